This design comes from an exercise in tuning for small area, a short achievable clock period and few clock cycles on the open sky130 flow, not from production work.
Function was checked by simulation only, so behaviour that the tests miss may differ from the original.
Order is by start time. A run may have started before the one above it ended, and the first run may already hold edits.
Some runs may be left out. An edit can pass the tests and still lose a function that they never use.
Power figures rest on the tool's default switching activity, not on a simulated workload.

**flow/config.mk**
```make
export PLATFORM = sky130hd
export DESIGN_NAME = mips_top
export DESIGN_NICKNAME = mips_top
export VERILOG_FILES = /design/flow/design.v
export SDC_FILE = /design/flow/constraint.sdc
export NUM_CORES = 4
export LEC_CHECK = 0
export CAP_MARGIN = 20
export CORE_MARGIN = 2
export CORE_UTILIZATION = 40
export SLEW_MARGIN = 20
```
**flow/constraint.sdc**
```tcl
create_clock -name core_clock -period 10.0 [get_ports {clk}]
set_input_delay 2.0000 -clock core_clock [delete_from_list [all_inputs] [get_ports {clk}]]
set_output_delay 2.0000 -clock core_clock [all_outputs]
set_load 0.01 [all_outputs]
```
**flow/design.v**
```verilog
`timescale 1ns/1ps
module alu (
	input logic [31:0] a,
	input logic [31:0] b,
	input logic sub,
	input logic selAdd,
	input logic selSlt,
	input logic selSltu,
	input logic selAnd,
	input logic selOr,
	input logic selXor,
	input logic selNor,
	input logic selSll,
	input logic selSrl,
	input logic selSra,
	output logic [31:0] result
);
	logic [31:0] bx;
	logic [31:0] sum;
	logic carry;
	logic ltS;
	logic ltU;
	logic [31:0] shl;
	logic [31:0] shr;
	assign bx = b ^ {32{sub}};
	assign {carry, sum} = {1'b0, a} + {1'b0, bx} + {32'b0, sub};
	assign ltS = (a[31] ^ b[31]) ? a[31] : sum[31];
	assign ltU = ~carry;
	assign shl = a << b[4:0];
	assign shr = $signed({selSra & a[31], a}) >>> b[4:0];
	assign result = ({32{selAdd}} & sum) |
		({32{selAnd}} & (a & b)) |
		({32{selOr}} & (a | b)) |
		({32{selXor}} & (a ^ b)) |
		({32{selNor}} & ~(a | b)) |
		({32{selSll}} & shl) |
		({32{selSrl}} & shr) |
		{31'b0, (selSlt & ltS) | (selSltu & ltU)};
endmodule
`timescale 1ns/1ps
module registerFile (
	input logic CLK,
	input logic [4:0] readA,
	input logic [4:0] readB,
	output logic [31:0] dataA,
	output logic [31:0] dataB,
	input logic writeEn,
	input logic [4:0] writeIdx,
	input logic [31:0] writeData
);
	logic [31:0] regs [32];
	assign regs[0] = '0;
	genvar i;
	generate
		for (i = 1; i < 32; i++) begin : gen_reg
			logic [31:0] q;
			always_ff @(posedge CLK) begin
				if (writeEn && writeIdx == 5'(i)) q <= writeData;
			end
			assign regs[i] = q;
		end
	endgenerate
	assign dataA = regs[readA];
	assign dataB = regs[readB];
endmodule
`timescale 1ns/1ps
module mips_top (
	input logic clk,
	input logic reset,
	output logic mem_valid,
	output logic mem_write,
	output logic [8:0] mem_addr,
	output logic [31:0] mem_wdata,
	input logic mem_done,
	input logic [31:0] mem_rdata
);
	localparam logic [5:0] OpRType = 6'h00;
	localparam logic [5:0] OpBeq = 6'h04;
	localparam logic [5:0] OpBne = 6'h05;
	localparam logic [5:0] OpAddi = 6'h08;
	localparam logic [5:0] OpSlti = 6'h0a;
	localparam logic [5:0] OpAndi = 6'h0c;
	localparam logic [5:0] OpOri = 6'h0d;
	localparam logic [5:0] OpXori = 6'h0e;
	localparam logic [5:0] OpLui = 6'h0f;
	localparam logic [5:0] OpLw = 6'h23;
	localparam logic [5:0] OpSw = 6'h2b;
	logic reqValid;
	logic reqWrite;
	logic reqFetch;
	logic reqLoad;
	logic [8:0] reqAddr;
	logic [6:0] pc;  
	logic [31:0] ir;
	logic irValid;
	logic [31:0] aReg;
	logic [31:0] bReg;
	logic exWe;
	logic [4:0] exRd;
	logic exBranch;
	logic exBne;
	logic exSub;
	logic selAdd, selSlt, selSltu, selAnd, selOr, selXor, selNor, selSll, selSrl, selSra;
	logic [31:0] aluOut;
	assign mem_valid = reqValid;
	assign mem_write = reqWrite;
	assign mem_addr = reqAddr;
	assign mem_wdata = bReg;
	logic [5:0] rdOp;
	logic rdBranch;
	logic rdMem;
	logic fastLw;
	logic fetchDone;
	logic memDone;
	assign rdOp = mem_rdata[31:26];
	assign rdBranch = (rdOp == OpBeq) || (rdOp == OpBne);
	assign rdMem = (rdOp == OpLw) || (rdOp == OpSw);
	assign fastLw = (rdOp == OpLw) && (mem_rdata[25:21] == 5'd0);
	assign fetchDone = reqFetch && mem_done;
	assign memDone = reqValid && !reqFetch && mem_done;
	logic [5:0] op;
	logic [5:0] fn;
	logic [4:0] rs, rt, rd;
	logic [15:0] imm;
	assign op = ir[31:26];
	assign rs = ir[25:21];
	assign rt = ir[20:16];
	assign rd = ir[15:11];
	assign fn = ir[5:0];
	assign imm = ir[15:0];
	logic isR, isAddi, isSlti, isAndi, isOri, isXori, isLui, isBeq, isBne, isLw, isSw;
	assign isR = op == OpRType;
	assign isAddi = op == OpAddi;
	assign isSlti = op == OpSlti;
	assign isAndi = op == OpAndi;
	assign isOri = op == OpOri;
	assign isXori = op == OpXori;
	assign isLui = op == OpLui;
	assign isBeq = op == OpBeq;
	assign isBne = op == OpBne;
	assign isLw = op == OpLw;
	assign isSw = op == OpSw;
	logic fSll, fSrl, fSra, fAdd, fSub, fAnd, fOr, fXor, fNor, fSlt, fSltu;
	assign fSll = isR && fn == 6'h00;
	assign fSrl = isR && fn == 6'h02;
	assign fSra = isR && fn == 6'h03;
	assign fAdd = isR && fn == 6'h20;
	assign fSub = isR && fn == 6'h22;
	assign fAnd = isR && fn == 6'h24;
	assign fOr = isR && fn == 6'h25;
	assign fXor = isR && fn == 6'h26;
	assign fNor = isR && fn == 6'h27;
	assign fSlt = isR && fn == 6'h2a;
	assign fSltu = isR && fn == 6'h2b;
	logic isShift;
	logic isImmOp;
	logic isAlu;
	logic [4:0] dst;
	logic usesRtB;
	assign isShift = fSll || fSrl || fSra;
	assign isImmOp = isAddi || isSlti || isAndi || isOri || isXori || isLui;
	assign isAlu = isR || isImmOp;
	assign dst = isR ? rd : rt;
	assign usesRtB = (isR && !isShift) || isBeq || isBne || isSw;
	logic [31:0] rsVal;
	logic [31:0] rtVal;
	registerFile regs (
		.CLK(clk),
		.readA(rs),
		.readB(rt),
		.dataA(rsVal),
		.dataB(rtVal),
		.writeEn(exWe),
		.writeIdx(exRd),
		.writeData(aluOut)
	);
	logic hitRs;
	logic hitRt;
	assign hitRs = exWe && (rs == exRd);
	assign hitRt = exWe && (rt == exRd);
	logic fwdA;
	logic fwdB;
	logic [31:0] aOther;
	logic [31:0] bOther;
	logic [31:0] aNext;
	logic [31:0] bNext;
	assign fwdA = isShift ? hitRt : (hitRs && !isLui);
	assign fwdB = usesRtB && hitRt;
	always_comb begin
		if (isShift) aOther = rtVal;
		else if (isLui) aOther = '0;
		else aOther = rsVal;
		if (isShift) bOther = {27'b0, ir[10:6]};
		else if (isLui) bOther = {imm, 16'b0};
		else if (isAddi || isSlti) bOther = {{16{imm[15]}}, imm};
		else if (isAndi || isOri || isXori) bOther = {16'b0, imm};
		else bOther = rtVal;
	end
	assign aNext = fwdA ? aluOut : aOther;
	assign bNext = fwdB ? aluOut : bOther;
	logic memNeedsRd;
	logic memHazard;
	logic rdIssue;
	logic rdAlu;
	logic rdBr;
	logic [8:0] ea;
	assign memNeedsRd = isSw || (isLw && rs != 5'd0);
	assign memHazard = hitRs;
	assign rdIssue = irValid && memNeedsRd && !memHazard;
	assign rdAlu = irValid && isAlu;
	assign rdBr = irValid && (isBeq || isBne);
	assign ea = rsVal[8:0] + imm[8:0];
	alu mainAlu (
		.a(aReg),
		.b(bReg),
		.sub(exSub),
		.selAdd(selAdd),
		.selSlt(selSlt),
		.selSltu(selSltu),
		.selAnd(selAnd),
		.selOr(selOr),
		.selXor(selXor),
		.selNor(selNor),
		.selSll(selSll),
		.selSrl(selSrl),
		.selSra(selSra),
		.result(aluOut)
	);
	logic taken;
	logic [6:0] target;
	assign taken = (aReg == bReg) ^ exBne;
	assign target = pc + ir[6:0];
	always_ff @(posedge clk) begin
		if (reqFetch) begin
			ir <= mem_rdata;
			pc <= reqAddr[8:2] + 7'd1;
		end
		if (reqLoad) begin
			aReg <= mem_rdata;
			bReg <= mem_rdata;
		end else if (irValid) begin
			aReg <= aNext;
			bReg <= bNext;
		end
		if (reqLoad) begin
			exRd <= rt;
			exSub <= 1'b0;
			selAdd <= 1'b0;
			selSlt <= 1'b0;
			selSltu <= 1'b0;
			selAnd <= 1'b0;
			selOr <= 1'b1;
			selXor <= 1'b0;
			selNor <= 1'b0;
			selSll <= 1'b0;
			selSrl <= 1'b0;
			selSra <= 1'b0;
		end else if (irValid) begin
			exRd <= dst;
			exSub <= fSub || fSlt || fSltu || isSlti;
			selAdd <= fAdd || fSub || isAddi;
			selSlt <= fSlt || isSlti;
			selSltu <= fSltu;
			selAnd <= fAnd || isAndi;
			selOr <= fOr || isOri || isLui;
			selXor <= fXor || isXori;
			selNor <= fNor;
			selSll <= fSll;
			selSrl <= fSrl || fSra;
			selSra <= fSra;
			exBne <= isBne;
		end
		if (reset) begin
			reqValid <= 1'b1;
			reqWrite <= 1'b0;
			reqFetch <= 1'b1;
			reqLoad <= 1'b0;
			reqAddr <= '0;
			irValid <= 1'b0;
			exWe <= 1'b0;
			exBranch <= 1'b0;
		end else begin
			irValid <= fetchDone || (irValid && memNeedsRd && memHazard);
			exWe <= (rdAlu && dst != 5'd0) || (reqLoad && mem_done && rt != 5'd0);
			exBranch <= rdBr;
			if (fetchDone) begin
				reqValid <= !(rdBranch || rdMem) || fastLw;
				reqFetch <= !(rdBranch || rdMem);
				reqLoad <= fastLw;
				reqWrite <= 1'b0;
				reqAddr <= fastLw ? mem_rdata[8:0] : {reqAddr[8:2] + 7'd1, 2'b00};
			end else if (memDone) begin
				reqValid <= 1'b1;
				reqFetch <= 1'b1;
				reqLoad <= 1'b0;
				reqWrite <= 1'b0;
				reqAddr <= {pc, 2'b00};
			end else if (rdIssue) begin
				reqValid <= 1'b1;
				reqFetch <= 1'b0;
				reqLoad <= isLw;
				reqWrite <= isSw;
				reqAddr <= ea;
			end else if (exBranch) begin
				reqValid <= 1'b1;
				reqFetch <= 1'b1;
				reqLoad <= 1'b0;
				reqWrite <= 1'b0;
				reqAddr <= {taken ? target : pc, 2'b00};
			end
		end
	end
endmodule
```
**flow/run.sh**
```bash
#!/bin/bash
# synth_recipe.tcl (not shown) runs the flow's synth.tcl, then flattens the netlist and writes it again
# the make line also repeats each setting of config.mk as NAME=value (left out here)
make -C /OpenROAD-flow-scripts/flow DESIGN_CONFIG=/design/flow/config.mk WORK_HOME=/design/flow/orfs CLKGATE_MAP_FILE= SYNTH_SCRIPT=/design/flow/synth_recipe.tcl finish
```
==> notes.md, run 1 <==
Outcome - timing/DRC/antenna clean
Synth area leader - edfxtp_1
Gpl congestion - 1.02
Nets - 4876
Unrepaired setup endpoints after global routing - no
Slew Limit Fails - 0
Post-CTS sizing - 0
Worst r2r path cells - 15
Unique cell type count in the Yosys netlist - 95
Mux cell area share after synthesis - 0.0426
Clock transition at path regs - 60 ps
Initial antenna violation count - 18
First-pass iteration count of the detailed router - 14
Setup crit end kind - register
Chip Height - 383 um
Final hold vios - 0
Ys async rst share - 0
Pre-CTS setup slack - 4550 ps
First-pass GRT wire length - 404000 um
Post-Route Setup TNS - 0 ps
Simple-gate area share of the yosys netlist - 0.111
Die Wd - 383 um
Post-route ant nets - 0
Via count - 51.5k
IO Port Bufs - 77
Seq cells post-synth - 1128
Postcts setup bufs - 0
# rows - 139
Share of layout cells above drive strength 1 - 0.121
Root Driver - clkbuf_16
FMAX - 0.180 GHz
Worst setup SP type - register
Warnings, synthesis - 3
Max stage delay cell, worst path - edfxtp_1
Final setup fails - 0
Critical Path RT - 10650 ps
Cells after synthesis - 4696
Crit path DAT - 6220 ps
Hold path depth - 2
Sequential fraction of the synthesis area - 0.585
Post-synth top area share - 0.575
Compound-Gate Fraction of Synth Area - 0.190
Critical-path maximum fanout - 20
Max_cap viols - 0
Number of flops mapped to enable cells by yosys - 1101
Adder-cell share of the synthesized area - 0.0269
Pin count of the biggest net entering global routing - 68
Deepest clock path buffer count - 3
Setup ws final - 4430 ps
Gr usage total - 0.401
Vias per std cell - 7.63
Core area - 143000 um^2
Peak VDD IR - 0.000147 V
Fin crit share - 0.557
CTS buffer count - 116
Total congestion overflow - 0
Syn-to-layout area delta - 13.0%
1st-iter DRT viols - 12.0k
Fin Clk Skew - 69.2 ps
Critical Path Max Stage Delay - 660 ps
Worst-Skew Late Latency - 780 ps
Min Tclk post-route - 5570 ps
Worst rel slew slack - 0.144
Syn_nets - 4853
Total wire length - 302000 um
DIE AREA - 147000 um^2
Commonest cells post-synth - 1101 x edfxtp_1, 802 x a22oi_1, 343 x nand2_1
Clock sink count - 1128
Cts hold-fix bufs - 0
IO Pins - 78
CP Cell Sequence - and2_1 -> and2_2 -> buf_4 -> a22oi_1 -> nand3_1 -> or4_1 -> ha_1 -> fa_1 -> a21o_1 -> a21oi_1 -> o21ai_0 -> o41ai_1 -> xnor3_1 -> mux2_2 -> a2111oi_2
P per Cell Area - 183 nW/um^2
Count leader, synth - edfxtp_1
Vias in the first global route - 47.8k
Total leakage power - 22.3 nW
Min-Delay Path Class - register to register
Starting density of the core - 0.402
Ys flop type - edfxtp_1
Main combinational cell family by area after synthesis - compound AO/OA/AOI/OAI gates
XOR/XNOR Fraction of Synth Area - 0.0112
Wire per inst - 44.8 um
Htree depth - 3
DRC viols - 0
Measured slew at the worst slew-check pin - 1280 ps
Mapped Area - 57500 um^2
Top cells by area, synth - edfxtp_1 58%, a22oi_1 10%, ha_1 2.6%, nand2_1 2.2%, mux4_2 2.1%
Post-DP HPWL - 177000 um
Crit Path Class - register to register
Synthesized area per cell - 12.2 um^2
CTS tree - done
## per-stage QoR
| stage | area [um^2] | hold WS, ps | std cells | util | total power, mW |
|---|---|---|---|---|---|
| finish | 64900 | 541 | 6754 | 0.454 | 11.9 |
| global route | 64900 | 562 | 6722 | 0.453 | 12.1 |
| CTS | 64900 | 538 | 6720 | 0.453 | 11.8 |
| detailed placement | 61100 | 521 | 6504 | 0.427 | 7.48 |
| global placement | 61100 | 527 | 6504 | 0.427 | 7.47 |
| floorplan | 57500 | 499 | 4696 | - | 6.64 |
## where the power goes
part	switching [mW]	leakage [nW]	internal (mW)
Combinational	1.35	10.2	0.537
Clock	1.93	1.85	2.48
Sequential	0.124	10.2	5.49
Total	3.41	22.3	8.50
## cell type report
type	instances	area, um^2
Fill cell	12900	78200
Sequential cell	1128	33600
Multi-Input combinational cell	3101	22600
Clock buffer	141	3020
Tap cell	1903	2380
Timing Repair Buffer	250	2070
Clock inverter	75	761
Inverter	122	458
Antenna cell	34	85.1
## routing by layer
metal	share of wire	global-route usage	vias up
met1	0.33	0.476	24900
li1	-	-	19100
met3	0.16	0.172	1702
met5	0.00031	0.000661	-
met2	0.42	0.579	5741
met4	0.092	0.288	10
## placed cells by master (no fill, tap or decap), types with 27 or more instances in the layout
cell type	n
clkinv_2	27
mux2_2	42
inv_1	119
and3_1	145
ha_1	119
o211ai_1	29
nand2_1	342
nor2_4	69
diode_2	34
a2111oi_0	44
o221ai_1	27
nand3_1	144
nor4_1	40
a21oi_1	115
xor2_1	46
a22o_1	34
nand4_1	86
a22oi_1	802
clkbuf_16	117
mux2i_1	78
or4_1	28
nor3_1	68
buf_4	173
a211oi_1	36
clkdlybuf4s50_1	77
a221oi_1	70
nor2_1	184
mux4_2	53
o21ai_0	97
edfxtp_1	1101
a222oi_1	46
## state kept, by name, indices dropped and copies added, names as in the netlist, 5 cells and up
name and flops:
aReg 32, pc 7, regs.gen.q 992, bReg 32, exRd 5, ir 32
reqAddr 9
## worst paths after layout
kind | startpoint | slack (ps) | end
min | reqWrite | 540 | reqWrite
max reg2reg | ir[21] | 4430 | reqAddr[8]
max | ir[21] | 4430 | reqAddr[8]
min reg2reg | reqWrite | 540 | reqWrite
## critical path: cells and delay by family, from the launching register on
| family | cells | cell delay [ps] |
|---|---|---|
| xor+xnor | 1 | 280 |
| flops | 1 | 660 |
| compound gates | 6 | 1480 |
| mux | 1 | 280 |
| buf+inv | 1 | 400 |
| simple gates | 4 | 1620 |
| fa+ha+maj | 2 | 700 |
## kinds of logic (layout without fill, tap and decap cells)
family / after synthesis / after routing
and+or+nand+nor: 1265 / 1265
AOI/OAI and AO/OA: 1469 / 1469
muxes: 173 / 173
DFF: 1128 / 1128
buffers and inverters: 467 / 588
other: 0 / 34
adders and majority gates: 122 / 122
xor gates and xnor gates: 72 / 72
Testbench counts, summed over its fixed seeds: cycles 35,542.
==> run 2, diff against run 1 <==
--- a/flow/config.mk
+++ b/flow/config.mk
@@ -7,5 +7,7 @@
 export LEC_CHECK = 0
+export ABC_CLOCK_PERIOD_IN_PS = 3000
 export CAP_MARGIN = 20
 export CORE_MARGIN = 2
-export CORE_UTILIZATION = 40
+export CORE_UTILIZATION = 55
+export SETUP_SLACK_MARGIN = 5
 export SLEW_MARGIN = 20
==> run 2 against run 1 <==
Effect of this change:
- area after synthesis stayed put
- combinational power hardly changed
- clock power down 3%
- synthesized cell count unchanged
- critical path depth grew 1
- sequential share of layout area up 0.21 points
- global-route usage is 12 points higher
- critical path type unchanged
- register-to-register slack gained 580 ps
- final cell count decreased by 7.5%
- highest routed layer unchanged
- via count increased by 1.8%
==> notes.md, run 2 <==
Syn-to-layout area delta - 12.5% (was 13.0%)
Synthesized area per cell - 12.2 um^2 (unchanged)
Total leakage power - 22.4 nW (was 22.3 nW)
First-pass GRT wire length - 382000 um (was 404000 um)
Commonest non-fill, non-tap cell in the layout - edfxtp_1 (unchanged)
Setup crit end kind - register (unchanged)
Critical-path maximum fanout - 20 (unchanged)
FMAX - 0.200 GHz (was 0.180 GHz)
Unique cell type count in the Yosys netlist - 95 (unchanged)
Hold path depth - 2 (unchanged)
Seq cells post-synth - 1128 (unchanged)
Non-filler cells, final - 6246 (was 6754)
Die Wd - 327 um (was 383 um)
CTS tree - done (unchanged)
Wire per inst - 45.6 um (was 44.8 um)
Warnings, synthesis - 3 (unchanged)
Wire length on met3 - 54700 um (was 49200 um)
Cts hold-fix bufs - 0 (unchanged)
First-pass iteration count of the detailed router - 17 (was 14)
1st-iter DRT viols - 13.6k (was 12.0k)
Final hold vios - 0 (unchanged)
Post-synth top area share - 0.575 (unchanged)
Post-placement cell count - 5972 (was 6504)
Worst rel slew slack - 0.0766 (was 0.144)
DRC viols - 0 (unchanged)
Measured slew at the worst slew-check pin - 1390 ps (was 1280 ps)
Fin crit share - 0.499 (was 0.557)
Clock transition at path regs - 70 ps (was 60 ps)
Initial antenna violation count - 17 (was 18)
Sequential fraction of the synthesis area - 0.585 (unchanged)
Mapped Area - 57500 um^2 (unchanged)
Fin Clk Skew - 114 ps (was 69.2 ps)
Nets - 4911 (was 4876)
Max_cap viols - 0 (unchanged)
Core area - 104000 um^2 (was 143000 um^2)
RR Startpoint - ir[21] (unchanged)
Share of layout cells above drive strength 1 - 0.132 (was 0.121)
Number of flops mapped to enable cells by yosys - 1101 (unchanged)
Min Tclk post-route - 4990 ps (was 5570 ps)
Min-Delay Path Class - register to register (unchanged)
Syn_nets - 4853 (unchanged)
Slew Limit Fails - 0 (unchanged)
Vias per std cell - 8.40 (was 7.63)
Starting density of the core - 0.555 (was 0.402)
Worst r2r path cells - 16 (was 15)
Post-Route Setup TNS - 0 ps (unchanged)
Clock sink count - 1128 (unchanged)
Count leader, synth - edfxtp_1 (unchanged)
Crit Path Class - register to register (unchanged)
P per Cell Area - 182 nW/um^2 (was 183 nW/um^2)
Total congestion overflow - 0 (unchanged)
IO Pins - 78 (unchanged)
Critical Path RT - 10560 ps (was 10650 ps)
Overall power - 11.8 mW (was 11.9 mW)
FILL cells - 8080 (was 12.9k)
Commonest cells post-synth - 1101 x edfxtp_1, 802 x a22oi_1, 343 x nand2_1 (unchanged)
Hold_sp - selAdd (was reqWrite)
Ys async rst share - 0 (unchanged)
Cells after synthesis - 4696 (unchanged)
Top cells by area, synth - edfxtp_1 58%, a22oi_1 10%, ha_1 2.6%, nand2_1 2.2%, mux4_2 2.1% (unchanged)
Root Driver - clkbuf_16 (unchanged)
Final setup fails - 0 (unchanged)
Post-DP HPWL - 172000 um (was 177000 um)
Unrepaired setup endpoints after global routing - yes (was no)
Total wire length - 285000 um (was 302000 um)
Gpl congestion - 1.06 (was 1.02)
Deepest clock path buffer count - 3 (unchanged)
Outcome - timing/DRC/antenna clean (unchanged)
Max reg flops - 992 (unchanged)
Met2 wire len - 110000 um (was 126000 um)
Pin count of the biggest net entering global routing - 69 (was 68)
Synth area leader - edfxtp_1 (unchanged)
Ys flop type - edfxtp_1 (unchanged)
Chip Height - 327 um (was 383 um)
Most frequent cells in the layout - 1101 x edfxtp_1, 801 x a22oi_1, 342 x nand2_1 (was 1101 x edfxtp_1, 802 x a22oi_1, 342 x nand2_1)
Uppermost layer routed - met5 (unchanged)
Gr usage total - 0.518 (was 0.401)
Worst-Skew Late Latency - 760 ps (was 780 ps)
DIE AREA - 107000 um^2 (was 147000 um^2)
Most flops, register - regs.gen.q (unchanged)
Post-route ant nets - 0 (unchanged)
IO Port Bufs - 77 (unchanged)
Peak VDD IR - 0.000202 V (was 0.000147 V)
Wl on met1 - 92300 um (was 99500 um)
Crit path DAT - 5550 ps (was 6220 ps)
# rows - 118 (was 139)
Vias in the first global route - 47.1k (was 47.8k)
Flop-to-flop setup slack - 5010 ps (was 4430 ps)
Htree depth - 3 (unchanged)
Worst setup SP type - register (unchanged)
Crit Reg-Reg Endpoint - reqAddr[8] (unchanged)
Hold Path Sink - selAdd (was reqWrite)
Via count - 52.4k (was 51.5k)
CTS buffer count - 112 (was 116)
Hold WS - 482 ps (was 541 ps)
-- run 2: stage by stage --
stage / cell area, um^2 / util / setup slack (ps)
global placement: 60300 / 0.582 / 4660
detailed placement: 60300 / 0.582 / 4490
CTS: 64200 / 0.619 / 5010
floorplan: 57500 / - / 5370
finish: 64700 / 0.624 / 5010
global route: 64600 / 0.624 / 4960
-- run 2: report_power, final --
| part | internal, mW | switching, mW | leakage, nW | total, mW |
|---|---|---|---|---|
| sequential | 5.48 | 0.112 | 10.2 | 5.60 |
| clock | 2.36 | 1.93 | 1.77 | 4.29 |
| combinational | 0.559 | 1.33 | 10.4 | 1.89 |
-- run 2: worst max path at each step --
stage / from / to / slack (ps) / cells after the start
after detailed placement: ir[23] / reqAddr[7] / 4490 / 15
after floorplan: bReg[2] / aReg[15] / 5370 / 14
final: ir[21] / reqAddr[8] / 5010 / 16
after global routing: ir[21] / reqAddr[8] / 4960 / 16
after global placement: ir[23] / reqAddr[7] / 4660 / 15
after CTS: ir[21] / reqAddr[8] / 5010 / 14
-- run 2: cell type report --
class                      count  area, um^2  share of cell area
timing repair inverter         2        12.5            0.000193
sequential                  1128       33600               0.520
clock buffer                 134        2930              0.0452
multi-input combinational   3101       22700               0.351
timing repair buffer         287        2430              0.0376
antenna                       19        47.5            0.000735
tap                         1380        1730              0.0267
clock inverter                73         777              0.0120
inverter                     122         465             0.00720
-- run 2: timing repair --
action | CTS | global route
resized for setup | 10 | 46
setup buffers | 16 | 30
setup endpoints to repair | 6 | 190
endpoints found under the hold margin | 0 | 0
cloned | 0 | 2
pin swaps | 1 | 8
-- run 2: metal layers --
layer,vias to the layer above,GRT usage
li1,19200,-
met1,24800,0.651
met2,6503,0.699
met3,1957,0.261
met4,18,0.342
met5,-,0.0115
-- run 2: worst max-delay path, stage by stage, from the launching register on --
cell       delay (ps)
edfxtp_1          530
buf_6             210
or2b_4            310
buf_4             160
nor2_4            570
buf_6             500
a22oi_1           120
nand3_1           120
or4_1             180
ha_1              280
a21o_1            220
a21oi_2           170
o21ai_0           160
o41ai_2           370
xnor3_1           270
mux2_2            280
a2111oi_2         330
-- run 2: cells by family after synthesis --
logic type / synth area share
muxes: 0.0426
buffers and inverters: 0.0345
DFF: 0.585
and+or+nand+nor: 0.111
xor gates and xnor gates: 0.0112
AOI/OAI and AO/OA: 0.190
adders and majority gates: 0.0269
==> run 3, diff against run 2 <==
--- a/flow/design.v
+++ b/flow/design.v
@@ -17,3 +17,2 @@
 );
-	logic [31:0] bx;
 	logic [31:0] sum;
@@ -24,5 +23,4 @@
 	logic [31:0] shr;
-	assign bx = b ^ {32{sub}};
-	assign {carry, sum} = {1'b0, a} + {1'b0, bx} + {32'b0, sub};
-	assign ltS = (a[31] ^ b[31]) ? a[31] : sum[31];
+	assign {carry, sum} = {1'b0, a} + {1'b0, b} + {32'b0, sub};
+	assign ltS = (a[31] ^ ~b[31]) ? a[31] : sum[31];
 	assign ltU = ~carry;
@@ -42,4 +40,4 @@
 	input logic CLK,
-	input logic [4:0] readA,
-	input logic [4:0] readB,
+	input logic [31:1] selA,
+	input logic [31:1] selB,
 	output logic [31:0] dataA,
@@ -51,3 +49,2 @@
 	logic [31:0] regs [32];
-	assign regs[0] = '0;
 	genvar i;
@@ -62,4 +59,10 @@
 	endgenerate
-	assign dataA = regs[readA];
-	assign dataB = regs[readB];
+	always_comb begin
+		dataA = '0;
+		dataB = '0;
+		for (int k = 1; k < 32; k++) begin
+			dataA = dataA | ({32{selA[k]}} & regs[k]);
+			dataB = dataB | ({32{selB[k]}} & regs[k]);
+		end
+	end
 endmodule
@@ -164,2 +167,4 @@
 	assign usesRtB = (isR && !isShift) || isBeq || isBne || isSw;
+	logic [31:1] rsSel;
+	logic [31:1] rtSel;
 	logic [31:0] rsVal;
@@ -168,4 +173,4 @@
 		.CLK(clk),
-		.readA(rs),
-		.readB(rt),
+		.selA(rsSel),
+		.selB(rtSel),
 		.dataA(rsVal),
@@ -184,2 +189,4 @@
 	logic [31:0] bOther;
+	logic [31:0] bPlain;
+	logic bInv;
 	logic [31:0] aNext;
@@ -192,10 +199,12 @@
 		else aOther = rsVal;
-		if (isShift) bOther = {27'b0, ir[10:6]};
-		else if (isLui) bOther = {imm, 16'b0};
-		else if (isAddi || isSlti) bOther = {{16{imm[15]}}, imm};
-		else if (isAndi || isOri || isXori) bOther = {16'b0, imm};
-		else bOther = rtVal;
+		if (isShift) bPlain = {27'b0, ir[10:6]};
+		else if (isLui) bPlain = {imm, 16'b0};
+		else if (isAddi || isSlti) bPlain = {{16{imm[15]}}, imm};
+		else if (isAndi || isOri || isXori) bPlain = {16'b0, imm};
+		else bPlain = rtVal;
 	end
+	assign bInv = fSub || fSlt || fSltu || isSlti;
+	assign bOther = bPlain ^ {32{bInv}};
 	assign aNext = fwdA ? aluOut : aOther;
-	assign bNext = fwdB ? aluOut : bOther;
+	assign bNext = fwdB ? (aluOut ^ {32{bInv}}) : bOther;
 	logic memNeedsRd;
@@ -205,2 +214,3 @@
 	logic rdBr;
+	logic rdBrNow;
 	logic [8:0] ea;
@@ -210,3 +220,4 @@
 	assign rdAlu = irValid && isAlu;
-	assign rdBr = irValid && (isBeq || isBne);
+	assign rdBr = irValid && (isBeq || isBne) && (hitRs || hitRt);
+	assign rdBrNow = irValid && (isBeq || isBne) && !(hitRs || hitRt);
 	assign ea = rsVal[8:0] + imm[8:0];
@@ -230,4 +241,49 @@
 	logic [6:0] target;
+	logic [6:0] targetP1;
+	logic [6:0] pcP1;
+	logic [7:0] targetSum;
 	assign taken = (aReg == bReg) ^ exBne;
 	assign target = pc + ir[6:0];
+	assign targetSum = {pc, 1'b1} + {ir[6:0], 1'b1};
+	assign targetP1 = targetSum[7:1];
+	assign pcP1 = pc + 7'd1;
+	logic takenNow;
+	assign takenNow = (rsVal == rtVal) ^ isBne;
+	logic issueFetch;
+	assign issueFetch = rdBrNow || exBranch;
+	logic aFwd;
+	logic bFwd;
+	assign aFwd = !reqLoad && irValid && fwdA;
+	assign bFwd = !reqLoad && irValid && fwdB;
+	logic [8:0] addrRest;
+	logic [6:0] pcRest;
+	logic takeSel;
+	logic eaSel;
+	logic [8:0] reqAddrNext;
+	logic [6:0] pcNext;
+	always_comb begin
+		addrRest = reqAddr;
+		pcRest = pc;
+		if (reqValid) begin
+			if (mem_done) begin
+				if (reqFetch) begin
+					addrRest = fastLw ? mem_rdata[8:0] : {pc, 2'b00};
+					if (!(rdBranch || rdMem)) pcRest = pcP1;
+				end else begin
+					addrRest = {pc, 2'b00};
+					pcRest = pcP1;
+				end
+			end
+		end else if (rdBrNow) begin
+			addrRest = {pc, 2'b00};
+			pcRest = pcP1;
+		end else if (exBranch) begin
+			addrRest = {taken ? target : pc, 2'b00};
+			pcRest = taken ? targetP1 : pcP1;
+		end
+	end
+	assign takeSel = !reqValid && rdBrNow && takenNow;
+	assign eaSel = !reqValid && rdIssue;
+	assign reqAddrNext = takeSel ? {target, 2'b00} : (eaSel ? ea : addrRest);
+	assign pcNext = takeSel ? targetP1 : pcRest;
 	always_ff @(posedge clk) begin
@@ -235,11 +291,13 @@
 			ir <= mem_rdata;
-			pc <= reqAddr[8:2] + 7'd1;
-		end
-		if (reqLoad) begin
-			aReg <= mem_rdata;
-			bReg <= mem_rdata;
-		end else if (irValid) begin
-			aReg <= aNext;
-			bReg <= bNext;
+			for (int k = 1; k < 32; k++) begin
+				rsSel[k] <= mem_rdata[25:21] == 5'(k);
+				rtSel[k] <= mem_rdata[20:16] == 5'(k);
+			end
 		end
+		if (aFwd) aReg <= aluOut;
+		else if (reqLoad) aReg <= mem_rdata;
+		else if (irValid) aReg <= aOther;
+		if (bFwd) bReg <= aluOut ^ {32{bInv}};
+		else if (reqLoad) bReg <= mem_rdata;
+		else if (irValid) bReg <= bOther;
 		if (reqLoad) begin
@@ -259,3 +317,3 @@
 			exRd <= dst;
-			exSub <= fSub || fSlt || fSltu || isSlti;
+			exSub <= bInv;
 			selAdd <= fAdd || fSub || isAddi;
@@ -278,2 +336,3 @@
 			reqAddr <= '0;
+			pc <= 7'd1;
 			irValid <= 1'b0;
@@ -285,26 +344,21 @@
 			exBranch <= rdBr;
-			if (fetchDone) begin
-				reqValid <= !(rdBranch || rdMem) || fastLw;
-				reqFetch <= !(rdBranch || rdMem);
-				reqLoad <= fastLw;
-				reqWrite <= 1'b0;
-				reqAddr <= fastLw ? mem_rdata[8:0] : {reqAddr[8:2] + 7'd1, 2'b00};
-			end else if (memDone) begin
-				reqValid <= 1'b1;
-				reqFetch <= 1'b1;
-				reqLoad <= 1'b0;
-				reqWrite <= 1'b0;
-				reqAddr <= {pc, 2'b00};
-			end else if (rdIssue) begin
-				reqValid <= 1'b1;
-				reqFetch <= 1'b0;
-				reqLoad <= isLw;
-				reqWrite <= isSw;
-				reqAddr <= ea;
-			end else if (exBranch) begin
-				reqValid <= 1'b1;
-				reqFetch <= 1'b1;
-				reqLoad <= 1'b0;
-				reqWrite <= 1'b0;
-				reqAddr <= {taken ? target : pc, 2'b00};
+			reqAddr <= reqAddrNext;
+			pc <= pcNext;
+			if (reqValid) begin
+				if (mem_done) begin
+					if (reqFetch) begin
+						reqValid <= !(rdBranch || rdMem) || fastLw;
+						reqFetch <= !(rdBranch || rdMem);
+						reqLoad <= fastLw;
+					end else begin
+						reqFetch <= 1'b1;
+						reqLoad <= 1'b0;
+					end
+					reqWrite <= 1'b0;
+				end
+			end else begin
+				reqValid <= rdIssue || issueFetch;
+				reqFetch <= issueFetch;
+				reqLoad <= rdIssue && isLw;
+				reqWrite <= rdIssue && isSw;
 			end
==> flow/flow/run.sh (new file) <==
#!/bin/bash
set -euo pipefail
bash standard.sh SETUP_SLACK_MARGIN=5.5 > flow_make.log 2>&1
==> flow/standard.sh (new file) <==
#!/bin/bash
# synth_recipe.tcl (not shown) runs the flow's synth.tcl, then flattens the netlist and writes it again
# the make line also repeats each setting of config.mk as NAME=value (left out here)
make -C /OpenROAD-flow-scripts/flow DESIGN_CONFIG=/design/flow/config.mk WORK_HOME=/design/flow/orfs CLKGATE_MAP_FILE= SYNTH_SCRIPT=/design/flow/synth_recipe.tcl "${@:-finish}"
--- a/flow/config.mk
+++ b/flow/config.mk
@@ -7,3 +7,2 @@
 export LEC_CHECK = 0
-export ABC_CLOCK_PERIOD_IN_PS = 3000
 export CAP_MARGIN = 20
@@ -11,3 +10,2 @@
 export CORE_UTILIZATION = 55
-export SETUP_SLACK_MARGIN = 5
 export SLEW_MARGIN = 20
removed: flow/run.sh
==> run 3 against run 2 <==
Effect of this change:
- still clean
- clock skew fell by 59 ps
- synthesized cell count decreased by 0.81%
- combinational power grew 34%
- core utilization up 1.1 points
- setup slack improved by 400 ps
- wire length is 1.1% higher
- non-clock buffer count up 59
- critical path type unchanged
- largest cell class unchanged
==> notes.md, run 3 <==
Outcome - timing/DRC/antenna clean (unchanged)
Crit Reg-Reg Endpoint - pc[4] (was reqAddr[8])
Synthesized area per cell - 12.6 um^2 (was 12.2 um^2)
# rows - 119 (was 118)
FILL cells - 8076 (was 8080)
Starting density of the core - 0.555 (about the same)
Pin count of the biggest net entering global routing - 82 (was 69)
Fin Clk Skew - 55.2 ps (was 114 ps)
Count leader, synth - edfxtp_1 (unchanged)
Initial antenna violation count - 2 (was 17)
Post-route ant nets - 0 (unchanged)
Worst r2r path cells - 12 (was 16)
Mapped Area - 58600 um^2 (was 57500 um^2)
Gr usage total - 0.518 (about the same)
Warnings, synthesis - 3 (unchanged)
Chip Height - 331 um (was 327 um)
Fin crit share - 0.459 (was 0.499)
Hold Path Sink - reqAddr[4] (was selAdd)
P per Cell Area - 195 nW/um^2 (was 182 nW/um^2)
Sequential Area - 35400 um^2 (was 33600 um^2)
Worst rel slew slack - 0.218 (was 0.0766)
Max_cap viols - 0 (unchanged)
Crit Path Class - register to register (unchanged)
Clock sink count - 1190 (was 1128)
DRC viols - 0 (unchanged)
Via count - 51.8k (was 52.4k)
Min-Delay Path Class - register to register (unchanged)
Syn-to-layout area delta - 14.3% (was 12.5%)
CTS tree - done (unchanged)
RR Startpoint - rsSel[20] (was ir[21])
Ys flop type - edfxtp_1 (unchanged)
CTS buffer count - 117 (was 112)
First-pass GRT wire length - 386000 um (was 382000 um)
Die Wd - 331 um (was 327 um)
Flop-to-flop setup slack - 5410 ps (was 5010 ps)
Deepest clock path buffer count - 3 (unchanged)
IO Port Bufs - 77 (unchanged)
Peak VDD IR - 0.000196 V (was 0.000202 V)
Root Driver - clkbuf_16 (unchanged)
1st-iter DRT viols - 13.3k (was 13.6k)
Post-Route Setup TNS - 0 ps (unchanged)
Cells after synthesis - 4658 (was 4696)
Top cells by area, synth - edfxtp_1 59%, a22oi_1 9.1%, a221oi_1 1.9%, mux4_2 1.9%, nor2_1 1.9% (was edfxtp_1 58%, a22oi_1 10%, ha_1 2.6%, nand2_1 2.2%, mux4_2 2.1%)
Min Tclk post-route - 4590 ps (was 4990 ps)
Cts hold-fix bufs - 0 (unchanged)
Syn_nets - 4780 (was 4853)
Total congestion overflow - 0 (unchanged)
Vias per std cell - 8.29 (was 8.40)
FMAX - 0.218 GHz (was 0.200 GHz)
Commonest non-fill, non-tap cell in the layout - edfxtp_1 (unchanged)
Footprint of the multi-input gates - 22100 um^2 (was 22700 um^2)
Core area - 106000 um^2 (was 104000 um^2)
Setup crit end kind - register (unchanged)
Most flops, register - regs.gen.q (unchanged)
IO Pins - 78 (unchanged)
Util after Layout - 0.635 (was 0.624)
Ys async rst share - 0 (unchanged)
Worst setup SP type - register (unchanged)
Synth area leader - edfxtp_1 (unchanged)
Clock transition at path regs - 60 ps (was 70 ps)
Gpl congestion - 1.00 (was 1.06)
First-pass iteration count of the detailed router - 11 (was 17)
Total wire length - 288000 um (was 285000 um)
Unique cell type count in the Yosys netlist - 77 (was 95)
Worst-Skew Late Latency - 770 ps (was 760 ps)
Final setup fails - 0 (unchanged)
Post-synth top area share - 0.592 (was 0.575)
DIE AREA - 109000 um^2 (was 107000 um^2)
Seq cells post-synth - 1190 (was 1128)
Wire per inst - 46.1 um (was 45.6 um)
Total leakage power - 22.3 nW (was 22.4 nW)
Nets - 4882 (was 4911)
Crit path DAT - 5260 ps (was 5550 ps)
Vias in the first global route - 46.9k (was 47.1k)
Final hold vios - 0 (unchanged)
Hold_sp - reqAddr[4] (was selAdd)
Unrepaired setup endpoints after global routing - yes (unchanged)
Htree depth - 3 (unchanged)
Commonest cells post-synth - 1156 x edfxtp_1, 708 x a22oi_1, 293 x nor2_1 (was 1101 x edfxtp_1, 802 x a22oi_1, 343 x nand2_1)
Hold WS - 475 ps (was 482 ps)
Number of flops mapped to enable cells by yosys - 1156 (was 1101)
Share of layout cells above drive strength 1 - 0.149 (was 0.132)
Critical-path maximum fanout - 27 (was 20)
Post-DP HPWL - 163000 um (was 172000 um)
Sequential fraction of the synthesis area - 0.604 (was 0.585)
Slew Limit Fails - 0 (unchanged)
Hold path depth - 2 (unchanged)
Measured slew at the worst slew-check pin - 1160 ps (was 1390 ps)
Critical Path RT - 10670 ps (was 10560 ps)
Max reg flops - 992 (unchanged)
Most frequent cells in the layout - 1156 x edfxtp_1, 707 x a22oi_1, 260 x nor2_1 (was 1101 x edfxtp_1, 801 x a22oi_1, 342 x nand2_1)
==> run 3: changes by cell type in the layout (fill, tap and decap cells not counted), sizes merged, moves of 40 or more <==
cell / before / now
and3: 145 / 16
nand2: 343 / 225
a22oi: 802 / 708
a22o: 34 / 117
o21ai: 106 / 183
nand3: 144 / 219
a221oi: 72 / 141
buf: 210 / 265
edfxtp: 1101 / 1156
a2111oi: 49 / 2
xnor2: 25 / 66
nor2: 253 / 293
==> run 3: metrics by stage <==
| step | total power, mW | instances | setup slack (ps) | instance area (um^2) |
|---|---|---|---|---|
| global route | 13.3 | 6247 | 5380 | 67000 |
| CTS | 12.8 | 6209 | 5500 | 66200 |
| finish | 13.1 | 6249 | 5410 | 67000 |
| global placement | 8.19 | 5950 | 4070 | 61400 |
| floorplan | 7.20 | 4658 | 5480 | 58700 |
| detailed placement | 8.19 | 5950 | 4060 | 61400 |
==> run 3: timing repair <==
action	4_1_cts	5_1_grt
cloned	4	4
resized for setup	107	125
hold endpoints to repair	0	0
endpoints found under the setup margin	507	243
pin swaps	13	28
setup buffers	40	34
==> run 3: where the power goes <==
group          internal [mW]  switching (mW)  total [mW]
clock network           2.61            2.04        4.65
registers               5.81          0.0967        5.90
logic                  0.750            1.78        2.53
==> run 3: area by class of cell <==
cell class | count | area share
Inverter | 119 | 0.00717
Multi-Input combinational cell | 2982 | 0.330
Tap cell | 1391 | 0.0260
Sequential cell | 1190 | 0.528
Clock buffer | 141 | 0.0471
Timing Repair inverter | 4 | 0.000448
Timing Repair Buffer | 346 | 0.0486
Clock inverter | 74 | 0.0120
Antenna cell | 2 | 0.0000747
==> run 3: how the worst max path moves through the flow <==
stage	cells past startpoint	slack, ps	end	start
after detailed placement	19	4060	regs.gen_reg[8].q[31]	bReg[1]
final	12	5410	pc[4]	rsSel[20]
after floorplan	15	5480	bReg[30]	bReg[2]
after global placement	19	4070	regs.gen_reg[8].q[31]	bReg[1]
after global routing	19	5380	reqAddr[8]	rsSel[11]
after CTS	12	5500	regs.gen_reg[25].q[16]	bReg[2]
==> run 3: logic make-up (layout without fill, tap and decap cells) <==
| logic type | after synthesis | in the layout | share of synthesized area |
|---|---|---|---|
| flip-flops | 1190 | 1190 | 0.604 |
| adder cells (fa/ha/maj) | 87 | 87 | 0.0193 |
| AO/OA/AOI/OAI | 1523 | 1523 | 0.194 |
| multiplexers | 146 | 146 | 0.0358 |
| AND/OR/NAND/NOR | 1090 | 1090 | 0.0915 |
| buffers and inverters | 486 | 684 | 0.0353 |
| other | 0 | 2 | 0 |
| XOR/XNOR | 136 | 136 | 0.0203 |
==> run 3: layer usage <==
layer | vias to the layer above | track usage | share of wire
li1 | 19100 | - | -
met1 | 24600 | 0.630 | 0.31
met2 | 6137 | 0.720 | 0.40
met3 | 1857 | 0.237 | 0.18
met4 | 10 | 0.387 | 0.10
met5 | - | 0.0187 | 0.00093
==> run 3: worst max-delay path, cell delays in order, from the launching register on <==
cell      delay (ps)
edfxtp_1         630
buf_6            390
a221oi_1         370
nand3_1          120
or4_4            670
xor2_1           210
nor4_4           450
nand4_1          150
buf_4            210
o311a_4          400
or3_4            470
nor4_1           290
or3_1            160
Testbench counts for the RTL of run 3, summed over its fixed seeds: cycles 34,469.
==> run 4, diff against run 3 <==
--- a/flow/design.v
+++ b/flow/design.v
@@ -6,4 +6,4 @@
 	input logic selAdd,
-	input logic selSlt,
-	input logic selSltu,
+	input logic selLt,
+	input logic lt,
 	input logic selAnd,
@@ -18,10 +18,7 @@
 	logic [31:0] sum;
-	logic carry;
-	logic ltS;
-	logic ltU;
 	logic [31:0] shl;
 	logic [31:0] shr;
-	assign {carry, sum} = {1'b0, a} + {1'b0, b} + {32'b0, sub};
-	assign ltS = (a[31] ^ ~b[31]) ? a[31] : sum[31];
-	assign ltU = ~carry;
+	logic [32:0] sumC;
+	assign sumC = {a, 1'b1} + {b, sub};
+	assign sum = sumC[32:1];
 	assign shl = a << b[4:0];
@@ -35,3 +32,3 @@
 		({32{selSrl}} & shr) |
-		{31'b0, (selSlt & ltS) | (selSltu & ltU)};
+		{31'b0, selLt & lt};
 endmodule
@@ -40,4 +37,4 @@
 	input logic CLK,
-	input logic [31:1] selA,
-	input logic [31:1] selB,
+	input logic [4:0] readA,
+	input logic [4:0] readB,
 	output logic [31:0] dataA,
@@ -49,2 +46,3 @@
 	logic [31:0] regs [32];
+	assign regs[0] = '0;
 	genvar i;
@@ -59,10 +57,4 @@
 	endgenerate
-	always_comb begin
-		dataA = '0;
-		dataB = '0;
-		for (int k = 1; k < 32; k++) begin
-			dataA = dataA | ({32{selA[k]}} & regs[k]);
-			dataB = dataB | ({32{selB[k]}} & regs[k]);
-		end
-	end
+	assign dataA = regs[readA];
+	assign dataB = regs[readB];
 endmodule
@@ -98,2 +90,4 @@
 	logic irValid;
+	logic irIssued;  
+	logic irOwed;  
 	logic [31:0] aReg;
@@ -105,3 +99,4 @@
 	logic exSub;
-	logic selAdd, selSlt, selSltu, selAnd, selOr, selXor, selNor, selSll, selSrl, selSra;
+	logic selAdd, selLt, selAnd, selOr, selXor, selNor, selSll, selSrl, selSra;
+	logic ltPre;  
 	logic [31:0] aluOut;
@@ -121,3 +116,13 @@
 	assign fastLw = (rdOp == OpLw) && (mem_rdata[25:21] == 5'd0);
+	logic rdIdle;
+	logic fastSw;
+	assign rdIdle = reqFetch && !irValid;
+	assign fastSw = (rdOp == OpSw) && (mem_rdata[25:21] == 5'd0) && rdIdle;
 	assign fetchDone = reqFetch && mem_done;
+	logic rdSltType;
+	logic rdSltHaz;
+	assign rdSltType = (rdOp == OpRType && (mem_rdata[5:0] == 6'h2a || mem_rdata[5:0] == 6'h2b)) ||
+		rdOp == OpSlti;
+	assign rdSltHaz = rdSltType && rdAlu && dst != 5'd0 && (mem_rdata[25:21] == dst ||
+		(rdOp == OpRType && mem_rdata[20:16] == dst));
 	assign memDone = reqValid && !reqFetch && mem_done;
@@ -167,12 +172,24 @@
 	assign usesRtB = (isR && !isShift) || isBeq || isBne || isSw;
-	logic [31:1] rsSel;
-	logic [31:1] rtSel;
+	logic [31:0] portA;
+	logic [31:0] portB;
+	logic [31:0] rsV;
+	logic [31:0] rtV;
+	logic [31:0] rsVNext;
+	logic [31:0] rtVNext;
 	logic [31:0] rsVal;
 	logic [31:0] rtVal;
+	logic hitInS;
+	logic hitInT;
+	assign hitInS = exWe && (mem_rdata[25:21] == exRd);
+	assign hitInT = exWe && (mem_rdata[20:16] == exRd);
+	assign rsVNext = hitInS ? aluOut : portA;
+	assign rtVNext = hitInT ? aluOut : portB;
+	assign rsVal = rsV;
+	assign rtVal = rtV;
 	registerFile regs (
 		.CLK(clk),
-		.selA(rsSel),
-		.selB(rtSel),
-		.dataA(rsVal),
-		.dataB(rtVal),
+		.readA(mem_rdata[25:21]),
+		.readB(mem_rdata[20:16]),
+		.dataA(portA),
+		.dataB(portB),
 		.writeEn(exWe),
@@ -205,3 +222,3 @@
 	end
-	assign bInv = fSub || fSlt || fSltu || isSlti;
+	assign bInv = fSub;
 	assign bOther = bPlain ^ {32{bInv}};
@@ -213,2 +230,10 @@
 	logic rdAlu;
+	logic isSltType;
+	logic sltWait;
+	logic [31:0] ltB;
+	logic ltNow;
+	assign isSltType = fSlt || fSltu || isSlti;
+	assign sltWait = isSltType && (hitRs || (isR && hitRt));
+	assign ltB = isSlti ? {{16{imm[15]}}, imm} : rtVal;
+	assign ltNow = fSltu ? (rsVal < ltB) : ($signed(rsVal) < $signed(ltB));
 	logic rdBr;
@@ -216,6 +241,6 @@
 	logic [8:0] ea;
-	assign memNeedsRd = isSw || (isLw && rs != 5'd0);
+	assign memNeedsRd = (isSw || isLw) && !irIssued;
 	assign memHazard = hitRs;
 	assign rdIssue = irValid && memNeedsRd && !memHazard;
-	assign rdAlu = irValid && isAlu;
+	assign rdAlu = irValid && isAlu && !sltWait;
 	assign rdBr = irValid && (isBeq || isBne) && (hitRs || hitRt);
@@ -228,4 +253,4 @@
 		.selAdd(selAdd),
-		.selSlt(selSlt),
-		.selSltu(selSltu),
+		.selLt(selLt),
+		.lt(ltPre),
 		.selAnd(selAnd),
@@ -241,10 +266,4 @@
 	logic [6:0] target;
-	logic [6:0] targetP1;
-	logic [6:0] pcP1;
-	logic [7:0] targetSum;
 	assign taken = (aReg == bReg) ^ exBne;
 	assign target = pc + ir[6:0];
-	assign targetSum = {pc, 1'b1} + {ir[6:0], 1'b1};
-	assign targetP1 = targetSum[7:1];
-	assign pcP1 = pc + 7'd1;
 	logic takenNow;
@@ -252,3 +271,5 @@
 	logic issueFetch;
-	assign issueFetch = rdBrNow || exBranch;
+	logic rdOwed;
+	assign rdOwed = irValid && irOwed;
+	assign issueFetch = rdBrNow || exBranch || rdOwed;
 	logic aFwd;
@@ -258,3 +279,2 @@
 	logic [8:0] addrRest;
-	logic [6:0] pcRest;
 	logic takeSel;
@@ -262,6 +282,4 @@
 	logic [8:0] reqAddrNext;
-	logic [6:0] pcNext;
 	always_comb begin
 		addrRest = reqAddr;
-		pcRest = pc;
 		if (reqValid) begin
@@ -269,7 +287,5 @@
 				if (reqFetch) begin
-					addrRest = fastLw ? mem_rdata[8:0] : {pc, 2'b00};
-					if (!(rdBranch || rdMem)) pcRest = pcP1;
+					addrRest = (fastLw || fastSw) ? mem_rdata[8:0] : {reqAddr[8:2] + 7'd1, 2'b00};
 				end else begin
 					addrRest = {pc, 2'b00};
-					pcRest = pcP1;
 				end
@@ -278,6 +294,6 @@
 			addrRest = {pc, 2'b00};
-			pcRest = pcP1;
+		end else if (rdOwed) begin
+			addrRest = {pc, 2'b00};
 		end else if (exBranch) begin
 			addrRest = {taken ? target : pc, 2'b00};
-			pcRest = taken ? targetP1 : pcP1;
 		end
@@ -287,3 +303,2 @@
 	assign reqAddrNext = takeSel ? {target, 2'b00} : (eaSel ? ea : addrRest);
-	assign pcNext = takeSel ? targetP1 : pcRest;
 	always_ff @(posedge clk) begin
@@ -291,7 +306,9 @@
 			ir <= mem_rdata;
-			for (int k = 1; k < 32; k++) begin
-				rsSel[k] <= mem_rdata[25:21] == 5'(k);
-				rtSel[k] <= mem_rdata[20:16] == 5'(k);
-			end
+			irIssued <= fastLw || fastSw;
+			irOwed <= rdSltHaz;
+			pc <= reqAddr[8:2] + 7'd1;
 		end
+		if (reqFetch || hitRs) rsV <= (!reqFetch || hitInS) ? aluOut : portA;
+		if (reqFetch || hitRt) rtV <= (!reqFetch || hitInT) ? aluOut : portB;
+		ltPre <= ltNow;
 		if (aFwd) aReg <= aluOut;
@@ -301,3 +318,4 @@
 		else if (reqLoad) bReg <= mem_rdata;
-		else if (irValid) bReg <= bOther;
+		else if (fetchDone && fastSw) bReg <= rtVNext;
+		else if (irValid && !irIssued) bReg <= bOther;
 		if (reqLoad) begin
@@ -306,4 +324,3 @@
 			selAdd <= 1'b0;
-			selSlt <= 1'b0;
-			selSltu <= 1'b0;
+			selLt <= 1'b0;
 			selAnd <= 1'b0;
@@ -319,4 +336,3 @@
 			selAdd <= fAdd || fSub || isAddi;
-			selSlt <= fSlt || isSlti;
-			selSltu <= fSltu;
+			selLt <= isSltType;
 			selAnd <= fAnd || isAndi;
@@ -336,3 +352,2 @@
 			reqAddr <= '0;
-			pc <= 7'd1;
 			irValid <= 1'b0;
@@ -341,3 +356,3 @@
 		end else begin
-			irValid <= fetchDone || (irValid && memNeedsRd && memHazard);
+			irValid <= fetchDone || (irValid && memNeedsRd && memHazard) || (irValid && sltWait);
 			exWe <= (rdAlu && dst != 5'd0) || (reqLoad && mem_done && rt != 5'd0);
@@ -345,3 +360,2 @@
 			reqAddr <= reqAddrNext;
-			pc <= pcNext;
 			if (reqValid) begin
@@ -349,5 +363,6 @@
 					if (reqFetch) begin
-						reqValid <= !(rdBranch || rdMem) || fastLw;
-						reqFetch <= !(rdBranch || rdMem);
+						reqValid <= !(rdBranch || rdMem || rdSltHaz) || fastLw || fastSw;
+						reqFetch <= !(rdBranch || rdMem || rdSltHaz);
 						reqLoad <= fastLw;
+						reqWrite <= fastSw;
 					end else begin
@@ -355,4 +370,4 @@
 						reqLoad <= 1'b0;
+						reqWrite <= 1'b0;
 					end
-					reqWrite <= 1'b0;
 				end
==> flow/flow/run.sh (replaced) <==
#!/bin/bash
set -euo pipefail
bash standard.sh SETUP_SLACK_MARGIN=5.8 "BUFFER_PORTS_ARGS=-buffer_cell sky130_fd_sc_hd__buf_4" > flow_make.log 2>&1
--- a/flow/config.mk
+++ b/flow/config.mk
@@ -10,2 +10,4 @@
 export CORE_UTILIZATION = 55
+export CTS_CLUSTER_DIAMETER = 80
+export CTS_CLUSTER_SIZE = 30
 export SLEW_MARGIN = 20
==> run 4 against run 3 <==
Effect of this change:
- synthesized cell count increased by 9.5%
- largest cell class unchanged
- highest routed layer unchanged
- via count grew 6.1%
- core utilization down 2.5 points
- critical path type is now input pin to register
==> notes.md, run 4 <==
Min Tclk post-route - 4370 ps (was 4590 ps)
Unique cell type count in the Yosys netlist - 84 (was 77)
Worst-Skew Late Latency - 770 ps (about the same)
Cells after synthesis - 5101 (was 4658)
Top cells by area, synth - edfxtp_1 57%, a22oi_1 8.6%, nand2_1 2.6%, ha_1 2.3%, a221oi_1 2.2% (was edfxtp_1 59%, a22oi_1 9.1%, a221oi_1 1.9%, mux4_2 1.9%, nor2_1 1.9%)
Syn_nets - 5250 (was 4780)
Most flops, register - regs.gen.q (unchanged)
Commonest non-fill, non-tap cell in the layout - edfxtp_1 (unchanged)
Chip Height - 338 um (was 331 um)
Unrepaired setup endpoints after global routing - yes (unchanged)
First-pass GRT wire length - 403000 um (was 386000 um)
FMAX - 0.229 GHz (was 0.218 GHz)
Sequential fraction of the synthesis area - 0.581 (was 0.604)
Die Wd - 338 um (was 331 um)
Total wire length - 302000 um (was 288000 um)
Max reg flops - 992 (unchanged)
Outcome - timing/DRC/antenna clean (unchanged)
Gpl congestion - 1.03 (was 1.00)
Warnings, synthesis - 3 (unchanged)
CP Cell Sequence - buf_4 -> nor2_1 -> nand2_1 -> nor2_4 -> buf_4 -> buf_4 -> a22oi_1 -> nand4_1 -> nor3_1 -> a21oi_1 (was buf_6 -> a221oi_1 -> nand3_1 -> or4_4 -> xor2_1 -> nor4_4 -> nand4_1 -> buf_4 -> o311a_4 -> or3_4 -> nor4_1 -> or3_1)
Total congestion overflow - 0 (unchanged)
Fin crit share - 0.437 (was 0.459)
Clock sink count - 1194 (was 1190)
Seq cells post-synth - 1194 (was 1190)
Post-route ant nets - 0 (unchanged)
Post-synth top area share - 0.572 (was 0.592)
Max_cap viols - 0 (unchanged)
Most frequent cells in the layout - 1167 x edfxtp_1, 700 x a22oi_1, 410 x nand2_1 (was 1156 x edfxtp_1, 707 x a22oi_1, 260 x nor2_1)
Initial antenna violation count - 11 (was 2)
Deepest clock path buffer count - 3 (unchanged)
Crit path DAT - 4820 ps (was 5260 ps)
Critical Path Max Stage Delay - 620 ps (was 670 ps)
# rows - 122 (was 119)
Post-placement cell count - 6433 (was 5950)
Htree depth - 2 (was 3)
Pre-CTS setup slack - 4440 ps (was 4060 ps)
Starting density of the core - 0.554 (was 0.555)
Synth area leader - edfxtp_1 (unchanged)
Final setup fails - 0 (unchanged)
Max stage delay cell, worst path - buf_4 (was or4_4)
Number of flops mapped to enable cells by yosys - 1167 (was 1156)
Syn-to-layout area delta - 10.0% (was 14.3%)
Cell mode on critical path - buf_4
CTS buffer count - 52 (was 117)
Setup ws final - 5630 ps (was 5410 ps)
Cts hold-fix bufs - 0 (unchanged)
Nets - 5251 (was 4882)
Gr usage total - 0.515 (was 0.518)
Footprint of the multi-input gates - 24900 um^2 (was 22100 um^2)
Final hold vios - 0 (unchanged)
Clock transition at path regs - 120 ps (was 60 ps)
Root Driver - clkbuf_16 (unchanged)
Wire per inst - 45.5 um (was 46.1 um)
Min-Delay Path Class - register to register (unchanged)
Worst setup SP type - input pin (was register)
DRC viols - 0 (unchanged)
Vias in the first global route - 49.9k (was 46.9k)
Vias per std cell - 8.29 (about the same)
First-pass iteration count of the detailed router - 11 (unchanged)
Slew Limit Fails - 0 (unchanged)
Via count - 54.9k (was 51.8k)
Crit Path Class - input pin to register (was register to register)
Peak VDD IR - 0.000216 V (was 0.000196 V)
Sequential Area - 35600 um^2 (was 35400 um^2)
IO Pins - 78 (unchanged)
Pin count of the biggest net entering global routing - 84 (was 82)
Worst rel slew slack - 0.151 (was 0.218)
Synthesized area per cell - 12.0 um^2 (was 12.6 um^2)
1st-iter DRT viols - 13.3k (about the same)
Fin Clk Skew - 68.9 ps (was 55.2 ps)
Commonest cells post-synth - 1167 x edfxtp_1, 702 x a22oi_1, 417 x nand2_1 (was 1156 x edfxtp_1, 708 x a22oi_1, 293 x nor2_1)
Share of layout cells above drive strength 1 - 0.142 (was 0.149)
Ys flop type - edfxtp_1 (unchanged)
Core area - 111000 um^2 (was 106000 um^2)
Critical Path RT - 10450 ps (was 10670 ps)
P per Cell Area - 178 nW/um^2 (was 195 nW/um^2)
Measured slew at the worst slew-check pin - 1260 ps (was 1160 ps)
Ys async rst share - 0 (unchanged)
Critical-path maximum fanout - 17 (was 27)
FILL cells - 9019 (was 8076)
Total leakage power - 22.8 nW (was 22.3 nW)
CTS tree - done (unchanged)
Post-DP HPWL - 168000 um (was 163000 um)
IO Port Bufs - 77 (unchanged)
Non-filler cells, final - 6624 (was 6249)
Setup crit end kind - register (unchanged)
Post-Route Setup TNS - 0 ps (unchanged)
DIE AREA - 114000 um^2 (was 109000 um^2)
Mapped Area - 61200 um^2 (was 58600 um^2)
Count leader, synth - edfxtp_1 (unchanged)
==> run 4: cell types whose count changed after synthesis, sizes merged, moves of 30 or more <==
cell    previous run  this run
or4               67        16
o21ai            183       147
mux2              21        56
buf              137        87
mux2i             76       125
a21oi            111       231
nand2            225       418
clkbuf           230       315
ha                81       111
nand4             94       128
nor4              26        57
nand3            219       100
==> run 4: area by class of cell <==
| cell class | instances | share of cell area |
|---|---|---|
| sequential | 1194 | 0.528 |
| multi-input combinational | 3408 | 0.370 |
| timing repair buffer | 338 | 0.0419 |
| tap | 1488 | 0.0276 |
| clock buffer | 56 | 0.0199 |
| inverter | 101 | 0.00635 |
| clock inverter | 23 | 0.00526 |
| timing repair inverter | 7 | 0.000743 |
| antenna | 9 | 0.000334 |
==> run 4: layer usage <==
layer	global-route usage	routed length [um]	up-vias
met1	0.617	94200	26000
met4	0.404	33400	16
li1	-	-	20500
met5	0.0128	269	-
met3	0.232	53500	1995
met2	0.720	120000	6375
==> run 4: kinds of logic after synthesis <==
group / share of synthesized area
adder cells (fa/ha/maj): 0.0237
multiplexers: 0.0464
XOR/XNOR: 0.0197
buffers and inverters: 0.0324
flip-flops: 0.581
AO/OA/AOI/OAI: 0.200
AND/OR/NAND/NOR: 0.0969
==> run 4: final timing paths <==
path / startpoint / end / slack [ps] / depth (start not counted)
worst max-delay path: mem_rdata[22] / rsV[25] / 5630 / 10
worst min-delay path: selLt / selLt / 520 / 2
worst max register to register: bReg[17] / rsV[30] / 5840 / 12
worst min register to register: selLt / selLt / 520 / 2
==> run 4: where the power goes <==
group | switching [mW] | total [mW] | leakage [nW] | internal, mW
sequential | 0.248 | 6.26 | 10.8 | 6.02
clock | 1.70 | 2.78 | 0.818 | 1.08
combinational | 2.02 | 2.92 | 11.1 | 0.903
total | 3.97 | 12.0 | 22.8 | 8.00
==> run 4: repair_timing <==
| action | in CTS | in global routing |
|---|---|---|
| cloned | 7 | 6 |
| setup endpoints to repair | 800 | 350 |
| pin swaps | 17 | 13 |
| resized for setup | 72 | 85 |
| setup buffers | 41 | 49 |
==> run 4: per-stage QoR <==
stage / power [mW] / cell area [um^2] / hold slack (ps) / utilization
2_1_floorplan: 7.82 / 61400 / 463 / -
3_3_place_gp: 8.93 / 64200 / 497 / 0.581
3_5_place_dp: 8.95 / 64200 / 502 / 0.581
4_1_cts: 11.7 / 66600 / 520 / 0.602
5_1_grt: 12.2 / 67300 / 537 / 0.609
6_report: 12.0 / 67400 / 516 / 0.609
==> run 4: worst max-delay path, delay by kind of cell <==
kind,cells,cell delay (ps)
buf+inv,3,1310
simple gates,5,860
compound gates,2,600
Testbench counts for the RTL of run 4, summed over its fixed seeds: cycles 31,802.
==> run 5, diff against run 4 <==
--- a/flow/design.v
+++ b/flow/design.v
@@ -96,4 +96,2 @@
 	logic [4:0] exRd;
-	logic exBranch;
-	logic exBne;
 	logic exSub;
@@ -264,5 +262,3 @@
 	);
-	logic taken;
 	logic [6:0] target;
-	assign taken = (aReg == bReg) ^ exBne;
 	assign target = pc + ir[6:0];
@@ -273,3 +269,3 @@
 	assign rdOwed = irValid && irOwed;
-	assign issueFetch = rdBrNow || exBranch || rdOwed;
+	assign issueFetch = rdBrNow || rdOwed;
 	logic aFwd;
@@ -296,4 +292,2 @@
 			addrRest = {pc, 2'b00};
-		end else if (exBranch) begin
-			addrRest = {taken ? target : pc, 2'b00};
 		end
@@ -344,3 +338,2 @@
 			selSra <= fSra;
-			exBne <= isBne;
 		end
@@ -354,7 +347,5 @@
 			exWe <= 1'b0;
-			exBranch <= 1'b0;
 		end else begin
-			irValid <= fetchDone || (irValid && memNeedsRd && memHazard) || (irValid && sltWait);
+			irValid <= fetchDone || (irValid && memNeedsRd && memHazard) || (irValid && sltWait) || rdBr;
 			exWe <= (rdAlu && dst != 5'd0) || (reqLoad && mem_done && rt != 5'd0);
-			exBranch <= rdBr;
 			reqAddr <= reqAddrNext;
==> flow/flow/run.sh (replaced) <==
#!/bin/bash
set -euo pipefail
bash standard.sh SETUP_SLACK_MARGIN=6.0 "BUFFER_PORTS_ARGS=-buffer_cell sky130_fd_sc_hd__buf_4" > flow_make.log 2>&1
--- a/flow/config.mk
+++ b/flow/config.mk
@@ -9,3 +9,3 @@
 export CORE_MARGIN = 2
-export CORE_UTILIZATION = 55
+export CORE_UTILIZATION = 65
 export CTS_CLUSTER_DIAMETER = 80
==> run 5 against run 4 <==
Effect of this change:
- clock power about the same
- non-clock buffer count is 18 higher
- combinational power down 5%
- maximum frequency rose by 4.9%
- power fell by 1.9%
- sequential share of layout area fell by 0.87 points
- via count up 3.6%
- area after synthesis fell by 0.36%
- synthesized cell count is 1.3% lower
- register-to-register slack better by 190 ps
- die area is 16% lower
- critical path depth shrank 1
- largest power group unchanged
- highest routed layer unchanged
==> notes.md, run 5 <==
Outcome - timing/DRC/antenna clean (unchanged)
Ys flop type - edfxtp_1 (unchanged)
Gr usage total - 0.587 (was 0.515)
Syn-to-layout area delta - 12.1% (was 10.0%)
Final hold vios - 0 (unchanged)
Crit path launch - mem_rdata[22] (unchanged)
Warnings, synthesis - 3 (unchanged)
Ys async rst share - 0 (unchanged)
Pin count of the biggest net entering global routing - 68 (was 84)
Number of flops mapped to enable cells by yosys - 1166 (was 1167)
CP Cell Sequence - buf_4 -> or3b_4 -> nor2_4 -> buf_4 -> a22o_1 -> a221oi_1 -> nand4_1 -> nor3_2 -> o21ai_0 (was buf_4 -> nor2_1 -> nand2_1 -> nor2_4 -> buf_4 -> buf_4 -> a22oi_1 -> nand4_1 -> nor3_1 -> a21oi_1)
Critical-path maximum fanout - 32 (was 17)
Top cells by area, synth - edfxtp_1 57%, a22oi_1 8.3%, ha_1 2.3%, a221oi_1 2.2%, nand2_1 2.1% (was edfxtp_1 57%, a22oi_1 8.6%, nand2_1 2.6%, ha_1 2.3%, a221oi_1 2.2%)
FMAX - 0.240 GHz (was 0.229 GHz)
Critical Path RT - 10430 ps (was 10450 ps)
NetSw - 3.85 mW (was 3.97 mW)
P per Cell Area - 172 nW/um^2 (was 178 nW/um^2)
Commonest non-fill, non-tap cell in the layout - edfxtp_1 (unchanged)
Wire per inst - 45.9 um (was 45.5 um)
Total congestion overflow - 0 (unchanged)
Core area - 93200 um^2 (was 111000 um^2)
Worst setup SP type - input pin (unchanged)
Chip Height - 310 um (was 338 um)
Pint - 7.89 mW (was 8.00 mW)
RR Startpoint - aReg[5] (was bReg[17])
Clock sink count - 1192 (was 1194)
Min Tclk post-route - 4170 ps (was 4370 ps)
Crit path DAT - 4600 ps (was 4820 ps)
First-pass GRT wire length - 389000 um (was 403000 um)
Gpl congestion - 1.09 (was 1.03)
Synth area leader - edfxtp_1 (unchanged)
Total leakage power - 23.1 nW (was 22.8 nW)
Setup crit end kind - register (unchanged)
Crit Path Class - input pin to register (unchanged)
Syn_nets - 5184 (was 5250)
Post-synth top area share - 0.574 (was 0.572)
Share of layout cells above drive strength 1 - 0.168 (was 0.142)
Count leader, synth - edfxtp_1 (unchanged)
Unique cell type count in the Yosys netlist - 95 (was 84)
Setup ws final - 5830 ps (was 5630 ps)
Slew Limit Fails - 0 (unchanged)
Clk pwr share - 0.235 (was 0.232)
Cell mode on critical path - buf_4 (unchanged)
Max_cap viols - 0 (unchanged)
Post-Route Setup TNS - 0 ps (unchanged)
Die Wd - 310 um (was 338 um)
DRC viols - 0 (unchanged)
DIE AREA - 96300 um^2 (was 114000 um^2)
Most flops, register - regs.gen.q (unchanged)
CTS buffer count - 53 (was 52)
Mapped Area - 61000 um^2 (was 61200 um^2)
Hold_sp - reqAddr[0] (was selLt)
Starting density of the core - 0.655 (was 0.554)
Clock transition at path regs - 110 ps (was 120 ps)
# rows - 112 (was 122)
Sequential fraction of the synthesis area - 0.583 (was 0.581)
Seq cells post-synth - 1192 (was 1194)
Max reg flops - 992 (unchanged)
Flop-to-flop setup slack - 6030 ps (was 5840 ps)
Initial antenna violation count - 18 (was 11)
Crit Reg-Reg Endpoint - bReg[14] (was rsV[30])
Fin Clk Skew - 97.4 ps (was 68.9 ps)
Vias per std cell - 8.92 (was 8.29)
Post-DP HPWL - 159000 um (was 168000 um)
Cts hold-fix bufs - 0 (unchanged)
Nets - 5240 (was 5251)
Comb pwr share - 0.237 (was 0.244)
Min-Delay Path Class - register to register (unchanged)
Final setup fails - 0 (unchanged)
Measured slew at the worst slew-check pin - 1180 ps (was 1260 ps)
First-pass iteration count of the detailed router - 14 (was 11)
Post-route ant nets - 0 (unchanged)
Peak VDD IR - 0.000216 V (about the same)
Seq pwr share - 0.528 (was 0.523)
Worst-Skew Late Latency - 770 ps (about the same)
Commonest cells post-synth - 1166 x edfxtp_1, 671 x a22oi_1, 348 x nand2_1 (was 1167 x edfxtp_1, 702 x a22oi_1, 417 x nand2_1)
Worst r2r path cells - 11 (was 12)
Unrepaired setup endpoints after global routing - yes (unchanged)
Vias in the first global route - 51.7k (was 49.9k)
Crit path capture - rsV[27] (was rsV[25])
Sw Share - 0.328 (was 0.332)
Pre-CTS setup slack - 4030 ps (was 4440 ps)
Max stage delay cell, worst path - nor3_2 (was buf_4)
Deepest clock path buffer count - 3 (unchanged)
Htree depth - 2 (unchanged)
Most frequent cells in the layout - 1166 x edfxtp_1, 664 x a22oi_1, 331 x nand2_1 (was 1167 x edfxtp_1, 700 x a22oi_1, 410 x nand2_1)
Cells after synthesis - 5035 (was 5101)
1st-iter DRT viols - 15.2k (was 13.3k)
IO Pins - 78 (unchanged)
Via count - 56.9k (was 54.9k)
Root Driver - clkbuf_16 (unchanged)
Total wire length - 293000 um (was 302000 um)
Fin crit share - 0.417 (was 0.437)
Worst rel slew slack - 0.210 (was 0.151)
IO Port Bufs - 77 (unchanged)
Critical Path Max Stage Delay - 520 ps (was 620 ps)
Synthesized area per cell - 12.1 um^2 (was 12.0 um^2)
CTS tree - done (unchanged)
## run 5: through the flow
| stage | std cells | hold slack [ps] | cell area (um^2) | util | total power [mW] |
|---|---|---|---|---|---|
| 4_1_cts | 6298 | 538 | 67000 | 0.718 | 11.3 |
| 2_1_floorplan | 5035 | 461 | 61500 | - | 7.63 |
| 6_report | 6385 | 531 | 68400 | 0.734 | 11.7 |
| 5_1_grt | 6366 | 556 | 68300 | 0.733 | 11.9 |
| 3_5_place_dp | 6146 | 516 | 63700 | 0.684 | 8.59 |
| 3_3_place_gp | 6146 | 488 | 63700 | 0.684 | 8.55 |
## run 5: worst max-delay path, delay by kind of cell
family                 cells  cell delay [ps]
buffers and inverters      2              580
AO/OA/AOI/OAI              3              780
AND/OR/NAND/NOR            4             1130
## run 5: area by class of cell
cell class              count  area (um^2)
clock buffers              53         1330
inverters                 110          468
fillers                  6115        24800
clock inverters            21          347
well taps                1254         1570
flip-flops and latches   1192        35500
multi-input cells        3367        25500
repair buffers            356         3550
diodes                     21         52.6
repair inverters           11         82.6
## run 5: how the worst min path moves through the flow
stage | end | cells past startpoint
finish | reqAddr[0] | 2
global route | reqAddr[0] | 2
CTS | reqAddr[0] | 2
detailed placement | reqAddr[1] | 2
global placement | reqAddr[0] | 2
floorplan | selLt | 2
## run 5: per-layer routing
layer | GRT usage | vias to the layer above | wire [um]
met5 | 0.0693 | - | 1320
met4 | 0.499 | 49 | 37000
met3 | 0.339 | 2797 | 59500
met2 | 0.787 | 7374 | 111000
met1 | 0.661 | 26300 | 83800
li1 | - | 20400 | -
## run 5: kinds of logic (layout without fill, tap and decap cells)
kind of cell | Yosys count | count (layout) | synth area share
AO/OA/AOI/OAI | 1664 | 1668 | 0.201
AND/OR/NAND/NOR | 1251 | 1255 | 0.0987
flip-flops | 1192 | 1192 | 0.583
buffers and inverters | 484 | 551 | 0.0316
multiplexers | 199 | 199 | 0.0440
XOR/XNOR | 131 | 131 | 0.0188
adder cells (fa/ha/maj) | 114 | 114 | 0.0238
other | 0 | 21 | 0
## run 5: repair_timing
| item | CTS | global route |
|---|---|---|
| pin swaps | 23 | 47 |
| setup endpoints to repair | 1058 | 501 |
| gates resized for setup | 188 | 150 |
| cloned | 11 | 17 |
| setup buffers | 67 | 48 |
## run 5: power groups by stage
| stage | Clock (mW) | Sequential [mW] | Combinational [mW] |
|---|---|---|---|
| final | 2.76 | 6.20 | 2.78 |
| after global routing | 2.84 | 6.19 | 2.85 |
| after CTS | 2.68 | 6.17 | 2.47 |
| after detailed placement | 0 | 6.29 | 2.30 |
| after global placement | 0 | 6.29 | 2.27 |
| after floorplan | 0 | 6.15 | 1.48 |
Testbench counts for the RTL of run 5, summed over its fixed seeds: cycles 31,802.

-- re-timing with driven ports --
In the flow no input, the clock included, has a driving cell. The finished layouts below were timed again as built, in two steps. Step 1: set_driving_cell puts a clkbuf_16 on clk and a buf_2 on each other input, an assumption about the parent block. Step 2, shift: input delay + t, output delay - t, t = (earliest + latest rising clock arrival at the registers) / 2. This alone moves slack from input paths to output paths. Three values: ideal ports, drivers, drivers and shift; two values: the first two.
run | shift t [ns] | setup WS [ns] | hold slack, ns | slew at the worst register clock pin (ns) | cell pins on the clock port's net
run 1 | 0.822 | 4.430 / 4.430 / 4.430 | 0.541 / 0.541 / 0.541 | 0.07 / 0.07 | 1
run 2 | 0.791 | 5.011 / 5.011 / 5.011 | 0.482 / 0.482 / 0.482 | 0.07 / 0.07 | 1
run 3 | 0.814 | 5.407 / 5.373 / 4.951 | 0.475 / 0.475 / 0.475 | 0.08 / 0.08 | 1
run 4 | 0.803 | 5.630 / 5.678 / 4.875 | 0.516 / 0.516 / 0.516 | 0.12 / 0.12 | 1
run 5 | 0.799 | 5.832 / 5.877 / 5.077 | 0.531 / 0.531 / 0.531 | 0.12 / 0.12 | 1
After both steps setup and hold are still met in every run listed.
